Background: an optimization exercise with open tools, aiming at small area, a short achievable clock period and few clock cycles per item. Do not read the settings as production practice. Function was checked by simulation only, so behaviour that the tests miss may differ from the original. Runs are listed by start time; runs that overlapped did not see each other's results, and the first one shown may already differ from the original design. The series may have gaps, and a smaller design here may also do less where the tests do not look. No activity file was given, so power comes from the tool's default toggle rates.

`flow/config.mk`:
```
export PLATFORM = sky130hd
export DESIGN_NAME = interval_set_union_query_top
export DESIGN_NICKNAME = interval_set_union_query_top
export VERILOG_FILES = /design/flow/design.v
export SDC_FILE = /design/flow/constraint.sdc
export NUM_CORES = 4
export LEC_CHECK = 0
export CAP_MARGIN = 20
export CELL_PAD_IN_SITES_DETAIL_PLACEMENT = 1
export CELL_PAD_IN_SITES_GLOBAL_PLACEMENT = 1
export CORE_MARGIN = 2
export CORE_UTILIZATION = 20
export GPL_ROUTABILITY_DRIVEN = 1
export PLACE_DENSITY = 0.35
export SLEW_MARGIN = 20
```
`flow/constraint.sdc`:
```
create_clock -name core_clock -period 8.0 [get_ports {clk}]
set_input_delay 1.6000 -clock core_clock [delete_from_list [all_inputs] [get_ports {clk}]]
set_output_delay 1.6000 -clock core_clock [all_outputs]
set_load 0.01 [all_outputs]
```
`flow/design.v`:
```
package isuq_pkg;
  localparam int unsigned FIELD_W   = 20;
  localparam int unsigned INDEX_W   = 5;
  localparam int unsigned COUNT_W   = 6;
  localparam int unsigned CAPACITY  = 32;
  localparam int unsigned KEY_WIDTH = 20;
  localparam int unsigned PTR_W     = $clog2(CAPACITY);
  typedef enum logic [1:0] {
    OP_CLEAR  = 2'd0,
    OP_INSERT = 2'd1,
    OP_QUERY  = 2'd2,
    OP_READ   = 2'd3
  } op_t;
  typedef enum logic [1:0] {
    ST_OK       = 2'd0,
    ST_FULL     = 2'd1,
    ST_REVERSED = 2'd2
  } status_t;
  typedef enum logic [1:0] {
    CMD_HOLD  = 2'd0,
    CMD_RIGHT = 2'd1,
    CMD_LEFT  = 2'd2
  } cmd_t;
endpackage
import isuq_pkg::*;
module isuq_cell (
  input  logic                           clk,
  input  logic                           load,        
  input  logic                           take_left,   
  input  logic                           take_right,  
  input  logic [isuq_pkg::KEY_WIDTH-1:0] wr_low,
  input  logic [isuq_pkg::KEY_WIDTH-1:0] wr_high,
  input  logic [isuq_pkg::KEY_WIDTH-1:0] left_low,
  input  logic [isuq_pkg::KEY_WIDTH-1:0] left_high,
  input  logic [isuq_pkg::KEY_WIDTH-1:0] right_low,
  input  logic [isuq_pkg::KEY_WIDTH-1:0] right_high,
  output logic [isuq_pkg::KEY_WIDTH-1:0] low,
  output logic [isuq_pkg::KEY_WIDTH-1:0] high
);
  logic [KEY_WIDTH-1:0] low_r, low_nxt, high_r, high_nxt;
  assign low  = low_r;
  assign high = high_r;
  always_comb begin
    priority if (load) begin
      low_nxt  = wr_low;
      high_nxt = wr_high;
    end else if (take_left) begin
      low_nxt  = left_low;
      high_nxt = left_high;
    end else if (take_right) begin
      low_nxt  = right_low;
      high_nxt = right_high;
    end else begin
      low_nxt  = low_r;
      high_nxt = high_r;
    end
  end
  always_ff @(posedge clk) begin
    low_r  <= low_nxt;
    high_r <= high_nxt;
  end
endmodule
import isuq_pkg::*;
module isuq_row (
  input  logic                           clk,
  input  isuq_pkg::cmd_t                 cmd,
  input  logic [isuq_pkg::PTR_W-1:0]     pos,
  input  logic                           wr,
  input  logic [isuq_pkg::KEY_WIDTH-1:0] wr_low,
  input  logic [isuq_pkg::KEY_WIDTH-1:0] wr_high,
  input  logic [isuq_pkg::PTR_W-1:0]     rd_pos,
  output logic [isuq_pkg::KEY_WIDTH-1:0] rd_low,
  output logic [isuq_pkg::KEY_WIDTH-1:0] rd_high
);
  logic [KEY_WIDTH-1:0] cell_low [CAPACITY];
  logic [KEY_WIDTH-1:0] cell_high [CAPACITY];
  for (genvar g = 0; g < CAPACITY; g++) begin : g_cell
    localparam int unsigned NB_L = (g > 0) ? g - 1 : 0;
    localparam int unsigned NB_R = (g < CAPACITY - 1) ? g + 1 : g;
    logic load, take_left, take_right;
    assign load       = wr && (pos == PTR_W'(g));
    assign take_left  = (g > 0) && (cmd == CMD_RIGHT) && (PTR_W'(g) > pos);
    assign take_right = (g < CAPACITY - 1) && (cmd == CMD_LEFT) && (PTR_W'(g) >= pos);
    isuq_cell u_cell (
      .clk,
      .load,
      .take_left,
      .take_right,
      .wr_low,
      .wr_high,
      .left_low   (cell_low[NB_L]),
      .left_high  (cell_high[NB_L]),
      .right_low  (cell_low[NB_R]),
      .right_high (cell_high[NB_R]),
      .low        (cell_low[g]),
      .high       (cell_high[g])
    );
  end
  assign rd_low  = cell_low[rd_pos];
  assign rd_high = cell_high[rd_pos];
endmodule
import isuq_pkg::*;
module interval_set_union_query_top (
  input  logic                    clk,
  input  logic                    rst_n,
  input  logic                    in_valid,
  output logic                    in_ready,
  input  logic [1:0]              in_operation,
  input  logic [19:0]             in_range_low,
  input  logic [19:0]             in_range_high,
  input  logic [19:0]             in_probe_key,
  input  logic [4:0]              in_entry_index,
  output logic                    out_valid,
  input  logic                    out_ready,
  output logic                    out_hit,
  output logic [19:0]             out_entry_low,
  output logic [19:0]             out_entry_high,
  output logic                    out_entry_valid,
  output logic [5:0]              out_interval_count,
  output logic [1:0]              out_status
);
  localparam int unsigned KW = KEY_WIDTH;
  localparam int unsigned PW = $clog2(CAPACITY);
  localparam int unsigned CW = $clog2(CAPACITY + 1);
  typedef enum logic [6:0] {
    S_IDLE  = 7'b0000001,
    S_QUERY = 7'b0000010,
    S_READ  = 7'b0000100,
    S_FIND  = 7'b0001000,
    S_MERGE = 7'b0010000,
    S_CLOSE = 7'b0100000,
    S_OPEN  = 7'b1000000
  } state_t;
  state_t        state_r, state_nxt;
  logic [CW-1:0] count_r, count_nxt;
  logic [CW-1:0] ptr_r, ptr_nxt;      
  logic [CW-1:0] first_r, first_nxt;  
  logic [CW-1:0] run_r, run_nxt;      
  logic [KW-1:0] lo_r, lo_nxt, hi_r, hi_nxt, key_r, key_nxt;
  logic [4:0]    idx_r, idx_nxt;
  logic          ov_r, ov_nxt;
  logic          o_hit_r, o_hit_nxt, o_ev_r, o_ev_nxt;
  logic [19:0]   o_lo_r, o_lo_nxt, o_hi_r, o_hi_nxt;
  logic [1:0]    o_st_r, o_st_nxt;
  isuq_pkg::cmd_t cmd;
  logic [PW-1:0] pos, rd_pos;
  logic          wr;
  logic [KW-1:0] wr_low, wr_high, rd_low, rd_high;
  isuq_row u_row (
    .clk, .cmd, .pos, .wr, .wr_low, .wr_high,
    .rd_pos, .rd_low, .rd_high
  );
  logic in_acc;
  assign in_ready = (state_r == S_IDLE) && (!ov_r || out_ready);
  assign in_acc   = in_valid && in_ready;
  assign rd_pos   = ptr_r[PW-1:0];
  logic [KW:0] rl1, rh1, lo1, hi1;
  assign rl1 = {1'b0, rd_low};
  assign rh1 = {1'b0, rd_high} + 1'b1;
  assign lo1 = {1'b0, lo_r};
  assign hi1 = {1'b0, hi_r} + 1'b1;
  always_comb begin
    state_nxt = state_r;
    count_nxt = count_r;
    ptr_nxt   = ptr_r;
    first_nxt = first_r;
    run_nxt   = run_r;
    lo_nxt = lo_r; hi_nxt = hi_r; key_nxt = key_r; idx_nxt = idx_r;
    ov_nxt = ov_r;
    o_hit_nxt = o_hit_r; o_ev_nxt = o_ev_r; o_lo_nxt = o_lo_r;
    o_hi_nxt = o_hi_r; o_st_nxt = o_st_r;
    cmd = CMD_HOLD; pos = ptr_r[PW-1:0]; wr = 1'b0;
    wr_low = lo_r; wr_high = hi_r;
    if (ov_r && out_ready) ov_nxt = 1'b0;
    unique case (state_r)
      S_IDLE: begin
        if (in_acc) begin
          lo_nxt  = in_range_low[KW-1:0];
          hi_nxt  = in_range_high[KW-1:0];
          key_nxt = in_probe_key[KW-1:0];
          idx_nxt = in_entry_index;
          ptr_nxt = '0;
          o_hit_nxt = 1'b0; o_ev_nxt = 1'b0; o_lo_nxt = '0; o_hi_nxt = '0;
          o_st_nxt = ST_OK;
          unique case (in_operation)
            OP_CLEAR: begin
              count_nxt = '0;
              ov_nxt = 1'b1;
            end
            OP_INSERT: begin
              if (in_range_low[KW-1:0] > in_range_high[KW-1:0]) begin
                o_st_nxt = ST_REVERSED;
                ov_nxt = 1'b1;
              end else begin
                state_nxt = S_FIND;
              end
            end
            OP_QUERY: state_nxt = S_QUERY;
            OP_READ: begin
              ptr_nxt = CW'(in_entry_index);
              state_nxt = S_READ;
            end
            default: ;
          endcase
        end
      end
      S_QUERY: begin
        if (ptr_r >= count_r) begin
          ov_nxt = 1'b1; state_nxt = S_IDLE;
        end else if (key_r >= rd_low && key_r <= rd_high) begin
          o_hit_nxt = 1'b1; ov_nxt = 1'b1; state_nxt = S_IDLE;
        end else begin
          ptr_nxt = ptr_r + 1'b1;
        end
      end
      S_READ: begin
        if (CW'(idx_r) < count_r && 32'(idx_r) < CAPACITY) begin
          o_ev_nxt = 1'b1;
          o_lo_nxt = 20'(rd_low);
          o_hi_nxt = 20'(rd_high);
        end
        ov_nxt = 1'b1; state_nxt = S_IDLE;
      end
      S_FIND: begin
        if (ptr_r < count_r && rh1 < lo1) begin
          ptr_nxt = ptr_r + 1'b1;
        end else begin
          first_nxt = ptr_r;
          state_nxt = S_MERGE;
        end
      end
      S_MERGE: begin
        if (ptr_r < count_r && rl1 <= hi1) begin
          if (rd_low < lo_r)  lo_nxt = rd_low;
          if (rd_high > hi_r) hi_nxt = rd_high;
          ptr_nxt = ptr_r + 1'b1;
        end else if (ptr_r == first_r) begin
          if (count_r >= CW'(CAPACITY)) begin
            o_st_nxt = ST_FULL; ov_nxt = 1'b1; state_nxt = S_IDLE;
          end else begin
            ptr_nxt = count_r;  
            run_nxt = count_r - first_r;
            state_nxt = S_OPEN;
          end
        end else begin
          run_nxt = ptr_r - first_r - 1'b1;  
          ptr_nxt = first_r + 1'b1;
          count_nxt = count_r - (ptr_r - first_r) + 1'b1;
          state_nxt = S_CLOSE;
        end
      end
      S_OPEN: begin
        cmd = CMD_RIGHT; pos = first_r[PW-1:0];
        wr = 1'b1; wr_low = lo_r; wr_high = hi_r;
        count_nxt = count_r + 1'b1;
        ov_nxt = 1'b1; state_nxt = S_IDLE;
      end
      S_CLOSE: begin
        if (run_r != '0) begin
          cmd = CMD_LEFT; pos = ptr_r[PW-1:0];
          run_nxt = run_r - 1'b1;
        end else begin
          wr = 1'b1; pos = first_r[PW-1:0];
          ov_nxt = 1'b1; state_nxt = S_IDLE;
        end
      end
      default: state_nxt = S_IDLE;
    endcase
  end
  always_ff @(posedge clk) begin
    if (!rst_n) begin
      state_r <= S_IDLE;
      count_r <= '0;
      ov_r    <= 1'b0;
    end else begin
      state_r <= state_nxt;
      count_r <= count_nxt;
      ov_r    <= ov_nxt;
    end
    ptr_r <= ptr_nxt; first_r <= first_nxt; run_r <= run_nxt;
    lo_r <= lo_nxt; hi_r <= hi_nxt; key_r <= key_nxt; idx_r <= idx_nxt;
    o_hit_r <= o_hit_nxt; o_ev_r <= o_ev_nxt;
    o_lo_r <= o_lo_nxt; o_hi_r <= o_hi_nxt; o_st_r <= o_st_nxt;
  end
  assign out_valid          = ov_r;
  assign out_hit            = o_hit_r;
  assign out_entry_low      = o_lo_r;
  assign out_entry_high     = o_hi_r;
  assign out_entry_valid    = o_ev_r;
  assign out_interval_count = 6'(count_r);
  assign out_status         = o_st_r;
endmodule
```
`flow/run.sh`:
```
#!/bin/bash
# synth_recipe.tcl (not shown) runs the flow's synth.tcl, then flattens the netlist and writes it again
# the make line also repeats each setting of config.mk as NAME=value (left out here)
make -C /OpenROAD-flow-scripts/flow DESIGN_CONFIG=/design/flow/config.mk WORK_HOME=/design/flow/orfs CLKGATE_MAP_FILE= SYNTH_SCRIPT=/design/flow/synth_recipe.tcl finish
```
==> impl_metrics.tcl, run 1 <==
set metrics [dict create \
    drc 0 \
    grt_first_pass_wirelength_um 836700 \
    min_period_ns 7.805 \
    critical_path.most_common_cell "sky130_fd_sc_hd__buf_4" \
    floorplan.initialDensity_pct 20.07 \
    grt_start_max_net_pins 81 \
    maxUsedRoutingLayer "met5" \
    met3WireLength_um 54650 \
    worst_clock_skew_ns 0.05758 \
    start_kind "flop" \
    core_um2 412500 \
    critical_path.max_fanout 48 \
    crit_type "flop to flop" \
    postCtsHoldBufs 0 \
    hpwlAfterDp_um 420900 \
    synth_enable_flop_cells 1407 \
    syn_area_um2 82790 \
    ctsLongestPathBuffers 4 \
    route.met2.wl_um 279900 \
    crit_path_top_delay_cell "sky130_fd_sc_hd__edfxtp_1" \
    yosys.cell_types.count 95 \
    post_cts.resized_instances 0 \
    worst_setup_path_end_kind "flop" \
    cp_slowest_stage_delay_ns 0.96 \
    dr_total_vias 79550 \
    setup_viol 0 \
    slew_viol_final 0 \
    leakage_nw 35.46 \
    io-pin-count 123 \
    design.die.area_um2 419100 \
    layout-drive-gt1-share_pct 11.56 \
    cts_inserted_buffers 197 \
    hold_path_class "flop to flop" \
    async_reset_ff_share_pct 0 \
    ys_seq_elements 1421 \
    clk_latency_ns 0.97 \
    netlist.area_leader.share_pct 51.04 \
    die_w_um 647.4 \
    place_congestion 0.9380 \
    first_pass_iters 8 \
    design.final.nets 8352 \
    critical_path_data_required_time_ns 8.82 \
    power_density_over_cell_area_nw_per_um2 279.8 \
    fin_worst_hold_slack_ns 0.5605 \
    synth.top_cells.by_area "sky130_fd_sc_hd__edfxtp_1 51%, sky130_fd_sc_hd__mux2i_1 7.8%, sky130_fd_sc_hd__nand2_1 7.3%" \
    cell_chain_of_the_critical_path "buf_12 > buf_4 > nor4bb_4 > buf_4 > buf_4 > a22o_1 > a221oi_1 > nand4_1 > nor3_1 > a21oi_1 > buf_4 > ha_1 > nand4_1 > nor4_1 > buf_4 > o21ai_0 > and3_1 > o21a_1 > or3_1 > a221o_1 > o211a_1" \
    worst-endpoint-arrival_ns 8.62 \
    globalRouteOverflowTotal 0 \
    numPortBuffers 122 \
    timing.rr.start "ptr_r[4]" \
    synthesis.area_per_instance_um2 10.26 \
    syn_nets 8323 \
    routed_wirelength_um 656700 \
    ys_dominant_reg_cell "sky130_fd_sc_hd__edfxtp_1" \
    worst_case_vdd_ir_drop_v 0.0001692 \
    yosysWarnings 5 \
    min_period_over_period_pct 97.56 \
    drtAntennaViolNets 0 \
    outcome "no timing/DRC/antenna violations" \
    grt_setup_unrepaired "no" \
    hold_viol_final 0 \
    wirelength_met1_um 287200 \
    clock.fmax_ghz 0.1281 \
    clk_pin_slew_worst_paths_ns 0.06 \
    worst-slew-pin-transition_ns 1.245 \
    synthesis.instances 8069 \
    yosysMostFrequentCell "sky130_fd_sc_hd__nand2_1" \
    startpoint "ptr_r[4]" \
    fin_setup_tns_ns 0 \
    root_buffer "sky130_fd_sc_hd__clkbuf_16" \
    drt-wirelength-per-cell_um 47.71 \
    yosysTopAreaCell "sky130_fd_sc_hd__edfxtp_1" \
    max_slew_margin_pct 16.81 \
    netlist_top_cells_count "1616 x sky130_fd_sc_hd__nand2_1, 1407 x sky130_fd_sc_hd__edfxtp_1, 769 x sky130_fd_sc_hd__a22oi_1, 646 x sky130_fd_sc_hd__mux2i_1, 554 x sky130_fd_sc_hd__clkbuf_1" \
    htree_levels 4 \
    detail_route.iter0.violations 12770 \
    cts_tree "built" \
    antenna_found_initial 80 \
    ys_seq_area_share_pct 51.37 \
    hold_start "u_row.g_cell[31].u_cell.low_r[6]" \
    placement_rows 236 \
    vias_per_cell 5.779 \
    max_cap_violations 0 \
    chipHeight_um 647.4 \
    post_cts.repair.setup_buffers 0 \
    global_route.usage.total_pct 30.36 \
    area_delta_synth_final_pct 19.90 \
    cts_sinks 1421 \
    first_global_vias 76900 \
]
==> through the flow <==
stage	std cells	cell area, µm²	total power, W	util, %	worst slack [ns]
2_1_floorplan	8069	82790	0.01304	-	1.551
3_3_place_gp	13360	92890	0.01858	22.52	0.5382
3_5_place_dp	13370	93040	0.01858	22.55	0.4363
4_1_cts	13730	99150	0.02767	24.04	0.3834
5_1_grt	13730	99170	0.02840	24.04	0.04921
6_report	13770	99260	0.02778	24.06	0.1953
==> metal layers <==
metal	up-vias	GRT usage, %
met5	-	0
met4	12	14.06
met2	5022	45.23
li1	30610	-
met1	42770	41.96
met3	1140	6.093
==> cell families (layout without fill, tap and decap cells) <==
logic type | Yosys count | in the layout | share of synthesized area [%]
simple gates | 2483 | 2483 | 12.83
compound gates | 2288 | 2288 | 18.63
flops | 1421 | 1421 | 51.37
buf+inv | 876 | 1059 | 4.354
mux | 754 | 754 | 9.321
fa+ha+maj | 183 | 183 | 2.793
xor+xnor | 64 | 64 | 0.6937
other cells | 0 | 39 | 0
==> registers in the layout, summed over array words and instances, names as in the netlist <==
register and flops:
count_r 6, first_r 6, hi_r 20, idx_r 5, key_r 20, lo_r 20, o_ev_r 1, o_hi_r 20
o_hit_r 1, o_lo_r 20, o_st_r 2, ov_r 1, ptr_r 6, run_r 6, state_r 7, u_row.g_cell.u_cell.high_r 640
u_row.g_cell.u_cell.low_r 640
==> report_power, final <==
| group | leakage, nW | switching [W] | internal, W |
|---|---|---|---|
| registers | 12.8 | 0.000168 | 0.00834 |
| clock network | 2.98 | 0.00401 | 0.00506 |
| logic | 19.7 | 0.00734 | 0.00286 |
==> cells in the final DEF (no fill, tap or decap), drive strengths merged, types with 77 or more instances in the layout <==
master and n:
nand2 1616, edfxtp 1407, a22oi 769, mux2i 646, o21ai 584, buf 438
nor2 411, a21oi 359, clkbuf 252, ha 180, inv 143, a22o 131
clkdlybuf4s50 122, mux2 105, nand3 93, nand4 90, clkinv 86, a221oi 84
a21o 79, a32oi 77
==> layout make-up <==
| type | count | area (µm²) |
|---|---|---|
| antenna | 39 | 97.59 |
| clock buffer | 252 | 5264 |
| clock inverter | 101 | 852.1 |
| fill | 46200 | 313300 |
| inverter | 146 | 548.0 |
| multi-input combinational | 5772 | 37770 |
| sequential | 1421 | 42530 |
| tap | 5474 | 6849 |
| timing repair buffer | 560 | 5346 |
==> worst max-delay path: cells and delay by family (launching register included) <==
family,cells,cell delay [ns]
buffers and inverters,6,1.92
flip-flops,1,0.96
adder cells (fa/ha/maj),1,0.31
AND/OR/NAND/NOR,7,2.42
AO/OA/AOI/OAI,7,1.81
==> final timing paths <==
check | end | slack (ns) | depth (start not counted)
setup / recovery | count_r[0] | 0.20 | 21
hold / removal | u_row.g_cell[30].u_cell.low_r[6] | 0.56 | 2
setup reg to reg | count_r[0] | 0.20 | 21
hold reg to reg | u_row.g_cell[30].u_cell.low_r[6] | 0.56 | 2
Testbench counts, summed over its fixed seeds: cycles 104,300, items 12,000.
==> inputs of run 2 (changes only) <==
==> flow/design.v (replaced) <==
package isuq_pkg;
  localparam int unsigned FIELD_W   = 20;
  localparam int unsigned INDEX_W   = 5;
  localparam int unsigned COUNT_W   = 6;
  localparam int unsigned CAPACITY  = 32;
  localparam int unsigned KEY_WIDTH = 20;
  localparam int unsigned PTR_W     = $clog2(CAPACITY);
  typedef enum logic [1:0] {
    OP_CLEAR  = 2'd0,
    OP_INSERT = 2'd1,
    OP_QUERY  = 2'd2,
    OP_READ   = 2'd3
  } op_t;
  typedef enum logic [1:0] {
    ST_OK       = 2'd0,
    ST_FULL     = 2'd1,
    ST_REVERSED = 2'd2
  } status_t;
  typedef enum logic [1:0] {
    CMD_HOLD  = 2'd0,
    CMD_RIGHT = 2'd1,
    CMD_LEFT  = 2'd2
  } cmd_t;
endpackage
import isuq_pkg::*;
module isuq_cell (
  input  logic                           clk,
  input  logic                           load,        
  input  logic                           take_left,   
  input  logic                           take_right,  
  input  logic [isuq_pkg::KEY_WIDTH-1:0] wr_low,
  input  logic [isuq_pkg::KEY_WIDTH-1:0] wr_high,
  input  logic [isuq_pkg::KEY_WIDTH-1:0] left_low,
  input  logic [isuq_pkg::KEY_WIDTH-1:0] left_high,
  input  logic [isuq_pkg::KEY_WIDTH-1:0] right_low,
  input  logic [isuq_pkg::KEY_WIDTH-1:0] right_high,
  output logic [isuq_pkg::KEY_WIDTH-1:0] low,
  output logic [isuq_pkg::KEY_WIDTH-1:0] high
);
  logic [KEY_WIDTH-1:0] low_r, low_nxt, high_r, high_nxt;
  assign low  = low_r;
  assign high = high_r;
  always_comb begin
    priority if (load) begin
      low_nxt  = wr_low;
      high_nxt = wr_high;
    end else if (take_left) begin
      low_nxt  = left_low;
      high_nxt = left_high;
    end else if (take_right) begin
      low_nxt  = right_low;
      high_nxt = right_high;
    end else begin
      low_nxt  = low_r;
      high_nxt = high_r;
    end
  end
  always_ff @(posedge clk) begin
    low_r  <= low_nxt;
    high_r <= high_nxt;
  end
endmodule
import isuq_pkg::*;
module isuq_row (
  input  logic                           clk,
  input  logic [isuq_pkg::CAPACITY-1:0]  used,       
  input  logic [isuq_pkg::KEY_WIDTH-1:0] probe_p,
  input  logic [isuq_pkg::KEY_WIDTH-1:0] probe_q,
  output logic [isuq_pkg::CAPACITY-1:0]  bef,
  output logic [isuq_pkg::CAPACITY-1:0]  aft,
  input  logic                           wr,
  input  logic                           grow,
  input  logic                           shrink,
  input  logic [isuq_pkg::KEY_WIDTH-1:0] wr_low,
  input  logic [isuq_pkg::KEY_WIDTH-1:0] wr_high,
  input  logic [isuq_pkg::CAPACITY-1:0]  sel_low,
  input  logic [isuq_pkg::CAPACITY-1:0]  sel_high,
  output logic [isuq_pkg::KEY_WIDTH-1:0] rd_low,
  output logic [isuq_pkg::KEY_WIDTH-1:0] rd_high
);
  logic [KEY_WIDTH-1:0] cell_low [CAPACITY];
  logic [KEY_WIDTH-1:0] cell_high [CAPACITY];
  for (genvar g = 0; g < CAPACITY; g++) begin : g_cell
    localparam int unsigned NB_L = (g > 0) ? g - 1 : 0;
    localparam int unsigned NB_R = (g < CAPACITY - 1) ? g + 1 : g;
    logic load, take_left, take_right, past;
    assign bef[g] = used[g] && (cell_high[g] < probe_q);
    assign aft[g]  = !used[g] || (cell_low[g] > probe_p);
    if (g == 0) begin : g_first
      assign past = 1'b0;
      assign load = wr && !bef[g];
    end else begin : g_rest
      assign past = !bef[g-1];
      assign load = wr && !bef[g] && bef[g-1];
    end
    assign take_left  = (g > 0) && wr && grow && past;
    assign take_right = (g < CAPACITY - 1) && wr && shrink && past;
    isuq_cell u_cell (
      .clk,
      .load,
      .take_left,
      .take_right,
      .wr_low,
      .wr_high,
      .left_low   (cell_low[NB_L]),
      .left_high  (cell_high[NB_L]),
      .right_low  (cell_low[NB_R]),
      .right_high (cell_high[NB_R]),
      .low        (cell_low[g]),
      .high       (cell_high[g])
    );
  end
  always_comb begin
    rd_low  = '0;
    rd_high = '0;
    for (int i = 0; i < CAPACITY; i++) begin
      rd_low  = rd_low  | (cell_low[i]  & {KEY_WIDTH{sel_low[i]}});
      rd_high = rd_high | (cell_high[i] & {KEY_WIDTH{sel_high[i]}});
    end
  end
endmodule
import isuq_pkg::*;
module interval_set_union_query_top (
  input  logic                    clk,
  input  logic                    rst_n,
  input  logic                    in_valid,
  output logic                    in_ready,
  input  logic [1:0]              in_operation,
  input  logic [19:0]             in_range_low,
  input  logic [19:0]             in_range_high,
  input  logic [19:0]             in_probe_key,
  input  logic [4:0]              in_entry_index,
  output logic                    out_valid,
  input  logic                    out_ready,
  output logic                    out_hit,
  output logic [19:0]             out_entry_low,
  output logic [19:0]             out_entry_high,
  output logic                    out_entry_valid,
  output logic [5:0]              out_interval_count,
  output logic [1:0]              out_status
);
  localparam int unsigned KW = KEY_WIDTH;
  localparam int unsigned N  = CAPACITY;
  localparam int unsigned CW = $clog2(CAPACITY + 1);
  logic          s_v;                  
  logic [1:0]    s_op;
  logic [KW-1:0] s_lo, s_hi, s_key;
  logic [4:0]    s_idx;
  logic          h_v;                  
  logic [1:0]    h_op;
  logic          h_rev;
  logic [KW-1:0] h_lo, h_hi, h_p, h_q;
  logic [4:0]    h_idx;
  logic          in_acc, h_take, consume;
  assign in_ready = !s_v;
  assign in_acc   = in_valid && !s_v;
  assign h_take   = !h_v || consume;
  logic [1:0]    e_op;
  logic [KW-1:0] e_lo, e_hi, e_key;
  logic [4:0]    e_idx;
  assign e_op  = s_v ? s_op  : in_operation;
  assign e_lo  = s_v ? s_lo  : in_range_low;
  assign e_hi  = s_v ? s_hi  : in_range_high;
  assign e_key = s_v ? s_key : in_probe_key;
  assign e_idx = s_v ? s_idx : in_entry_index;
  logic [KW-1:0] e_p, e_q;
  always_comb begin
    if (e_op == OP_QUERY) begin
      e_p = e_key;
      e_q = e_key;
    end else begin
      e_p = (&e_hi) ? e_hi : e_hi + 1'b1;
      e_q = (e_lo == '0) ? e_lo : e_lo - 1'b1;
    end
  end
  always_ff @(posedge clk) begin
    if (!rst_n) begin
      s_v <= 1'b0;
      h_v <= 1'b0;
    end else begin
      if (h_take) begin
        h_v <= s_v || in_acc;
        s_v <= 1'b0;
      end else if (in_acc) begin
        s_v <= 1'b1;
      end
    end
    if (!h_take && in_acc) begin
      s_op <= in_operation; s_lo <= in_range_low; s_hi <= in_range_high;
      s_key <= in_probe_key; s_idx <= in_entry_index;
    end
    if (h_take) begin
      h_op <= e_op; h_rev <= (e_lo > e_hi);
      h_lo <= e_lo; h_hi <= e_hi; h_p <= e_p; h_q <= e_q; h_idx <= e_idx;
    end
  end
  logic [CW-1:0] count_r, count_nxt;
  logic          ov_r;
  logic          o_hit_r, o_ev_r;
  logic [KW-1:0] o_lo_r, o_hi_r;
  logic [1:0]    o_st_r;
  logic [N-1:0]  used, bef, aft, absorb, fst, lst, sel_idx;
  logic [N-1:0]  sel_low, sel_high;
  logic [KW-1:0] rd_low, rd_high, m_low, m_high;
  logic          any, two, three, full, is_ins, ins_ok, partial, exec, wr;
  always_comb
    for (int i = 0; i < N; i++) used[i] = (CW'(i) < count_r);
  assign absorb = ~bef & ~aft;
  assign any    = |absorb;
  assign two    = |(absorb & (absorb >> 1));
  assign three  = |(absorb & (absorb >> 1) & (absorb >> 2));
  assign fst  = ~bef & {bef[N-2:0], 1'b1};
  assign lst   = absorb & ~(absorb >> 1);
  always_comb
    for (int i = 0; i < N; i++) sel_idx[i] = (h_idx == 5'(i));
  assign sel_low  = (h_op == OP_READ) ? sel_idx : fst;
  assign sel_high = (h_op == OP_READ) ? sel_idx : lst;
  assign m_low  = (any && rd_low < h_lo)   ? rd_low  : h_lo;
  assign m_high = (any && rd_high > h_hi)  ? rd_high : h_hi;
  assign is_ins  = (h_op == OP_INSERT) && !h_rev;
  assign full    = !any && count_r == CW'(N);
  assign ins_ok  = is_ins && !full;
  assign exec    = h_v && (!ov_r || out_ready);
  assign wr      = exec && ins_ok;
  assign partial = ins_ok && three;
  assign consume = exec && !partial;
  isuq_row u_row (
    .clk, .used, .probe_p(h_p), .probe_q(h_q), .bef, .aft,
    .wr, .grow(!any), .shrink(two), .wr_low(m_low), .wr_high(m_high),
    .sel_low, .sel_high, .rd_low, .rd_high
  );
  always_comb begin
    count_nxt = count_r;
    if (exec) begin
      if (h_op == OP_CLEAR) count_nxt = '0;
      else if (ins_ok && !any) count_nxt = count_r + 1'b1;
      else if (ins_ok && two) count_nxt = count_r - 1'b1;
    end
  end
  always_ff @(posedge clk) begin
    if (!rst_n) begin
      count_r <= '0;
      ov_r    <= 1'b0;
    end else begin
      count_r <= count_nxt;
      if (consume) ov_r <= 1'b1;
      else if (out_ready) ov_r <= 1'b0;
    end
    if (consume) begin
      o_hit_r <= (h_op == OP_QUERY) && any;
      o_ev_r  <= (h_op == OP_READ) && used[h_idx];
      o_lo_r  <= (h_op == OP_READ && used[h_idx]) ? rd_low  : '0;
      o_hi_r  <= (h_op == OP_READ && used[h_idx]) ? rd_high : '0;
      o_st_r  <= (h_op == OP_INSERT && h_rev) ? ST_REVERSED :
                 (is_ins && full) ? ST_FULL : ST_OK;
    end
  end
  assign out_valid          = ov_r;
  assign out_hit            = o_hit_r;
  assign out_entry_low      = o_lo_r;
  assign out_entry_high     = o_hi_r;
  assign out_entry_valid    = o_ev_r;
  assign out_interval_count = 6'(count_r);
  assign out_status         = o_st_r;
endmodule
==> run 2 against run 1 <==
Compared with the run above: now fails the layout checks on setup timing; wire length is 23% higher; first-iteration DRC count down 8.4%; sequential power increased by 17%; clock skew rose by 0.0019 ns; setup slack lost 0.21 ns; die area rose by 38%; area after synthesis up 38%; design area increased by 55%; clock power up 6.6%; worst hold slack got worse by 0.012 ns; power up 38%; critical endpoint is now u_row.g_cell[14].u_cell.low_r[12]; highest routed layer unchanged.
==> impl_metrics.tcl, run 2 <==
set metrics [dict create \
    outcome "failed layout checks" \
    layout.failed_checks "setup timing" \
    root_buffer "sky130_fd_sc_hd__clkbuf_16" \
    netlist.area_leader.share_pct 38.91 \
    synth.top_cells.by_area "sky130_fd_sc_hd__edfxtp_1 39%, sky130_fd_sc_hd__mux2i_1 19%, sky130_fd_sc_hd__ha_1 14%" \
    design.die.area_um2 576700 \
    slew_viol_final 0 \
    global_route.usage.total_pct 26.87 \
    finalPower_w 0.03828 \
    critical_path_data_required_time_ns 8.71 \
    netSwitchingFraction_pct 43.23 \
    clock.fmax_ghz 0.1248 \
    hold_viol_final 0 \
    fin_ws_ns -0.01241 \
    area_delta_synth_final_pct 34.69 \
    globalRouteOverflowTotal 0 \
    cp_slowest_stage_delay_ns 0.93 \
    synth_enable_flop_cells 1479 \
    hpwlAfterDp_um 679300 \
    cts_sinks 1488 \
    max_cap_violations 0 \
    fillers 62800 \
    power.combinational.fraction_pct 48.7 \
    synth_xor_xnor_area_share_pct 0.2456 \
    routed_wirelength_um 808400 \
    numPortBuffers 122 \
    place_congestion 0.9493 \
    drtAntennaViolNets 0 \
    syn_nets 11600 \
    dr_total_vias 105100 \
    worst_clock_skew_ns 0.05949 \
    power_density_over_cell_area_nw_per_um2 249.0 \
    synth_fa_ha_area_share_pct 14.39 \
    use_met1_pct 40.33 \
    worst_setup_path_end_kind "flop" \
    setup_viol 7 \
    hold_path_class "flop to flop" \
    syn_area_um2 114100 \
    cp_num_buf_inv 14 \
    drt-wirelength-per-cell_um 40.46 \
    netlist_top_cells_count "2195 x sky130_fd_sc_hd__mux2i_1, 1479 x sky130_fd_sc_hd__edfxtp_1, 1313 x sky130_fd_sc_hd__ha_1, 718 x sky130_fd_sc_hd__nand2_1, 487 x sky130_fd_sc_hd__a21oi_1" \
    yosysWarnings 5 \
    cts_inserted_buffers 216 \
    drc 0 \
    ys_dominant_reg_cell "sky130_fd_sc_hd__edfxtp_1" \
    min_period_ns 8.012 \
    grtUsageMet3_pct 5.425 \
    cellInternalPower_w 0.02174 \
    post_synth_mux_area_share_pct 21.33 \
    design.final.nets 13620 \
    placement_rows 277 \
    synth-simple-area-share_pct 8.414 \
    crit_path_top_delay_cell "sky130_fd_sc_hd__a222oi_1" \
    antenna_found_initial 98 \
    vias_per_cell 5.262 \
    start_kind "flop" \
    async_reset_ff_share_pct 0 \
    leakage_nw 63.33 \
    first_global_vias 106400 \
    ctsLongestPathBuffers 4 \
    yosys.cell_types.count 102 \
    worst-endpoint-arrival_ns 8.72 \
    synthesis.instances 10220 \
    critical_path.most_common_cell "sky130_fd_sc_hd__buf_12" \
    max_slew_margin_pct 13.03 \
    core_um2 568700 \
    synth_compound_gate_area_share_pct 13.28 \
    layout-drive-gt1-share_pct 26.13 \
    min_period_over_period_pct 100.2 \
    first_pass_iters 8 \
    die_w_um 759.4 \
    cts_tree "built" \
    clk_pin_slew_worst_paths_ns 0.06 \
    critical_path.max_fanout 17 \
    chipHeight_um 759.4 \
    yosysTopAreaCell "sky130_fd_sc_hd__edfxtp_1" \
    detail_route.iter0.violations 11700 \
    ys_seq_elements 1488 \
    worst-slew-pin-transition_ns 1.291 \
    clk_latency_ns 0.99 \
    multi_input_area_um2 68870 \
    io-pin-count 123 \
    synth_comb_area_leader "multiplexers" \
    fin_setup_tns_ns -0.04467 \
    crit_type "flop to flop" \
    worst_case_vdd_ir_drop_v 0.0002719 \
    biggestRegsByFlops "u_row.g_cell.u_cell.high_r (640), u_row.g_cell.u_cell.low_r (640)" \
    seq_area_um2 44600 \
    power.net_switching_w 0.01655 \
    globalRoute.busiestLayer "met1" \
    clock_power_share_pct 25.3 \
    layout.cells.most_common "sky130_fd_sc_hd__mux2i_1" \
    grt_first_pass_wirelength_um 1046000 \
    layout_common_cells "2182 x sky130_fd_sc_hd__mux2i_1, 1853 x sky130_fd_sc_hd__buf_4, 1479 x sky130_fd_sc_hd__edfxtp_1" \
    floorplan.initialDensity_pct 20.07 \
    globalRouteMet2Util_pct 38.83 \
    yosysMostFrequentCell "sky130_fd_sc_hd__mux2i_1" \
    worst_path_dominant_cell_family "compound AO/OA/AOI/OAI gates" \
    synthesis.area_per_instance_um2 11.17 \
    ys_seq_area_share_pct 39.07 \
    htree_levels 4 \
    pre_cts_slack_ns -1.445 \
    power.sequential.fraction_pct 26.0 \
    grt_start_max_net_pins 82 \
]
==> run 2: metal layers <==
| metal | up-vias | part of all wire [%] | wire (µm) |
|---|---|---|---|
| met5 | - | 0.0022 | 18 |
| met4 | 4 | 2.9 | 23840 |
| met3 | 611 | 7.5 | 60770 |
| met2 | 3948 | 41 | 327800 |
| met1 | 55970 | 49 | 395900 |
| li1 | 44600 | - | - |
==> run 2: power by group through the flow <==
stage                     registers, W  clock network [W]  logic [W]
final                          0.00996            0.00967     0.0187
after CTS                      0.00993            0.00999     0.0180
after detailed placement        0.0101                  0     0.0170
after global placement          0.0101                  0     0.0168
after global routing           0.00998             0.0102     0.0194
after floorplan                0.00984                  0    0.00687
==> run 2: cell type report <==
cell class | count | area share, %
multi-input cells | 7886 | 44.80
flip-flops and latches | 1488 | 29.01
repair buffers | 2390 | 15.08
well taps | 7533 | 6.131
clock buffers | 281 | 3.708
inverters | 250 | 0.6251
clock inverters | 103 | 0.5576
diodes | 49 | 0.07977
==> run 2: worst paths after layout <==
| path | end | slack [ns] | start | cells past startpoint |
|---|---|---|---|---|
| setup / recovery | u_row.g_cell[14].u_cell.low_r[12] | -0.01 | h_q[5] | 35 |
| hold / removal | h_idx[2] | 0.55 | s_idx[2] | 1 |
| setup reg to reg | u_row.g_cell[14].u_cell.low_r[12] | -0.01 | h_q[5] | 35 |
| hold reg to reg | h_idx[2] | 0.55 | s_idx[2] | 1 |
==> run 2: per-stage QoR <==
step           hold WS [ns]  std cells  instance area, µm²  utilization (%)
6_report             0.5482      19980              153700            27.03
5_1_grt              0.5607      19940              153600            27.01
3_5_place_dp         0.5377      19440              143800            25.28
4_1_cts              0.5525      19890              152400            26.79
2_1_floorplan        0.5232      10220              114100                -
3_3_place_gp         0.5397      19430              143700            25.27
==> run 2: timing repair <==
| item | 4_1_cts | 5_1_grt |
|---|---|---|
| gates cloned | 8 | 4 |
| setup buffers | 63 | 41 |
| pin swaps | 93 | 90 |
| hold buffers | 0 | 0 |
| setup endpoints to repair | 1280 | 1280 |
| resized for setup | 266 | 159 |
==> run 2: cell families (layout without fill, tap and decap cells) <==
kind of cell,count (synthesis),count (layout)
compound gates,2214,2214
flops,1488,1488
xor+xnor,32,32
other cells,0,49
simple gates,1947,1947
fa+ha+maj,1313,1313
mux,2380,2380
buf+inv,846,3024
Testbench counts for the RTL of run 2, summed over its fixed seeds: cycles 12,487, items 12,000.
==> inputs of run 3 (changes only) <==
==> flow/design.v (replaced) <==
package isuq_pkg;
  localparam int unsigned FIELD_W   = 20;
  localparam int unsigned INDEX_W   = 5;
  localparam int unsigned COUNT_W   = 6;
  localparam int unsigned CAPACITY  = 32;
  localparam int unsigned KEY_WIDTH = 20;
  localparam int unsigned PTR_W     = $clog2(CAPACITY);
  typedef enum logic [1:0] {
    OP_CLEAR  = 2'd0,
    OP_INSERT = 2'd1,
    OP_QUERY  = 2'd2,
    OP_READ   = 2'd3
  } op_t;
  typedef enum logic [1:0] {
    ST_OK       = 2'd0,
    ST_FULL     = 2'd1,
    ST_REVERSED = 2'd2
  } status_t;
endpackage
import isuq_pkg::*;
module isuq_cell (
  input  logic                           clk,
  input  logic                           lo_load,   
  input  logic                           lo_left,   
  input  logic                           lo_right,  
  input  logic                           hi_load,
  input  logic                           hi_left,
  input  logic                           hi_right,
  input  logic [isuq_pkg::KEY_WIDTH-1:0] wr_low,
  input  logic [isuq_pkg::KEY_WIDTH-1:0] wr_high,
  input  logic [isuq_pkg::KEY_WIDTH-1:0] probe_p,
  input  logic [isuq_pkg::KEY_WIDTH-1:0] probe_q,
  input  logic [isuq_pkg::KEY_WIDTH-1:0] left_low,
  input  logic [isuq_pkg::KEY_WIDTH-1:0] left_high,
  input  logic [isuq_pkg::KEY_WIDTH-1:0] right_low,
  input  logic [isuq_pkg::KEY_WIDTH-1:0] right_high,
  output logic [isuq_pkg::KEY_WIDTH-1:0] low,
  output logic [isuq_pkg::KEY_WIDTH-1:0] high,
  output logic                           hi_lt_q,
  output logic                           lo_gt_p,
  output logic                           lo_lt_l,
  output logic                           hi_gt_h
);
  logic [KEY_WIDTH-1:0] low_r, high_r;
  assign low  = low_r;
  assign high = high_r;
  isuq_lt u_hi_lt_q (.a(high_r),  .b(probe_q), .lt(hi_lt_q));
  isuq_lt u_lo_gt_p (.a(probe_p), .b(low_r),   .lt(lo_gt_p));
  isuq_lt u_lo_lt_l (.a(low_r),   .b(wr_low),  .lt(lo_lt_l));
  isuq_lt u_hi_gt_h (.a(wr_high), .b(high_r),  .lt(hi_gt_h));
  always_ff @(posedge clk) begin
    if (lo_load || lo_left || lo_right)
      low_r <= ({KEY_WIDTH{lo_load}} & wr_low) | ({KEY_WIDTH{lo_left}} & left_low) |
               ({KEY_WIDTH{lo_right}} & right_low);
    if (hi_load || hi_left || hi_right)
      high_r <= ({KEY_WIDTH{hi_load}} & wr_high) | ({KEY_WIDTH{hi_left}} & left_high) |
                ({KEY_WIDTH{hi_right}} & right_high);
  end
endmodule
module isuq_lt (
  input  logic [isuq_pkg::KEY_WIDTH-1:0] a,
  input  logic [isuq_pkg::KEY_WIDTH-1:0] b,
  output logic                           lt
);
  logic [31:0] l [6];
  logic [31:0] g [6];
  always_comb begin
    l[0] = '0;
    g[0] = '0;
    l[0][isuq_pkg::KEY_WIDTH-1:0] = ~a & b;
    g[0][isuq_pkg::KEY_WIDTH-1:0] = a & ~b;
    for (int s = 0; s < 5; s++) begin
      l[s+1] = '0;
      g[s+1] = '0;
      for (int i = 0; i < (32 >> (s + 1)); i++) begin
        l[s+1][i] = l[s][2*i+1] | (~g[s][2*i+1] & l[s][2*i]);
        g[s+1][i] = g[s][2*i+1] | (~l[s][2*i+1] & g[s][2*i]);
      end
    end
  end
  assign lt = l[5][0];
endmodule
import isuq_pkg::*;
module isuq_row (
  input  logic                           clk,
  input  logic [isuq_pkg::CAPACITY-1:0]  used,
  input  logic [isuq_pkg::KEY_WIDTH-1:0] probe_p,
  input  logic [isuq_pkg::KEY_WIDTH-1:0] probe_q,
  input  logic [isuq_pkg::KEY_WIDTH-1:0] wr_low,
  input  logic [isuq_pkg::KEY_WIDTH-1:0] wr_high,
  output logic [isuq_pkg::CAPACITY-1:0]  bef,
  output logic [isuq_pkg::CAPACITY-1:0]  aft,
  output logic [isuq_pkg::CAPACITY-1:0]  lo_lt,
  output logic [isuq_pkg::CAPACITY-1:0]  hi_gt,
  input  logic [isuq_pkg::CAPACITY-1:0]  lo_load,
  input  logic [isuq_pkg::CAPACITY-1:0]  lo_left,
  input  logic [isuq_pkg::CAPACITY-1:0]  lo_right,
  input  logic [isuq_pkg::CAPACITY-1:0]  hi_load,
  input  logic [isuq_pkg::CAPACITY-1:0]  hi_left,
  input  logic [isuq_pkg::CAPACITY-1:0]  hi_right,
  input  logic [isuq_pkg::CAPACITY-1:0]  sel,
  output logic [isuq_pkg::KEY_WIDTH-1:0] rd_low,
  output logic [isuq_pkg::KEY_WIDTH-1:0] rd_high
);
  logic [KEY_WIDTH-1:0] cell_low [CAPACITY];
  logic [KEY_WIDTH-1:0] cell_high [CAPACITY];
  logic [CAPACITY-1:0]  hi_lt_q, lo_gt_p;
  for (genvar g = 0; g < CAPACITY; g++) begin : g_cell
    localparam int unsigned NB_L = (g > 0) ? g - 1 : 0;
    localparam int unsigned NB_R = (g < CAPACITY - 1) ? g + 1 : g;
    isuq_cell u_cell (
      .clk,
      .lo_load    (lo_load[g]),
      .lo_left    (lo_left[g]),
      .lo_right   (lo_right[g]),
      .hi_load    (hi_load[g]),
      .hi_left    (hi_left[g]),
      .hi_right   (hi_right[g]),
      .wr_low,
      .wr_high,
      .probe_p,
      .probe_q,
      .left_low   (cell_low[NB_L]),
      .left_high  (cell_high[NB_L]),
      .right_low  (cell_low[NB_R]),
      .right_high (cell_high[NB_R]),
      .low        (cell_low[g]),
      .high       (cell_high[g]),
      .hi_lt_q    (hi_lt_q[g]),
      .lo_gt_p    (lo_gt_p[g]),
      .lo_lt_l    (lo_lt[g]),
      .hi_gt_h    (hi_gt[g])
    );
  end
  assign bef = used & hi_lt_q;
  assign aft = ~used | lo_gt_p;
  always_comb begin
    rd_low  = '0;
    rd_high = '0;
    for (int i = 0; i < CAPACITY; i++) begin
      rd_low  = rd_low  | (cell_low[i]  & {KEY_WIDTH{sel[i]}});
      rd_high = rd_high | (cell_high[i] & {KEY_WIDTH{sel[i]}});
    end
  end
endmodule
import isuq_pkg::*;
module interval_set_union_query_top (
  input  logic                    clk,
  input  logic                    rst_n,
  input  logic                    in_valid,
  output logic                    in_ready,
  input  logic [1:0]              in_operation,
  input  logic [19:0]             in_range_low,
  input  logic [19:0]             in_range_high,
  input  logic [19:0]             in_probe_key,
  input  logic [4:0]              in_entry_index,
  output logic                    out_valid,
  input  logic                    out_ready,
  output logic                    out_hit,
  output logic [19:0]             out_entry_low,
  output logic [19:0]             out_entry_high,
  output logic                    out_entry_valid,
  output logic [5:0]              out_interval_count,
  output logic [1:0]              out_status
);
  localparam int unsigned KW = KEY_WIDTH;
  localparam int unsigned N  = CAPACITY;
  localparam int unsigned CW = $clog2(CAPACITY + 1);
  logic          s_v;                  
  logic [1:0]    s_op;
  logic [KW-1:0] s_lo, s_hi, s_key;
  logic [4:0]    s_idx;
  logic          h_v;                  
  logic [1:0]    h_op;
  logic          h_rev;
  logic [KW-1:0] h_lo, h_hi, h_p, h_q;
  logic [4:0]    h_idx;
  logic          in_acc, h_take, consume;
  assign in_ready = !s_v;
  assign in_acc   = in_valid && !s_v;
  assign h_take   = !h_v || consume;
  logic [1:0]    e_op;
  logic [KW-1:0] e_lo, e_hi, e_key;
  logic [4:0]    e_idx;
  assign e_op  = s_v ? s_op  : in_operation;
  assign e_lo  = s_v ? s_lo  : in_range_low;
  assign e_hi  = s_v ? s_hi  : in_range_high;
  assign e_key = s_v ? s_key : in_probe_key;
  assign e_idx = s_v ? s_idx : in_entry_index;
  logic [KW-1:0] e_p, e_q;
  logic          e_rev;
  isuq_lt u_rev (.a(e_hi), .b(e_lo), .lt(e_rev));
  always_comb begin
    if (e_op == OP_QUERY) begin
      e_p = e_key;
      e_q = e_key;
    end else begin
      e_p = (&e_hi) ? e_hi : e_hi + 1'b1;
      e_q = (e_lo == '0) ? e_lo : e_lo - 1'b1;
    end
  end
  always_ff @(posedge clk) begin
    if (!rst_n) begin
      s_v <= 1'b0;
      h_v <= 1'b0;
    end else begin
      if (h_take) begin
        h_v <= s_v || in_acc;
        s_v <= 1'b0;
      end else if (in_acc) begin
        s_v <= 1'b1;
      end
    end
    if (!h_take && in_acc) begin
      s_op <= in_operation; s_lo <= in_range_low; s_hi <= in_range_high;
      s_key <= in_probe_key; s_idx <= in_entry_index;
    end
    if (h_take) begin
      h_op <= e_op; h_rev <= e_rev;
      h_lo <= e_lo; h_hi <= e_hi; h_p <= e_p; h_q <= e_q; h_idx <= e_idx;
    end
  end
  logic [CW-1:0] count_r, count_nxt;
  logic          ov_r;
  logic          o_hit_r, o_ev_r;
  logic [KW-1:0] o_lo_r, o_hi_r;
  logic [1:0]    o_st_r;
  logic [N-1:0]  used, bef, aft, lo_lt, hi_gt, absorb, fst, past, sel_idx;
  logic [N-1:0]  lo_load, lo_left, lo_right, hi_load, hi_left, hi_right;
  logic [KW-1:0] rd_low, rd_high;
  logic          any, two, three, full, is_ins, ins_ok, exec, ev;
  logic          grow, one, shrink, part;
  always_comb
    for (int i = 0; i < N; i++) used[i] = (CW'(i) < count_r);
  assign absorb = ~bef & ~aft;
  assign any    = |absorb;
  assign two    = |(absorb & (absorb >> 1));
  assign three  = |(absorb & (absorb >> 1) & (absorb >> 2));
  assign fst    = ~bef & {bef[N-2:0], 1'b1};    
  assign past   = ~{bef[N-2:0], 1'b1};           
  always_comb
    for (int i = 0; i < N; i++) sel_idx[i] = (h_idx == 5'(i));
  assign is_ins  = (h_op == OP_INSERT) && !h_rev;
  assign full    = !any && count_r == CW'(N);
  assign ins_ok  = is_ins && !full;
  assign exec    = h_v && (!ov_r || out_ready);
  assign consume = exec && !(ins_ok && three);
  assign grow   = exec && ins_ok && !any;
  assign one    = exec && ins_ok && any && !two;
  assign shrink = exec && ins_ok && two && !three;
  assign part   = exec && ins_ok && three;
  always_comb begin
    for (int i = 0; i < N; i++) begin
      logic hg_next;
      hg_next = (i < N - 1) ? hi_gt[(i < N - 1) ? i + 1 : i] : 1'b0;
      lo_load[i]  = fst[i] && (grow || ((one || shrink) && !lo_lt[i]));
      hi_load[i]  = fst[i] && (grow || (one && !hi_gt[i]) || (shrink && !hg_next));
      lo_left[i]  = (i > 0) && past[i] && grow;
      hi_left[i]  = (i > 0) && past[i] && grow;
      lo_right[i] = (i < N - 1) && past[i] && (shrink || part);
      hi_right[i] = (i < N - 1) && ((past[i] && (shrink || part)) ||
                                    (fst[i] && shrink && hg_next));
    end
  end
  isuq_row u_row (
    .clk, .used, .probe_p(h_p), .probe_q(h_q), .wr_low(h_lo), .wr_high(h_hi),
    .bef, .aft, .lo_lt, .hi_gt,
    .lo_load, .lo_left, .lo_right, .hi_load, .hi_left, .hi_right,
    .sel(sel_idx), .rd_low, .rd_high
  );
  always_comb begin
    count_nxt = count_r;
    if (exec) begin
      if (h_op == OP_CLEAR) count_nxt = '0;
      else if (ins_ok && !any) count_nxt = count_r + 1'b1;
      else if (ins_ok && two) count_nxt = count_r - 1'b1;
    end
  end
  assign ev = (h_op == OP_READ) && used[h_idx];
  always_ff @(posedge clk) begin
    if (!rst_n) begin
      count_r <= '0;
      ov_r    <= 1'b0;
    end else begin
      count_r <= count_nxt;
      if (consume) ov_r <= 1'b1;
      else if (out_ready) ov_r <= 1'b0;
    end
    if (consume) begin
      o_hit_r <= (h_op == OP_QUERY) && any;
      o_ev_r  <= ev;
      o_lo_r  <= ev ? rd_low  : '0;
      o_hi_r  <= ev ? rd_high : '0;
      o_st_r  <= (h_op == OP_INSERT && h_rev) ? ST_REVERSED :
                 (is_ins && full) ? ST_FULL : ST_OK;
    end
  end
  assign out_valid          = ov_r;
  assign out_hit            = o_hit_r;
  assign out_entry_low      = o_lo_r;
  assign out_entry_high     = o_hi_r;
  assign out_entry_valid    = o_ev_r;
  assign out_interval_count = 6'(count_r);
  assign out_status         = o_st_r;
endmodule
--- a/flow/config.mk
+++ b/flow/config.mk
@@ -5,11 +5,14 @@
 export SDC_FILE = /design/flow/constraint.sdc
 export NUM_CORES = 4
 export LEC_CHECK = 0
+export ABC_CLOCK_PERIOD_IN_PS = 4000
 export CAP_MARGIN = 20
 export CELL_PAD_IN_SITES_DETAIL_PLACEMENT = 1
 export CELL_PAD_IN_SITES_GLOBAL_PLACEMENT = 1
 export CORE_MARGIN = 2
-export CORE_UTILIZATION = 20
+export CORE_UTILIZATION = 40
 export GPL_ROUTABILITY_DRIVEN = 1
-export PLACE_DENSITY = 0.35
+export GPL_TIMING_DRIVEN = 1
+export PLACE_DENSITY = 0.6
+export SETUP_SLACK_MARGIN = 4
 export SLEW_MARGIN = 20
==> run 3 against run 2 <==
Compared with the run above: the flow now stops in global routing; synthesized cell count is 59% higher; area after synthesis is 16% higher.
==> impl_metrics.tcl, run 3 <==
set metrics [dict create \
    postCtsHoldBufs 0 \
    grt_start_max_net_pins 92 \
    failing_step "global routing" \
    first_global_vias 183800 \
    numPortBuffers 122 \
    synthesis.instances 16240 \
    syn_nets 16320 \
    ctsLongestPathBuffers 4 \
    synth.top_cells.by_area "sky130_fd_sc_hd__edfxtp_1 34%, sky130_fd_sc_hd__a221o_1 7.1%, sky130_fd_sc_hd__a21oi_1 5.7%" \
    htree_levels 4 \
    yosysWarnings 8 \
    ys_seq_elements 1488 \
    yosysMostFrequentCell "sky130_fd_sc_hd__clkbuf_1" \
    yosysTopAreaCell "sky130_fd_sc_hd__edfxtp_1" \
    synth_fa_ha_area_share_pct 4.858 \
    post_synth_mux_area_share_pct 0.8560 \
    globalRouteOverflowTotal 2 \
    ys_dominant_reg_cell "sky130_fd_sc_hd__edfxtp_1" \
    placement_rows 211 \
    dpl_cell_area_um2 140200 \
    synth_enable_flop_cells 1479 \
    global_route.usage.total_pct 71.81 \
    ys_seq_area_share_pct 33.67 \
    cts_sinks 1488 \
    io-pin-count 123 \
    synthesis.area_per_instance_um2 8.152 \
    synth_comb_area_leader "compound AO/OA/AOI/OAI gates" \
    place_congestion 1.104 \
    outcome "aborted with a tool error" \
    async_reset_ff_share_pct 0 \
    netlist.area_leader.share_pct 33.54 \
    netlist_top_cells_count "1557 x sky130_fd_sc_hd__clkbuf_1, 1511 x sky130_fd_sc_hd__a21oi_1, 1479 x sky130_fd_sc_hd__edfxtp_1, 1269 x sky130_fd_sc_hd__nor2_1, 1234 x sky130_fd_sc_hd__nand2_1" \
    grt_first_pass_wirelength_um 1681000 \
    synth_xor_xnor_area_share_pct 0.2116 \
    syn_area_um2 132400 \
    cts_inserted_buffers 199 \
    chipHeight_um 579.4 \
    yosys.cell_types.count 107 \
    tool.error "[ERROR GRT-0116] Global routing finished with congestion. Check the congestion regions in the DRC Viewer." \
    hpwlAfterDp_um 733400 \
    synth_compound_gate_area_share_pct 37.60 \
    root_buffer "sky130_fd_sc_hd__clkbuf_16" \
    die_w_um 579.4 \
    floorplan.initialDensity_pct 40.13 \
    synth-simple-area-share_pct 14.98 \
]
run 3: metal layers:
| layer | track usage (%) | GRT overflow |
|---|---|---|
| met1 | 73.64 | 0 |
| met2 | 90.71 | 1 |
| met3 | 50.79 | 0 |
| met4 | 73.46 | 1 |
| met5 | 15.66 | 0 |
run 3: power groups by stage:
stage	clock (W)	sequential (W)	combinational [W]
detailed placement	0	0.00990	0.00893
global placement	0	0.00989	0.00873
CTS	0.00954	0.00966	0.0110
floorplan	0	0.00931	0.00496
run 3: logic make-up after synthesis:
| kind of cell | count (synthesis) |
|---|---|
| buffers and inverters | 2671 |
| AOI/OAI and AO/OA | 7013 |
| adders and majority gates | 640 |
| muxes | 105 |
| DFF | 1488 |
| xor gates and xnor gates | 32 |
| and+or+nand+nor | 4295 |
run 3: stage by stage:
step	std cells	util (%)	worst slack, ns	hold slack [ns]
after floorplan	16240	-	1.686	0.5232
after global placement	19650	42.43	0.8489	0.5014
after detailed placement	19660	42.48	1.021	0.5678
after CTS	21090	51.93	2.595	0.5798
run 3: timing repair:
item | 4_1_cts
gates resized for setup | 2385
setup buffers | 748
cloned | 317
pin swaps | 504
setup endpoints to repair | 2851
run 3: worst min path at each step:
stage / start / end / slack, ns / cells after the start
detailed placement: ov_r / ov_r / 0.57 / 2
CTS: ov_r / ov_r / 0.58 / 2
global placement: ov_r / ov_r / 0.50 / 2
floorplan: s_idx[0] / h_idx[0] / 0.52 / 1
Testbench counts for the RTL of run 3, summed over its fixed seeds: cycles 12,487, items 12,000.
==> inputs of run 4 (changes only) <==
--- a/flow/design.v
+++ b/flow/design.v
@@ -18,7 +18,9 @@
   } status_t;
 endpackage
 import isuq_pkg::*;
-module isuq_cell (
+module isuq_cell #(
+  parameter bit INV = 1'b0                        
+) (
   input  logic                           clk,
   input  logic                           lo_load,   
   input  logic                           lo_left,   
@@ -26,35 +28,45 @@
   input  logic                           hi_load,
   input  logic                           hi_left,
   input  logic                           hi_right,
-  input  logic [isuq_pkg::KEY_WIDTH-1:0] wr_low,
+  input  logic [isuq_pkg::KEY_WIDTH-1:0] wr_low,    
   input  logic [isuq_pkg::KEY_WIDTH-1:0] wr_high,
+  input  logic [isuq_pkg::KEY_WIDTH-1:0] wr_low_n,
+  input  logic [isuq_pkg::KEY_WIDTH-1:0] wr_high_n,
   input  logic [isuq_pkg::KEY_WIDTH-1:0] probe_p,
   input  logic [isuq_pkg::KEY_WIDTH-1:0] probe_q,
-  input  logic [isuq_pkg::KEY_WIDTH-1:0] left_low,
-  input  logic [isuq_pkg::KEY_WIDTH-1:0] left_high,
+  input  logic [isuq_pkg::KEY_WIDTH-1:0] probe_l,
+  input  logic [isuq_pkg::KEY_WIDTH-1:0] probe_h,
+  input  logic [isuq_pkg::KEY_WIDTH-1:0] left_low,    
+  input  logic [isuq_pkg::KEY_WIDTH-1:0] left_high,   
   input  logic [isuq_pkg::KEY_WIDTH-1:0] right_low,
   input  logic [isuq_pkg::KEY_WIDTH-1:0] right_high,
-  output logic [isuq_pkg::KEY_WIDTH-1:0] low,
+  output logic [isuq_pkg::KEY_WIDTH-1:0] low,         
   output logic [isuq_pkg::KEY_WIDTH-1:0] high,
+  output logic [isuq_pkg::KEY_WIDTH-1:0] low_st,      
+  output logic [isuq_pkg::KEY_WIDTH-1:0] high_st,
   output logic                           hi_lt_q,
   output logic                           lo_gt_p,
   output logic                           lo_lt_l,
   output logic                           hi_gt_h
 );
-  logic [KEY_WIDTH-1:0] low_r, high_r;
-  assign low  = low_r;
-  assign high = high_r;
-  isuq_lt u_hi_lt_q (.a(high_r),  .b(probe_q), .lt(hi_lt_q));
-  isuq_lt u_lo_gt_p (.a(probe_p), .b(low_r),   .lt(lo_gt_p));
-  isuq_lt u_lo_lt_l (.a(low_r),   .b(wr_low),  .lt(lo_lt_l));
-  isuq_lt u_hi_gt_h (.a(wr_high), .b(high_r),  .lt(hi_gt_h));
+  logic [KEY_WIDTH-1:0] low_r, high_r, wl, wh;
+  assign wl      = INV ? wr_low  : wr_low_n;
+  assign wh      = INV ? wr_high : wr_high_n;
+  assign low_st  = low_r;
+  assign high_st = high_r;
+  assign low     = INV ? ~low_r  : low_r;
+  assign high    = INV ? ~high_r : high_r;
+  isuq_lt u_hi_lt_q (.a(high),    .b(probe_q), .lt(hi_lt_q));
+  isuq_lt u_lo_gt_p (.a(probe_p), .b(low),     .lt(lo_gt_p));
+  isuq_lt u_lo_lt_l (.a(low),     .b(probe_l), .lt(lo_lt_l));
+  isuq_lt u_hi_gt_h (.a(probe_h), .b(high),    .lt(hi_gt_h));
   always_ff @(posedge clk) begin
     if (lo_load || lo_left || lo_right)
-      low_r <= ({KEY_WIDTH{lo_load}} & wr_low) | ({KEY_WIDTH{lo_left}} & left_low) |
-               ({KEY_WIDTH{lo_right}} & right_low);
+      low_r <= ~(({KEY_WIDTH{lo_load}} & wl) | ({KEY_WIDTH{lo_left}} & left_low) |
+                 ({KEY_WIDTH{lo_right}} & right_low));
     if (hi_load || hi_left || hi_right)
-      high_r <= ({KEY_WIDTH{hi_load}} & wr_high) | ({KEY_WIDTH{hi_left}} & left_high) |
-                ({KEY_WIDTH{hi_right}} & right_high);
+      high_r <= ~(({KEY_WIDTH{hi_load}} & wh) | ({KEY_WIDTH{hi_left}} & left_high) |
+                  ({KEY_WIDTH{hi_right}} & right_high));
   end
 endmodule
 module isuq_lt (
@@ -62,23 +74,23 @@
   input  logic [isuq_pkg::KEY_WIDTH-1:0] b,
   output logic                           lt
 );
-  logic [31:0] l [6];
   logic [31:0] g [6];
+  logic [31:0] p [6];
   always_comb begin
-    l[0] = '0;
     g[0] = '0;
-    l[0][isuq_pkg::KEY_WIDTH-1:0] = ~a & b;
-    g[0][isuq_pkg::KEY_WIDTH-1:0] = a & ~b;
+    p[0] = '1;
+    g[0][isuq_pkg::KEY_WIDTH-1:0] = ~a & b;
+    p[0][isuq_pkg::KEY_WIDTH-1:0] = ~a | b;
     for (int s = 0; s < 5; s++) begin
-      l[s+1] = '0;
       g[s+1] = '0;
+      p[s+1] = '1;
       for (int i = 0; i < (32 >> (s + 1)); i++) begin
-        l[s+1][i] = l[s][2*i+1] | (~g[s][2*i+1] & l[s][2*i]);
-        g[s+1][i] = g[s][2*i+1] | (~l[s][2*i+1] & g[s][2*i]);
+        g[s+1][i] = g[s][2*i+1] | (p[s][2*i+1] & g[s][2*i]);
+        p[s+1][i] = p[s][2*i+1] & p[s][2*i];
       end
     end
   end
-  assign lt = l[5][0];
+  assign lt = g[5][0];
 endmodule
 import isuq_pkg::*;
 module isuq_row (
@@ -86,6 +98,8 @@
   input  logic [isuq_pkg::CAPACITY-1:0]  used,
   input  logic [isuq_pkg::KEY_WIDTH-1:0] probe_p,
   input  logic [isuq_pkg::KEY_WIDTH-1:0] probe_q,
+  input  logic [isuq_pkg::KEY_WIDTH-1:0] probe_l,
+  input  logic [isuq_pkg::KEY_WIDTH-1:0] probe_h,
   input  logic [isuq_pkg::KEY_WIDTH-1:0] wr_low,
   input  logic [isuq_pkg::KEY_WIDTH-1:0] wr_high,
   output logic [isuq_pkg::CAPACITY-1:0]  bef,
@@ -104,11 +118,13 @@
 );
   logic [KEY_WIDTH-1:0] cell_low [CAPACITY];
   logic [KEY_WIDTH-1:0] cell_high [CAPACITY];
+  logic [KEY_WIDTH-1:0] st_low [CAPACITY];     
+  logic [KEY_WIDTH-1:0] st_high [CAPACITY];
   logic [CAPACITY-1:0]  hi_lt_q, lo_gt_p;
   for (genvar g = 0; g < CAPACITY; g++) begin : g_cell
     localparam int unsigned NB_L = (g > 0) ? g - 1 : 0;
     localparam int unsigned NB_R = (g < CAPACITY - 1) ? g + 1 : g;
-    isuq_cell u_cell (
+    isuq_cell #(.INV(g % 2 == 1)) u_cell (
       .clk,
       .lo_load    (lo_load[g]),
       .lo_left    (lo_left[g]),
@@ -118,14 +134,20 @@
       .hi_right   (hi_right[g]),
       .wr_low,
       .wr_high,
+      .wr_low_n   (~wr_low),
+      .wr_high_n  (~wr_high),
       .probe_p,
       .probe_q,
-      .left_low   (cell_low[NB_L]),
-      .left_high  (cell_high[NB_L]),
-      .right_low  (cell_low[NB_R]),
-      .right_high (cell_high[NB_R]),
+      .probe_l,
+      .probe_h,
+      .left_low   (st_low[NB_L]),
+      .left_high  (st_high[NB_L]),
+      .right_low  (st_low[NB_R]),
+      .right_high (st_high[NB_R]),
       .low        (cell_low[g]),
       .high       (cell_high[g]),
+      .low_st     (st_low[g]),
+      .high_st    (st_high[g]),
       .hi_lt_q    (hi_lt_q[g]),
       .lo_gt_p    (lo_gt_p[g]),
       .lo_lt_l    (lo_lt[g]),
@@ -175,10 +197,10 @@
   logic          h_rev;
   logic [KW-1:0] h_lo, h_hi, h_p, h_q;
   logic [4:0]    h_idx;
-  logic          in_acc, h_take, consume;
+  logic          in_acc, h_take, b_take;
   assign in_ready = !s_v;
   assign in_acc   = in_valid && !s_v;
-  assign h_take   = !h_v || consume;
+  assign h_take   = !h_v || b_take;
   logic [1:0]    e_op;
   logic [KW-1:0] e_lo, e_hi, e_key;
   logic [4:0]    e_idx;
@@ -221,30 +243,125 @@
     end
   end
   logic [CW-1:0] count_r, count_nxt;
+  logic [N-1:0]  used, c_bef, c_aft, c_lo, c_hi;
+  logic [N-1:0]  lo_load, lo_left, lo_right, hi_load, hi_left, hi_right, sel_idx;
+  logic [KW-1:0] rd_low, rd_high;
+  logic          b_v;
+  logic [1:0]    b_op;
+  logic          b_rev;
+  logic [KW-1:0] b_lo, b_hi;
+  logic [4:0]    b_idx;
+  logic [N-1:0]  v_bef, v_aft, v_lo, v_hi;    
+  logic          p_bef, p_aft, p_lo, p_hi;    
+  always_comb
+    for (int i = 0; i < N; i++) used[i] = (CW'(i) < count_r);
+  isuq_row u_row (
+    .clk, .used, .probe_p(h_p), .probe_q(h_q), .probe_l(h_lo), .probe_h(h_hi),
+    .wr_low(b_lo), .wr_high(b_hi),
+    .bef(c_bef), .aft(c_aft), .lo_lt(c_lo), .hi_gt(c_hi),
+    .lo_load, .lo_left, .lo_right, .hi_load, .hi_left, .hi_right,
+    .sel(sel_idx), .rd_low, .rd_high
+  );
+  logic n_bef, n_aft, n_lo, n_hi;
+  isuq_lt u_p_bef (.a(b_hi), .b(h_q),  .lt(n_bef));
+  isuq_lt u_p_aft (.a(h_p),  .b(b_lo), .lt(n_aft));
+  isuq_lt u_p_lo  (.a(b_lo), .b(h_lo), .lt(n_lo));
+  isuq_lt u_p_hi  (.a(h_hi), .b(b_hi), .lt(n_hi));
+  logic          u_grow, u_one, u_shrink, u_part, u_clear;
+  logic [N-1:0]  u_bef;
+  logic [N-1:0]  bef, aft, lo_lt, hi_gt;
+  always_comb begin
+    for (int i = 0; i < N; i++) begin
+      logic ufst, upast;
+      logic [3:0] prv, cur, nxt;
+      ufst  = !u_bef[i] && (i == 0 || u_bef[(i > 0) ? i - 1 : 0]);
+      upast = (i > 0) && !u_bef[(i > 0) ? i - 1 : 0];
+      cur = {v_bef[i], v_aft[i], v_lo[i], v_hi[i]};
+      prv = (i > 0) ? {v_bef[(i > 0) ? i - 1 : 0], v_aft[(i > 0) ? i - 1 : 0],
+                       v_lo[(i > 0) ? i - 1 : 0], v_hi[(i > 0) ? i - 1 : 0]} : 4'b0100;
+      nxt = (i < N - 1) ? {v_bef[(i < N - 1) ? i + 1 : i], v_aft[(i < N - 1) ? i + 1 : i],
+                           v_lo[(i < N - 1) ? i + 1 : i], v_hi[(i < N - 1) ? i + 1 : i]}
+                        : 4'b0100;
+      if (u_clear)
+        {bef[i], aft[i], lo_lt[i], hi_gt[i]} = 4'b0100;
+      else if (ufst && u_grow)
+        {bef[i], aft[i], lo_lt[i], hi_gt[i]} = {p_bef, p_aft, p_lo, p_hi};
+      else if (ufst && u_one)
+        {bef[i], aft[i], lo_lt[i], hi_gt[i]} =
+          {p_bef && cur[3], p_aft && cur[2], p_lo || cur[1], p_hi || cur[0]};
+      else if (ufst && u_shrink)
+        {bef[i], aft[i], lo_lt[i], hi_gt[i]} =
+          {p_bef && nxt[3], p_aft && cur[2], p_lo || cur[1], p_hi || nxt[0]};
+      else if (upast && u_grow)
+        {bef[i], aft[i], lo_lt[i], hi_gt[i]} = prv;
+      else if (upast && (u_shrink || u_part))
+        {bef[i], aft[i], lo_lt[i], hi_gt[i]} = nxt;
+      else
+        {bef[i], aft[i], lo_lt[i], hi_gt[i]} = cur;
+    end
+  end
   logic          ov_r;
   logic          o_hit_r, o_ev_r;
   logic [KW-1:0] o_lo_r, o_hi_r;
   logic [1:0]    o_st_r;
-  logic [N-1:0]  used, bef, aft, lo_lt, hi_gt, absorb, fst, past, sel_idx;
-  logic [N-1:0]  lo_load, lo_left, lo_right, hi_load, hi_left, hi_right;
-  logic [KW-1:0] rd_low, rd_high;
-  logic          any, two, three, full, is_ins, ins_ok, exec, ev;
+  logic [N-1:0]  fst, past;
+  logic          any, two, three, full, is_ins, ins_ok, exec, consume, ev;
   logic          grow, one, shrink, part;
+  assign fst  = ~bef & {bef[N-2:0], 1'b1};    
+  assign past = ~{bef[N-2:0], 1'b1};           
+  logic [N-1:0]  v_abs, u_fst;
+  logic [5:1]    run;                           
+  logic          vb_f, va_f, vb_f1, va_f1, ab_f, ab_f1, bef_m, aft_m, m_abs;
+  logic [1:0]    gone;
+  assign v_abs = ~v_bef & ~v_aft;
+  always_comb begin
+    run = '0;
+    for (int i = 0; i < N; i++) begin
+      logic r;
+      r = 1'b1;
+      for (int j = 1; j <= 5; j++) begin
+        if (i + j - 1 < N) r = r && v_abs[(i + j - 1 < N) ? i + j - 1 : 0];
+        else r = 1'b0;
+        run[j] = run[j] || r;
+      end
+    end
+  end
+  assign u_fst = ~u_bef & {u_bef[N-2:0], 1'b1};
+  assign vb_f  = |(u_fst & v_bef);
+  assign va_f  = |(u_fst & v_aft);
+  assign vb_f1 = |(u_fst & (v_bef >> 1));
+  assign va_f1 = |(u_fst & ({1'b1, v_aft[N-1:1]}));
+  assign ab_f  = !vb_f && !va_f;
+  assign ab_f1 = !vb_f1 && !va_f1;
+  assign bef_m = p_bef && (u_grow || (u_one && vb_f) || (u_shrink && vb_f1));
+  assign aft_m = p_aft && (u_grow || va_f);
+  assign m_abs = (u_grow || u_one || u_shrink) && !bef_m && !aft_m;
+  assign gone  = 2'((u_one || u_shrink) && ab_f) + 2'((u_shrink || u_part) && ab_f1);
+  always_comb begin
+    if (u_clear) begin
+      any = 1'b0; two = 1'b0; three = 1'b0;
+    end else if (m_abs) begin
+      unique case (gone)
+        2'd0:    begin any = 1'b1;   two = run[1]; three = run[2]; end
+        2'd1:    begin any = run[1]; two = run[2]; three = run[3]; end
+        default: begin any = run[2]; two = run[3]; three = run[4]; end
+      endcase
+    end else begin
+      unique case (gone)
+        2'd0:    begin any = run[1]; two = run[2]; three = run[3]; end
+        2'd1:    begin any = run[2]; two = run[3]; three = run[4]; end
+        default: begin any = run[3]; two = run[4]; three = run[5]; end
+      endcase
+    end
+  end
   always_comb
-    for (int i = 0; i < N; i++) used[i] = (CW'(i) < count_r);
-  assign absorb = ~bef & ~aft;
-  assign any    = |absorb;
-  assign two    = |(absorb & (absorb >> 1));
-  assign three  = |(absorb & (absorb >> 1) & (absorb >> 2));
-  assign fst    = ~bef & {bef[N-2:0], 1'b1};    
-  assign past   = ~{bef[N-2:0], 1'b1};           
-  always_comb
-    for (int i = 0; i < N; i++) sel_idx[i] = (h_idx == 5'(i));
-  assign is_ins  = (h_op == OP_INSERT) && !h_rev;
+    for (int i = 0; i < N; i++) sel_idx[i] = (b_idx == 5'(i));
+  assign is_ins  = (b_op == OP_INSERT) && !b_rev;
   assign full    = !any && count_r == CW'(N);
   assign ins_ok  = is_ins && !full;
-  assign exec    = h_v && (!ov_r || out_ready);
+  assign exec    = b_v && (!ov_r || out_ready);
   assign consume = exec && !(ins_ok && three);
+  assign b_take  = !b_v || consume;
   assign grow   = exec && ins_ok && !any;
   assign one    = exec && ins_ok && any && !two;
   assign shrink = exec && ins_ok && two && !three;
@@ -262,36 +379,43 @@
                                     (fst[i] && shrink && hg_next));
     end
   end
-  isuq_row u_row (
-    .clk, .used, .probe_p(h_p), .probe_q(h_q), .wr_low(h_lo), .wr_high(h_hi),
-    .bef, .aft, .lo_lt, .hi_gt,
-    .lo_load, .lo_left, .lo_right, .hi_load, .hi_left, .hi_right,
-    .sel(sel_idx), .rd_low, .rd_high
-  );
   always_comb begin
     count_nxt = count_r;
     if (exec) begin
-      if (h_op == OP_CLEAR) count_nxt = '0;
+      if (b_op == OP_CLEAR) count_nxt = '0;
       else if (ins_ok && !any) count_nxt = count_r + 1'b1;
       else if (ins_ok && two) count_nxt = count_r - 1'b1;
     end
   end
-  assign ev = (h_op == OP_READ) && used[h_idx];
+  assign ev = (b_op == OP_READ) && used[b_idx];
   always_ff @(posedge clk) begin
     if (!rst_n) begin
+      b_v     <= 1'b0;
       count_r <= '0;
       ov_r    <= 1'b0;
+      u_grow <= 1'b0; u_one <= 1'b0; u_shrink <= 1'b0; u_part <= 1'b0; u_clear <= 1'b0;
     end else begin
+      if (b_take) b_v <= h_v;
       count_r <= count_nxt;
       if (consume) ov_r <= 1'b1;
       else if (out_ready) ov_r <= 1'b0;
+      u_grow <= grow; u_one <= one; u_shrink <= shrink; u_part <= part;
+      u_clear <= exec && (b_op == OP_CLEAR);
+    end
+    u_bef <= bef;
+    if (b_take) begin
+      b_op <= h_op; b_rev <= h_rev; b_lo <= h_lo; b_hi <= h_hi; b_idx <= h_idx;
+      v_bef <= c_bef; v_aft <= c_aft; v_lo <= c_lo; v_hi <= c_hi;
+      p_bef <= n_bef; p_aft <= n_aft; p_lo <= n_lo; p_hi <= n_hi;
+    end else begin
+      v_bef <= bef; v_aft <= aft; v_lo <= lo_lt; v_hi <= hi_gt;
     end
     if (consume) begin
-      o_hit_r <= (h_op == OP_QUERY) && any;
+      o_hit_r <= (b_op == OP_QUERY) && any;
       o_ev_r  <= ev;
       o_lo_r  <= ev ? rd_low  : '0;
       o_hi_r  <= ev ? rd_high : '0;
-      o_st_r  <= (h_op == OP_INSERT && h_rev) ? ST_REVERSED :
+      o_st_r  <= (b_op == OP_INSERT && b_rev) ? ST_REVERSED :
                  (is_ins && full) ? ST_FULL : ST_OK;
     end
   end
==> flow/config.mk (replaced) <==
export PLATFORM = sky130hd
export DESIGN_NAME = interval_set_union_query_top
export DESIGN_NICKNAME = interval_set_union_query_top
export VERILOG_FILES = /design/flow/design.v
export SDC_FILE = /design/flow/constraint.sdc
export NUM_CORES = 4
export LEC_CHECK = 0
export CAP_MARGIN = 20
export CELL_PAD_IN_SITES_DETAIL_PLACEMENT = 1
export CELL_PAD_IN_SITES_GLOBAL_PLACEMENT = 1
export CORE_MARGIN = 2
export CORE_UTILIZATION = 25
export GPL_ROUTABILITY_DRIVEN = 1
export GPL_TIMING_DRIVEN = 1
export PLACE_DENSITY = 0.42
export SLEW_MARGIN = 20
==> run 4 against run 3 <==
Compared with the run above: now clean on timing, DRC and antenna; synthesized cell count is 11% lower; area after synthesis is 4.3% lower.
==> impl_metrics.tcl, run 4 <==
set metrics [dict create \
    outcome "no timing/DRC/antenna violations" \
    power_density_over_cell_area_nw_per_um2 200.8 \
    cts_inserted_buffers 238 \
    detail_route.iter0.violations 33490 \
    min_to "b_op[0]" \
    fillers 57810 \
    cts_tree "built" \
    routed_wirelength_um 1045000 \
    post_synth_mux_area_share_pct 0.6646 \
    post_cts.resized_instances 0 \
    start_kind "flop" \
    crit_path_top_delay_cell "sky130_fd_sc_hd__a2111oi_0" \
    grt_setup_unrepaired "no" \
    vias_per_cell 7.076 \
    worst_clock_skew_ns 0.06956 \
    netlist_top_cells_count "1563 x sky130_fd_sc_hd__edfxtp_1, 1336 x sky130_fd_sc_hd__nor2_1, 1330 x sky130_fd_sc_hd__clkbuf_1, 1181 x sky130_fd_sc_hd__o21ai_0, 1125 x sky130_fd_sc_hd__a21oi_1" \
    first_pass_iters 13 \
    clock_power_share_pct 39.2 \
    globalRouteOverflowTotal 0 \
    syn_area_um2 126700 \
    numPortBuffers 122 \
    biggestRegsByFlops "u_row.g_cell.u_cell.high_r (640), u_row.g_cell.u_cell.low_r (640)" \
    critical_path.reg2reg.endpoint "v_bef[13]" \
    clk_latency_ns 1.02 \
    slew_viol_final 0 \
    post_cts.repair.setup_buffers 0 \
    max_slew_margin_pct 7.511 \
    yosys.cell_types.count 100 \
    worst-endpoint-arrival_ns 8.33 \
    synth-simple-area-share_pct 11.94 \
    design.final.nets 14050 \
    core_um2 504900 \
    synth_xor_xnor_area_share_pct 0.2281 \
    hold_start "h_op[0]" \
    clk_pin_slew_worst_paths_ns 0.06 \
    cellInternalPower_w 0.01835 \
    drtAntennaViolNets 0 \
    whs_path_depth 0 \
    critical_path.most_common_cell "sky130_fd_sc_hd__nand3_1" \
    die_w_um 715.9 \
    min_period_over_period_pct 92.91 \
    synth_comb_area_leader "compound AO/OA/AOI/OAI gates" \
    cp_slowest_stage_delay_ns 1.03 \
    synth_enable_flop_cells 1563 \
    async_reset_ff_share_pct 0 \
    worst_case_vdd_ir_drop_v 0.0001812 \
    dr_total_vias 148000 \
    synthesis.area_per_instance_um2 8.744 \
    r2r_slack_ns 0.57 \
    ctsLongestPathBuffers 4 \
    power.combinational.fraction_pct 24.1 \
    leakage_nw 45.49 \
    io-pin-count 123 \
    power.net_switching_w 0.01099 \
    ys_seq_elements 1706 \
    drc 0 \
    floorplan.initialDensity_pct 25.10 \
    fin_setup_tns_ns 0 \
    synth_fa_ha_area_share_pct 5.393 \
    global_route.usage.total_pct 39.01 \
    power.sequential.fraction_pct 36.7 \
    timing.rr.start "u_bef[14]" \
    cell_chain_of_the_critical_path "nor2b_1 > buf_4 > a22o_1 > nor4_1 > nand3_1 > or3_1 > inv_1 > ha_1 > nand3_1 > a2111oi_0 > o2bb2ai_1 > mux2i_1 > a21oi_4 > nor2b_4 > buf_12 > buf_12 > a21oi_1 > buf_4 > nand3_1 > a31oi_1 > a211o_1" \
    grt_first_pass_wirelength_um 1368000 \
    root_buffer "sky130_fd_sc_hd__clkbuf_16" \
    synthesis.instances 14490 \
    hpwlAfterDp_um 796400 \
    synth_compound_gate_area_share_pct 35.09 \
    worst-slew-pin-transition_ns 1.373 \
    design.die.area_um2 512500 \
    worst_setup_path_end_kind "flop" \
    layout.cells.most_common "sky130_fd_sc_hd__edfxtp_1" \
    syn_nets 14570 \
    fin_worst_hold_slack_ns 0.4262 \
    yosysTopAreaCell "sky130_fd_sc_hd__edfxtp_1" \
    setup_viol 0 \
    yosysWarnings 11 \
    place_congestion 1.024 \
    drt-wirelength-per-cell_um 49.98 \
    first_global_vias 138000 \
    synth.top_cells.by_area "sky130_fd_sc_hd__edfxtp_1 37%, sky130_fd_sc_hd__a222oi_1 8.2%, sky130_fd_sc_hd__maj3_1 5.1%" \
    max_cap_violations 0 \
    ff2ff_path_depth 21 \
    ys_dominant_reg_cell "sky130_fd_sc_hd__edfxtp_1" \
    chipHeight_um 715.9 \
    layout-drive-gt1-share_pct 11.36 \
    postCtsHoldBufs 0 \
    ys_seq_area_share_pct 39.30 \
    hold_path_class "flop to flop" \
    netSwitchingFraction_pct 37.47 \
    area_delta_synth_final_pct 15.35 \
    cts_sinks 1706 \
    critical_path_data_required_time_ns 8.90 \
    placement_rows 261 \
    hold_viol_final 0 \
    htree_levels 4 \
    critical_path.max_fanout 48 \
    netlist.area_leader.share_pct 37.04 \
    clock.fmax_ghz 0.1345 \
    final_core_util_pct 28.95 \
    grt_start_max_net_pins 91 \
    startpoint "u_bef[14]" \
    min_period_ns 7.433 \
    layout_common_cells "1563 x sky130_fd_sc_hd__edfxtp_1, 1221 x sky130_fd_sc_hd__nor2_1, 1162 x sky130_fd_sc_hd__o21ai_0" \
    antenna_found_initial 58 \
    yosysMostFrequentCell "sky130_fd_sc_hd__edfxtp_1" \
    crit_type "flop to flop" \
]
-- run 4: changes by cell type after synthesis, sizes merged, moves of 175 or more --
cell / before / now
a221oi: 259 / 505
a22o: 338 / 59
nand2b: 312 / 116
a222oi: 101 / 1041
a21oi: 1514 / 1126
a21o: 226 / 51
a221o: 941 / 69
a22oi: 903 / 288
nand3: 496 / 159
nand2: 1236 / 1022
o22ai: 320 / 533
clkbuf: 1570 / 1342
-- run 4: final cells by class --
type / instances / area [µm²] / area share [%]
Antenna cell: 33 / 82.58 / 0.05650
Clock buffer: 303 / 6405 / 4.382
Clock inverter: 141 / 1470 / 1.006
Inverter: 632 / 2382 / 1.630
Multi-Input combinational cell: 10400 / 69110 / 47.28
Sequential cell: 1706 / 49810 / 34.08
Tap cell: 6706 / 8391 / 5.741
Timing Repair Buffer: 991 / 8511 / 5.823
-- run 4: how the worst max path moves through the flow --
stage,endpoint,slack (ns),depth (start not counted)
after floorplan,v_aft[21],0.31,25
after global placement,v_lo[9],0.76,20
after detailed placement,v_bef[13],0.91,21
after CTS,v_bef[13],0.84,21
after global routing,v_bef[13],0.66,21
final,v_bef[13],0.57,21
-- run 4: layer usage --
layer  global-route usage [%]  vias to the layer above  part of all wire, %  wire length [µm]
met5                   0.1885                        -                0.036               377
met1                    53.48                    76640                   41            429700
met2                    55.21                    11950                   40            420700
met3                    8.967                     2187                   11            117500
met4                    23.69                       32                  7.4             77000
li1                         -                    57180                    -                 -
-- run 4: critical path, delay by kind of cell, from the launching register on --
family / cells / cell delay [ns]
compound gates: 7 / 3.19
simple gates: 7 / 1.46
buf+inv: 5 / 1.11
flops: 1 / 0.99
fa+ha+maj: 1 / 0.28
mux: 1 / 0.21
-- run 4: logic make-up after synthesis --
group           after synthesis
flops                      1706
compound gates             6214
mux                          78
fa+ha+maj                   677
simple gates               3401
buf+inv                    2382
xor+xnor                     33
-- run 4: power by group through the flow --
stage	sequential [W]	combinational (W)	clock (W)
finish	0.0108	0.00707	0.0115
global route	0.0108	0.00714	0.0119
CTS	0.0107	0.00675	0.0116
detailed placement	0.0109	0.00673	0
global placement	0.0109	0.00666	0
floorplan	0.0104	0.00331	0
-- run 4: per-stage QoR --
stage	setup WS (ns)	area, µm²	instances	total power, W
finish	0.5669	146200	20920	0.02935
global route	0.6632	146100	20890	0.02978
CTS	0.8425	146000	20880	0.02907
detailed placement	0.9054	138100	20440	0.01765
global placement	0.7555	138000	20430	0.01758
floorplan	0.3082	126700	14490	0.01372
Testbench counts for the RTL of run 4, summed over its fixed seeds: cycles 12,495, items 12,000.
==> inputs of run 5 (changes only) <==
--- a/flow/design.v
+++ b/flow/design.v
@@ -268,14 +268,14 @@
   isuq_lt u_p_lo  (.a(b_lo), .b(h_lo), .lt(n_lo));
   isuq_lt u_p_hi  (.a(h_hi), .b(b_hi), .lt(n_hi));
   logic          u_grow, u_one, u_shrink, u_part, u_clear;
-  logic [N-1:0]  u_bef;
+  logic [N-1:0]  u_fst, u_past;              
   logic [N-1:0]  bef, aft, lo_lt, hi_gt;
   always_comb begin
     for (int i = 0; i < N; i++) begin
       logic ufst, upast;
       logic [3:0] prv, cur, nxt;
-      ufst  = !u_bef[i] && (i == 0 || u_bef[(i > 0) ? i - 1 : 0]);
-      upast = (i > 0) && !u_bef[(i > 0) ? i - 1 : 0];
+      ufst  = u_fst[i];
+      upast = u_past[i];
       cur = {v_bef[i], v_aft[i], v_lo[i], v_hi[i]};
       prv = (i > 0) ? {v_bef[(i > 0) ? i - 1 : 0], v_aft[(i > 0) ? i - 1 : 0],
                        v_lo[(i > 0) ? i - 1 : 0], v_hi[(i > 0) ? i - 1 : 0]} : 4'b0100;
@@ -309,10 +309,10 @@
   logic          grow, one, shrink, part;
   assign fst  = ~bef & {bef[N-2:0], 1'b1};    
   assign past = ~{bef[N-2:0], 1'b1};           
-  logic [N-1:0]  v_abs, u_fst;
+  logic [N-1:0]  v_abs;
   logic [5:1]    run;                           
   logic          vb_f, va_f, vb_f1, va_f1, ab_f, ab_f1, bef_m, aft_m, m_abs;
-  logic [1:0]    gone;
+  logic          gone_f, gone_f1;
   assign v_abs = ~v_bef & ~v_aft;
   always_comb begin
     run = '0;
@@ -326,7 +326,6 @@
       end
     end
   end
-  assign u_fst = ~u_bef & {u_bef[N-2:0], 1'b1};
   assign vb_f  = |(u_fst & v_bef);
   assign va_f  = |(u_fst & v_aft);
   assign vb_f1 = |(u_fst & (v_bef >> 1));
@@ -336,23 +335,17 @@
   assign bef_m = p_bef && (u_grow || (u_one && vb_f) || (u_shrink && vb_f1));
   assign aft_m = p_aft && (u_grow || va_f);
   assign m_abs = (u_grow || u_one || u_shrink) && !bef_m && !aft_m;
-  assign gone  = 2'((u_one || u_shrink) && ab_f) + 2'((u_shrink || u_part) && ab_f1);
+  assign gone_f  = (u_one || u_shrink) && ab_f;      
+  assign gone_f1 = (u_shrink || u_part) && ab_f1;
   always_comb begin
-    if (u_clear) begin
-      any = 1'b0; two = 1'b0; three = 1'b0;
-    end else if (m_abs) begin
-      unique case (gone)
-        2'd0:    begin any = 1'b1;   two = run[1]; three = run[2]; end
-        2'd1:    begin any = run[1]; two = run[2]; three = run[3]; end
-        default: begin any = run[2]; two = run[3]; three = run[4]; end
-      endcase
-    end else begin
-      unique case (gone)
-        2'd0:    begin any = run[1]; two = run[2]; three = run[3]; end
-        2'd1:    begin any = run[2]; two = run[3]; three = run[4]; end
-        default: begin any = run[3]; two = run[4]; three = run[5]; end
-      endcase
-    end
+    logic up, same, dn1, dn2;
+    up   = m_abs && !gone_f && !gone_f1;
+    same = (m_abs && (gone_f ^ gone_f1)) || (!m_abs && !gone_f && !gone_f1);
+    dn1  = (m_abs && gone_f && gone_f1) || (!m_abs && (gone_f ^ gone_f1));
+    dn2  = !m_abs && gone_f && gone_f1;
+    any   = !u_clear && (up || (same && run[1]) || (dn1 && run[2]) || (dn2 && run[3]));
+    two   = !u_clear && ((up && run[1]) || (same && run[2]) || (dn1 && run[3]) || (dn2 && run[4]));
+    three = !u_clear && ((up && run[2]) || (same && run[3]) || (dn1 && run[4]) || (dn2 && run[5]));
   end
   always_comb
     for (int i = 0; i < N; i++) sel_idx[i] = (b_idx == 5'(i));
@@ -402,7 +395,8 @@
       u_grow <= grow; u_one <= one; u_shrink <= shrink; u_part <= part;
       u_clear <= exec && (b_op == OP_CLEAR);
     end
-    u_bef <= bef;
+    u_fst  <= fst;
+    u_past <= past;
     if (b_take) begin
       b_op <= h_op; b_rev <= h_rev; b_lo <= h_lo; b_hi <= h_hi; b_idx <= h_idx;
       v_bef <= c_bef; v_aft <= c_aft; v_lo <= c_lo; v_hi <= c_hi;
--- a/flow/config.mk
+++ b/flow/config.mk
@@ -9,8 +9,10 @@
 export CELL_PAD_IN_SITES_DETAIL_PLACEMENT = 1
 export CELL_PAD_IN_SITES_GLOBAL_PLACEMENT = 1
 export CORE_MARGIN = 2
-export CORE_UTILIZATION = 25
+export CORE_UTILIZATION = 20
 export GPL_ROUTABILITY_DRIVEN = 1
 export GPL_TIMING_DRIVEN = 1
-export PLACE_DENSITY = 0.42
+export PLACE_DENSITY = 0.35
+export SETUP_SLACK_MARGIN = 3
 export SLEW_MARGIN = 20
+export TNS_END_PERCENT = 5
==> run 5 against run 4 <==
Compared with the run above: setup slack improved by 2.1 ns; via count increased by 4.3%; highest routed layer unchanged; still clean; non-clock buffer count increased by 249.
==> impl_metrics.tcl, run 5 <==
set metrics [dict create \
    outcome "no timing/DRC/antenna violations" \
    yosysTopAreaCell "sky130_fd_sc_hd__edfxtp_1" \
    use_met1_pct 47.38 \
    globalRoute.busiestLayer "met2" \
    yosysWarnings 11 \
    floorplan.initialDensity_pct 20.09 \
    yosys.cell_types.count 107 \
    first_pass_iters 11 \
    first_global_vias 142600 \
    clock.fmax_ghz 0.1860 \
    yosysMostFrequentCell "sky130_fd_sc_hd__edfxtp_1" \
    ff2ff_path_depth 16 \
    fillers 75270 \
    slew_viol_final 0 \
    globalRouteMet2Util_pct 47.97 \
    async_reset_ff_share_pct 0 \
    grt_first_pass_wirelength_um 1524000 \
    detail_route.iter0.violations 27040 \
    setup_viol 0 \
    critical_path.max_fanout 18 \
    ys_dominant_reg_cell "sky130_fd_sc_hd__edfxtp_1" \
    fin_setup_tns_ns 0 \
    area_delta_synth_final_pct 20.30 \
    crit_path_top_delay_cell "sky130_fd_sc_hd__a221oi_1" \
    drt-wirelength-per-cell_um 49.62 \
    worst_setup_path_end_kind "flop" \
    dpl_cell_area_um2 145500 \
    layout_common_cells "1563 x sky130_fd_sc_hd__edfxtp_1, 1310 x sky130_fd_sc_hd__a21oi_1, 1139 x sky130_fd_sc_hd__nor2_1" \
    cts_tree "built" \
    chipHeight_um 817.4 \
    die_w_um 817.4 \
    r2r_slack_ns 2.62 \
    hold_path_class "flop to flop" \
    grtUsageMet3_pct 6.194 \
    critical_path.reg2reg.endpoint "v_lo[4]" \
    netlist_top_cells_count "1563 x sky130_fd_sc_hd__edfxtp_1, 1371 x sky130_fd_sc_hd__clkbuf_1, 1370 x sky130_fd_sc_hd__a21oi_1, 1223 x sky130_fd_sc_hd__nor2_1, 1135 x sky130_fd_sc_hd__nand2_1" \
    dr_total_vias 154400 \
    hpwlAfterDp_um 873300 \
    global_route.usage.total_pct 33.59 \
    critical_path.most_common_cell "sky130_fd_sc_hd__buf_4" \
    ys_seq_elements 1736 \
    synthesis.instances 15380 \
    numPortBuffers 122 \
    root_buffer "sky130_fd_sc_hd__clkbuf_16" \
    final_design_area_no_fill_um2 159200 \
    timing.rr.start "h_lo[1]" \
    vias_per_cell 6.428 \
    synth_enable_flop_cells 1563 \
    grt_start_max_net_pins 125 \
    syn_area_um2 132300 \
    clk_latency_ns 1.03 \
    cts_inserted_buffers 266 \
    cp_slowest_stage_delay_ns 0.66 \
    whs_path_depth 0 \
    biggestRegsByFlops "u_row.g_cell.u_cell.high_r (640), u_row.g_cell.u_cell.low_r (640)" \
    ys_seq_area_share_pct 38.08 \
    synthesis.area_per_instance_um2 8.603 \
    crit_type "flop to flop" \
    seq_area_um2 50470 \
    power_density_over_cell_area_nw_per_um2 191.1 \
    min_period_over_period_pct 67.21 \
    critical_path_data_required_time_ns 8.87 \
    design.die.area_um2 668200 \
    hold_viol_final 0 \
    routed_wirelength_um 1192000 \
    min_period_ns 5.377 \
    cts_sinks 1736 \
    layout-drive-gt1-share_pct 14.84 \
    worst_clock_skew_ns 0.06085 \
    core_um2 658800 \
    globalRouteOverflowTotal 0 \
    placement_rows 298 \
    postCtsHoldBufs 0 \
    grt_setup_unrepaired "yes" \
    htree_levels 5 \
    finalPower_w 0.03043 \
    max_slew_margin_pct 6.628 \
    min_to "b_idx[0]" \
    syn_nets 15460 \
    worst_case_vdd_ir_drop_v 0.0001854 \
    antenna_found_initial 88 \
    io-pin-count 123 \
    multi_input_area_um2 75640 \
    worst-endpoint-arrival_ns 6.24 \
    design.final.nets 15160 \
    synth.top_cells.by_area "sky130_fd_sc_hd__edfxtp_1 35%, sky130_fd_sc_hd__a21oi_1 5.2%, sky130_fd_sc_hd__a222oi_1 5.2%" \
    drc 0 \
    clk_pin_slew_worst_paths_ns 0.05 \
    worst-slew-pin-transition_ns 1.392 \
    cell_chain_of_the_critical_path "buf_4 > nand2_4 > buf_4 > o21a_1 > o21ai_0 > o31ai_1 > o221ai_1 > o211ai_1 > buf_4 > a2bb2oi_1 > a221oi_1 > o2111ai_1 > a222oi_1 > o22ai_1 > o2111ai_1 > o311ai_1" \
    hold_start "h_idx[0]" \
    place_congestion 0.9712 \
    drtAntennaViolNets 0 \
    start_kind "flop" \
    max_cap_violations 0 \
    ctsLongestPathBuffers 4 \
    layout.cells.most_common "sky130_fd_sc_hd__edfxtp_1" \
    netlist.area_leader.share_pct 35.47 \
    leakage_nw 47.35 \
]
run 5: changes by cell type in the layout (fill, tap and decap cells not counted), sizes merged, moves of 48 or more:
cell | previous run | this run
nor2 | 1338 | 1224
a221oi | 505 | 215
o22ai | 533 | 480
a22oi | 288 | 867
nand3 | 159 | 308
clkbuf | 303 | 361
a222oi | 1041 | 681
nand2 | 1022 | 1139
o211ai | 96 | 144
o22a | 27 | 335
a21oi | 1126 | 1377
buf | 869 | 1100
o21ai | 1199 | 1094
run 5: how the worst max path moves through the flow:
stage                                                     to  startpoint  slack (ns)
after global placement                             v_aft[31]      h_p[0]        0.82
final                                                v_lo[4]     h_lo[1]        2.62
after floorplan                                      s_hi[0]    v_aft[7]        2.47
after global routing      u_row.g_cell[21].u_cell.high_r[12]    v_aft[6]        2.75
after detailed placement    u_row.g_cell[6].u_cell.high_r[2]    v_aft[5]        1.38
after CTS                                          v_aft[12]      h_p[0]        2.61
run 5: power by group:
part	switching, W	internal (W)	leakage (nW)
Combinational	0.00584	0.00192	30.8
Clock	0.00537	0.00668	3.98
Sequential	0.000485	0.0101	12.5
Total	0.0117	0.0187	47.4
run 5: logic make-up after synthesis:
family	synth area share (%)
flops	38.08
xor+xnor	0.2250
simple gates	12.37
fa+ha+maj	5.099
mux	0.7630
buf+inv	7.426
compound gates	36.04
run 5: stage by stage:
| step | cells | hold slack [ns] | setup WS [ns] | util, % |
|---|---|---|---|---|
| 2_1_floorplan | 15380 | 0.4003 | 2.472 | - |
| 3_5_place_dp | 23220 | 0.4057 | 1.376 | 22.08 |
| 5_1_grt | 23980 | 0.4269 | 2.752 | 24.15 |
| 6_report | 24020 | 0.4163 | 2.623 | 24.16 |
| 4_1_cts | 23880 | 0.4190 | 2.611 | 23.78 |
| 3_3_place_gp | 23200 | 0.4010 | 0.8228 | 22.04 |
run 5: critical path: cells and delay by family (launching register included):
| family | cells | cell delay [ns] |
|---|---|---|
| compound gates | 12 | 3.95 |
| buf+inv | 3 | 0.65 |
| flops | 1 | 0.35 |
| simple gates | 1 | 0.25 |
run 5: final cells by class:
type / instances / area share [%]
clock inverter: 110 / 0.6036
tap: 8700 / 6.837
clock buffer: 349 / 4.539
timing repair inverter: 2 / 0.01022
inverter: 621 / 1.509
antenna: 43 / 0.06759
timing repair buffer: 1240 / 7.218
multi-input combinational: 11220 / 47.51
sequential: 1736 / 31.70
run 5: routing by layer:
layer	vias to the layer above	share of wire [%]	wire length [µm]
met1	82090	44	523600
li1	60570	-	-
met4	32	6.6	79200
met3	2023	8.9	105600
met5	-	0.017	205
met2	9661	41	483100
run 5: timing repair:
item | 4_1_cts | 5_1_grt
setup buffers | 168 | 75
pin swaps | 32 | 54
endpoints found under the setup margin | 2979 | 2320
cloned | 28 | 21
resized for setup | 223 | 270
Testbench counts for the RTL of run 5, summed over its fixed seeds: cycles 12,495, items 12,000.
==> inputs of run 6 (changes only) <==
--- a/flow/design.v
+++ b/flow/design.v
@@ -194,11 +194,11 @@
   logic [4:0]    s_idx;
   logic          h_v;                  
   logic [1:0]    h_op;
-  logic          h_rev;
   logic [KW-1:0] h_lo, h_hi, h_p, h_q;
   logic [4:0]    h_idx;
   logic          in_acc, h_take, b_take;
-  assign in_ready = !s_v;
+  logic          rdy_r;                 
+  assign in_ready = rdy_r;
   assign in_acc   = in_valid && !s_v;
   assign h_take   = !h_v || b_take;
   logic [1:0]    e_op;
@@ -209,28 +209,30 @@
   assign e_hi  = s_v ? s_hi  : in_range_high;
   assign e_key = s_v ? s_key : in_probe_key;
   assign e_idx = s_v ? s_idx : in_entry_index;
-  logic [KW-1:0] e_p, e_q;
-  logic          e_rev;
-  isuq_lt u_rev (.a(e_hi), .b(e_lo), .lt(e_rev));
-  always_comb begin
-    if (e_op == OP_QUERY) begin
-      e_p = e_key;
-      e_q = e_key;
-    end else begin
-      e_p = (&e_hi) ? e_hi : e_hi + 1'b1;
-      e_q = (e_lo == '0) ? e_lo : e_lo - 1'b1;
-    end
+  logic [KW-1:0] e_p, e_q, i_p, i_q, k_p, k_q;
+  always_comb begin
+    i_p = (in_operation == OP_QUERY) ? in_probe_key :
+          (&in_range_high) ? in_range_high : in_range_high + 1'b1;
+    i_q = (in_operation == OP_QUERY) ? in_probe_key :
+          (in_range_low == '0) ? in_range_low : in_range_low - 1'b1;
+    k_p = (s_op == OP_QUERY) ? s_key : (&s_hi) ? s_hi : s_hi + 1'b1;
+    k_q = (s_op == OP_QUERY) ? s_key : (s_lo == '0) ? s_lo : s_lo - 1'b1;
   end
+  assign e_p = s_v ? k_p : i_p;
+  assign e_q = s_v ? k_q : i_q;
   always_ff @(posedge clk) begin
     if (!rst_n) begin
-      s_v <= 1'b0;
-      h_v <= 1'b0;
+      s_v   <= 1'b0;
+      rdy_r <= 1'b1;
+      h_v   <= 1'b0;
     end else begin
       if (h_take) begin
-        h_v <= s_v || in_acc;
-        s_v <= 1'b0;
+        h_v   <= s_v || in_acc;
+        s_v   <= 1'b0;
+        rdy_r <= 1'b1;
       end else if (in_acc) begin
-        s_v <= 1'b1;
+        s_v   <= 1'b1;
+        rdy_r <= 1'b0;
       end
     end
     if (!h_take && in_acc) begin
@@ -238,7 +240,7 @@
       s_key <= in_probe_key; s_idx <= in_entry_index;
     end
     if (h_take) begin
-      h_op <= e_op; h_rev <= e_rev;
+      h_op <= e_op;
       h_lo <= e_lo; h_hi <= e_hi; h_p <= e_p; h_q <= e_q; h_idx <= e_idx;
     end
   end
@@ -262,7 +264,8 @@
     .lo_load, .lo_left, .lo_right, .hi_load, .hi_left, .hi_right,
     .sel(sel_idx), .rd_low, .rd_high
   );
-  logic n_bef, n_aft, n_lo, n_hi;
+  logic n_bef, n_aft, n_lo, n_hi, n_rev;
+  isuq_lt u_rev   (.a(h_hi), .b(h_lo), .lt(n_rev));
   isuq_lt u_p_bef (.a(b_hi), .b(h_q),  .lt(n_bef));
   isuq_lt u_p_aft (.a(h_p),  .b(b_lo), .lt(n_aft));
   isuq_lt u_p_lo  (.a(b_lo), .b(h_lo), .lt(n_lo));
@@ -300,7 +303,8 @@
         {bef[i], aft[i], lo_lt[i], hi_gt[i]} = cur;
     end
   end
-  logic          ov_r;
+  logic          ov_r, o_v_r;            
+  logic [CW-1:0] o_cnt_r;                
   logic          o_hit_r, o_ev_r;
   logic [KW-1:0] o_lo_r, o_hi_r;
   logic [1:0]    o_st_r;
@@ -309,10 +313,10 @@
   logic          grow, one, shrink, part;
   assign fst  = ~bef & {bef[N-2:0], 1'b1};    
   assign past = ~{bef[N-2:0], 1'b1};           
-  logic [N-1:0]  v_abs;
   logic [5:1]    run;                           
   logic          vb_f, va_f, vb_f1, va_f1, ab_f, ab_f1, bef_m, aft_m, m_abs;
   logic          gone_f, gone_f1;
+  logic [N-1:0]  v_abs;
   assign v_abs = ~v_bef & ~v_aft;
   always_comb begin
     run = '0;
@@ -386,25 +390,30 @@
       b_v     <= 1'b0;
       count_r <= '0;
       ov_r    <= 1'b0;
+      o_v_r   <= 1'b0;
       u_grow <= 1'b0; u_one <= 1'b0; u_shrink <= 1'b0; u_part <= 1'b0; u_clear <= 1'b0;
     end else begin
       if (b_take) b_v <= h_v;
       count_r <= count_nxt;
-      if (consume) ov_r <= 1'b1;
-      else if (out_ready) ov_r <= 1'b0;
+      if (consume) begin
+        ov_r <= 1'b1; o_v_r <= 1'b1;
+      end else if (out_ready) begin
+        ov_r <= 1'b0; o_v_r <= 1'b0;
+      end
       u_grow <= grow; u_one <= one; u_shrink <= shrink; u_part <= part;
       u_clear <= exec && (b_op == OP_CLEAR);
     end
     u_fst  <= fst;
     u_past <= past;
     if (b_take) begin
-      b_op <= h_op; b_rev <= h_rev; b_lo <= h_lo; b_hi <= h_hi; b_idx <= h_idx;
+      b_op <= h_op; b_rev <= n_rev; b_lo <= h_lo; b_hi <= h_hi; b_idx <= h_idx;
       v_bef <= c_bef; v_aft <= c_aft; v_lo <= c_lo; v_hi <= c_hi;
       p_bef <= n_bef; p_aft <= n_aft; p_lo <= n_lo; p_hi <= n_hi;
     end else begin
       v_bef <= bef; v_aft <= aft; v_lo <= lo_lt; v_hi <= hi_gt;
     end
     if (consume) begin
+      o_cnt_r <= count_nxt;
       o_hit_r <= (b_op == OP_QUERY) && any;
       o_ev_r  <= ev;
       o_lo_r  <= ev ? rd_low  : '0;
@@ -413,11 +422,11 @@
                  (is_ins && full) ? ST_FULL : ST_OK;
     end
   end
-  assign out_valid          = ov_r;
+  assign out_valid          = o_v_r;
   assign out_hit            = o_hit_r;
   assign out_entry_low      = o_lo_r;
   assign out_entry_high     = o_hi_r;
   assign out_entry_valid    = o_ev_r;
-  assign out_interval_count = 6'(count_r);
+  assign out_interval_count = 6'(o_cnt_r);
   assign out_status         = o_st_r;
 endmodule
--- a/flow/config.mk
+++ b/flow/config.mk
@@ -9,10 +9,10 @@
 export CELL_PAD_IN_SITES_DETAIL_PLACEMENT = 1
 export CELL_PAD_IN_SITES_GLOBAL_PLACEMENT = 1
 export CORE_MARGIN = 2
-export CORE_UTILIZATION = 20
+export CORE_UTILIZATION = 25
 export GPL_ROUTABILITY_DRIVEN = 1
 export GPL_TIMING_DRIVEN = 1
-export PLACE_DENSITY = 0.35
-export SETUP_SLACK_MARGIN = 3
+export PLACE_DENSITY = 0.42
+export SETUP_SLACK_MARGIN = 4
 export SLEW_MARGIN = 20
 export TNS_END_PERCENT = 5
==> run 6 against run 5 <==
Compared with the run above: still clean; count of clock-buffer cells in the layout is 29 lower; setup slack gained 0.34 ns; synthesized cell count shrank 4.8%; power decreased by 1.3%; final cell count down 9.9%; die area shrank 22%; design area rose by 0.19%; critical path depth fell by 1; global-route usage up 8.7 points; via count grew 2.5%; combinational power is 0.8% lower; register-to-register slack improved by 0.34 ns; critical endpoint is now v_bef[16]; largest cell class unchanged.
==> impl_metrics.tcl, run 6 <==
set metrics [dict create \
    outcome "no timing/DRC/antenna violations" \
    min_period_ns 5.033 \
    synthesis.area_per_instance_um2 8.797 \
    final_design_area_no_fill_um2 159500 \
    netlist.area_leader.share_pct 36.53 \
    hold_path_class "flop to flop" \
    grt_setup_unrepaired "yes" \
    placement_rows 263 \
    fin_worst_hold_slack_ns 0.4130 \
    yosys.cell_types.count 91 \
    first_pass_iters 13 \
    netlist_top_cells_count "1568 x sky130_fd_sc_hd__edfxtp_1, 1382 x sky130_fd_sc_hd__clkbuf_1, 1287 x sky130_fd_sc_hd__a222oi_1, 1183 x sky130_fd_sc_hd__nand2_1, 1168 x sky130_fd_sc_hd__a21oi_1" \
    route.met2.wl_um 478200 \
    cp_num_buf_inv 3 \
    drtAntennaViolNets 0 \
    max_cap_violations 0 \
    io-pin-count 123 \
    max_slew_margin_pct 11.14 \
    synth.top_cells.by_area "sky130_fd_sc_hd__edfxtp_1 37%, sky130_fd_sc_hd__a222oi_1 10%, sky130_fd_sc_hd__a21oi_1 4.5%" \
    wirelength_met1_um 451900 \
    cp_slowest_stage_delay_ns 0.47 \
    yosysMostFrequentCell "sky130_fd_sc_hd__edfxtp_1" \
    area_delta_synth_final_pct 23.74 \
    slew_viol_final 0 \
    ys_seq_elements 1742 \
    clk_pin_slew_worst_paths_ns 0.06 \
    global_route.usage.total_pct 42.31 \
    hpwlAfterDp_um 848200 \
    critical_path.most_common_cell "sky130_fd_sc_hd__maj3_1" \
    instances_no_fill 21630 \
    worst_setup_path_end_kind "flop" \
    fin_setup_tns_ns 0 \
    design.die.area_um2 521300 \
    numPortBuffers 122 \
    biggestRegsByFlops "u_row.g_cell.u_cell.high_r (640), u_row.g_cell.u_cell.low_r (640)" \
    crit_path_top_delay_cell "sky130_fd_sc_hd__edfxtp_1" \
    power_density_over_cell_area_nw_per_um2 188.2 \
    worst-endpoint-arrival_ns 5.83 \
    first_global_vias 146400 \
    min_period_over_period_pct 62.92 \
    vias_per_cell 7.312 \
    worst_case_vdd_ir_drop_v 0.0002168 \
    clk_latency_ns 1.05 \
    synthesis.instances 14650 \
    layout-drive-gt1-share_pct 18.09 \
    start_kind "flop" \
    met3WireLength_um 151500 \
    layout.cells.most_common "sky130_fd_sc_hd__edfxtp_1" \
    cell_chain_of_the_critical_path "buf_4 > clkinvlp_4 > buf_4 > o21a_1 > o221ai_1 > o221a_2 > o2111ai_1 > nand3_2 > maj3_1 > maj3_1 > maj3_1 > maj3_1 > a211o_1 > a21oi_4 > o22ai_1" \
    synth_enable_flop_cells 1568 \
    finalPower_w 0.03002 \
    grt_start_max_net_pins 86 \
    hold_viol_final 0 \
    r2r_slack_ns 2.97 \
    globalRouteOverflowTotal 0 \
    floorplan.initialDensity_pct 25.11 \
    syn_area_um2 128900 \
    cts_tree "built" \
    async_reset_ff_share_pct 0 \
    dr_total_vias 158200 \
    htree_levels 4 \
    grt_first_pass_wirelength_um 1495000 \
    drt-wirelength-per-cell_um 54.89 \
    maxUsedRoutingLayer "met5" \
    drc 0 \
    cts_sinks 1742 \
    crit_type "flop to flop" \
    ys_seq_area_share_pct 39.23 \
    worst_clock_skew_ns 0.1265 \
    setup_viol 0 \
    syn_nets 14730 \
    fillers 57880 \
    ys_dominant_reg_cell "sky130_fd_sc_hd__edfxtp_1" \
    layout_common_cells "1568 x sky130_fd_sc_hd__edfxtp_1, 1287 x sky130_fd_sc_hd__a222oi_1, 1147 x sky130_fd_sc_hd__nand2_1" \
    leakage_nw 50.82 \
    routed_wirelength_um 1187000 \
    worst_path_dominant_cell_family "compound AO/OA/AOI/OAI gates" \
    chipHeight_um 722.0 \
    design.final.nets 14710 \
    critical_path_data_required_time_ns 8.79 \
    postCtsHoldBufs 0 \
    core_um2 513300 \
    yosysTopAreaCell "sky130_fd_sc_hd__edfxtp_1" \
    critical_path.max_fanout 8 \
    yosysWarnings 11 \
    dpl_cell_area_um2 140000 \
    ctsLongestPathBuffers 4 \
    detail_route.iter0.violations 34480 \
    clock.fmax_ghz 0.1987 \
    die_w_um 722.0 \
    worst-slew-pin-transition_ns 1.330 \
    root_buffer "sky130_fd_sc_hd__clkbuf_16" \
    place_congestion 1.013 \
    numPlacedInstances 20640 \
    antenna_found_initial 72 \
    cts_inserted_buffers 244 \
]
run 6: cell count changes after synthesis, moves of 35 or more:
| cell | change |
|---|---|
| sky130_fd_sc_hd__nor2_1 | -218 |
| sky130_fd_sc_hd__o22a_1 | -321 |
| sky130_fd_sc_hd__a222oi_1 | +606 |
| sky130_fd_sc_hd__o21ai_0 | +75 |
| sky130_fd_sc_hd__nand2_1 | +48 |
| sky130_fd_sc_hd__nor2b_1 | -35 |
| sky130_fd_sc_hd__a22oi_1 | -582 |
| sky130_fd_sc_hd__maj3_2 | -85 |
| sky130_fd_sc_hd__buf_2 | -49 |
| sky130_fd_sc_hd__a21oi_1 | -202 |
| sky130_fd_sc_hd__a2111oi_0 | +43 |
| sky130_fd_sc_hd__a211oi_1 | +35 |
run 6: area by class of cell:
class / count / area, µm² / area share (%)
Multi-Input combinational cell: 10490 / 73360 / 45.99
Antenna cell: 40 / 100.1 / 0.06276
Tap cell: 6757 / 8454 / 5.300
Timing Repair Buffer: 1525 / 16670 / 10.45
Timing Repair inverter: 3 / 43.79 / 0.02746
Clock buffer: 320 / 6624 / 4.153
Inverter: 624 / 2469 / 1.548
Clock inverter: 127 / 1145 / 0.7178
Sequential cell: 1742 / 50640 / 31.75
run 6: path summary, 6_finish.rpt:
kind,start,endpoint,cells after the start
hold reg to reg,h_idx[2],b_idx[2],0
setup / recovery,h_q[1],v_bef[16],15
setup reg to reg,h_q[1],v_bef[16],15
hold / removal,h_idx[2],b_idx[2],0
run 6: logic make-up after synthesis:
group                    after synthesis  share of synthesized area, %
AO/OA/AOI/OAI                       6398                         35.94
XOR/XNOR                              63                        0.4281
adder cells (fa/ha/maj)              575                         4.483
buffers and inverters               2430                         7.482
flip-flops                          1742                         39.23
multiplexers                          93                        0.7843
AND/OR/NAND/NOR                     3351                         11.65
run 6: layer usage:
layer  track usage, %  vias up
li1                 -    59440
met1            54.40    82040
met2            60.74    13750
met3            12.08     2913
met4            29.47       28
met5          0.05548        -
run 6: per-stage QoR:
| stage | util, % | setup slack [ns] |
|---|---|---|
| floorplan | - | 2.525 |
| global placement | 27.24 | 1.323 |
| detailed placement | 27.27 | 1.693 |
| CTS | 29.92 | 3.261 |
| global route | 31.05 | 2.998 |
| finish | 31.07 | 2.967 |
run 6: power breakdown:
group / switching [W] / internal [W] / leakage [nW]
sequential: 0.000694 / 0.0102 / 15.8
clock: 0.00510 / 0.00638 / 3.81
combinational: 0.00556 / 0.00213 / 31.2
run 6: repair_timing:
item	4_1_cts	5_1_grt
cloned	36	69
resized for setup	732	613
setup endpoints to repair	3067	3068
pin swaps	116	150
setup buffers	210	188
run 6: worst reg2reg max path, delay by kind of cell (launching register included):
kind	cells	cell delay, ns
simple gates	1	0.29
buf+inv	3	0.67
fa+ha+maj	4	1.68
compound gates	7	1.73
flops	1	0.47
Testbench counts for the RTL of run 6, summed over its fixed seeds: cycles 12,495, items 12,000.
==> inputs of run 7 (changes only) <==
--- a/flow/design.v
+++ b/flow/design.v
@@ -270,6 +270,22 @@
   isuq_lt u_p_aft (.a(h_p),  .b(b_lo), .lt(n_aft));
   isuq_lt u_p_lo  (.a(b_lo), .b(h_lo), .lt(n_lo));
   isuq_lt u_p_hi  (.a(h_hi), .b(b_hi), .lt(n_hi));
+  function automatic logic [5:1] run_of(input logic [N-1:0] vb, input logic [N-1:0] va);
+    logic [N-1:0] ab;
+    logic [5:1]   rr;
+    ab = ~vb & ~va;
+    rr = '0;
+    for (int i = 0; i < N; i++) begin
+      logic r;
+      r = 1'b1;
+      for (int j = 1; j <= 5; j++) begin
+        if (i + j - 1 < N) r = r && ab[(i + j - 1 < N) ? i + j - 1 : 0];
+        else r = 1'b0;
+        rr[j] = rr[j] || r;
+      end
+    end
+    run_of = rr;
+  endfunction
   logic          u_grow, u_one, u_shrink, u_part, u_clear;
   logic [N-1:0]  u_fst, u_past;              
   logic [N-1:0]  bef, aft, lo_lt, hi_gt;
@@ -316,20 +332,6 @@
   logic [5:1]    run;                           
   logic          vb_f, va_f, vb_f1, va_f1, ab_f, ab_f1, bef_m, aft_m, m_abs;
   logic          gone_f, gone_f1;
-  logic [N-1:0]  v_abs;
-  assign v_abs = ~v_bef & ~v_aft;
-  always_comb begin
-    run = '0;
-    for (int i = 0; i < N; i++) begin
-      logic r;
-      r = 1'b1;
-      for (int j = 1; j <= 5; j++) begin
-        if (i + j - 1 < N) r = r && v_abs[(i + j - 1 < N) ? i + j - 1 : 0];
-        else r = 1'b0;
-        run[j] = run[j] || r;
-      end
-    end
-  end
   assign vb_f  = |(u_fst & v_bef);
   assign va_f  = |(u_fst & v_aft);
   assign vb_f1 = |(u_fst & (v_bef >> 1));
@@ -408,9 +410,11 @@
     if (b_take) begin
       b_op <= h_op; b_rev <= n_rev; b_lo <= h_lo; b_hi <= h_hi; b_idx <= h_idx;
       v_bef <= c_bef; v_aft <= c_aft; v_lo <= c_lo; v_hi <= c_hi;
+      run   <= run_of(c_bef, c_aft);
       p_bef <= n_bef; p_aft <= n_aft; p_lo <= n_lo; p_hi <= n_hi;
     end else begin
       v_bef <= bef; v_aft <= aft; v_lo <= lo_lt; v_hi <= hi_gt;
+      run   <= run_of(bef, aft);
     end
     if (consume) begin
       o_cnt_r <= count_nxt;
==> run 7 against run 6 <==
Compared with the run above: still clean; register-to-register slack better by 0.06 ns; non-clock buffer count is 48 higher; sequential cell count is 5 higher; die area is 5.9% higher; sequential power is 5% lower; clock power is 6% higher; power is 7.3% lower; global-route usage is 1.5 points higher; via count is 10% higher; worst hold slack better by 0.017 ns; combinational power is 33% lower; sequential share of layout area is 2.2 points lower.
==> impl_metrics.tcl, run 7 <==
set metrics [dict create \
    slew_viol_final 0 \
    worst-slew-pin-transition_ns 1.427 \
    globalRouteOverflowTotal 0 \
    grt_setup_unrepaired "yes" \
    synth.top_cells.by_area "sky130_fd_sc_hd__edfxtp_1 34%, sky130_fd_sc_hd__a22oi_1 5.0%, sky130_fd_sc_hd__o21ai_0 4.9%" \
    synthesis.area_per_instance_um2 8.326 \
    placement_rows 271 \
    power_density_over_cell_area_nw_per_um2 163.3 \
    design.final.nets 16460 \
    numPortBuffers 122 \
    syn_nets 16480 \
    drt-wirelength-per-cell_um 55.05 \
    hold_viol_final 0 \
    ys_dominant_reg_cell "sky130_fd_sc_hd__edfxtp_1" \
    leakage_nw 54.75 \
    first_global_vias 155000 \
    max_cap_violations 0 \
    yosysTopAreaCell "sky130_fd_sc_hd__edfxtp_1" \
    max_slew_margin_pct 4.463 \
    yosysMostFrequentCell "sky130_fd_sc_hd__nand2_1" \
    netlist.area_leader.share_pct 33.79 \
    critical_path.max_fanout 24 \
    yosysWarnings 11 \
    start_kind "flop" \
    fillers 62200 \
    cts_inserted_buffers 268 \
    hold_path_class "flop to flop" \
    clock.fmax_ghz 0.2011 \
    htree_levels 5 \
    biggestRegsByFlops "u_row.g_cell.u_cell.high_r (640), u_row.g_cell.u_cell.low_r (640)" \
    fin_ws_ns 3.026 \
    worst_setup_path_end_kind "flop" \
    pre_cts_slack_ns 1.542 \
    vias_per_cell 7.301 \
    core_um2 544200 \
    global_route.usage.total_pct 43.79 \
    chipHeight_um 742.9 \
    critical_path_data_required_time_ns 8.62 \
    ys_seq_elements 1747 \
    setup_viol 0 \
    min_period_over_period_pct 62.17 \
    routed_wirelength_um 1315000 \
    async_reset_ff_share_pct 0 \
    grt_start_max_net_pins 142 \
    design.die.area_um2 551900 \
    floorplan.initialDensity_pct 25.08 \
    synthesis.instances 16400 \
    worst_clock_skew_ns 0.08156 \
    root_buffer "sky130_fd_sc_hd__clkbuf_16" \
    yosys.cell_types.count 97 \
    syn_area_um2 136500 \
    first_pass_iters 14 \
    antenna_found_initial 146 \
    fin_worst_hold_slack_ns 0.4296 \
    worst_case_vdd_ir_drop_v 0.0001622 \
    place_congestion 1.023 \
    detail_route.iter0.violations 34970 \
    layout.cells.most_common "sky130_fd_sc_hd__edfxtp_1" \
    drtAntennaViolNets 0 \
    ys_seq_area_share_pct 36.88 \
    io-pin-count 123 \
    layout-drive-gt1-share_pct 17.62 \
    fin_setup_tns_ns 0 \
    final_core_util_pct 31.32 \
    min_period_ns 4.974 \
    finalPower_w 0.02783 \
    worst-endpoint-arrival_ns 5.59 \
    synth_enable_flop_cells 1536 \
    crit_type "flop to flop" \
    dr_total_vias 174400 \
    r2r_slack_ns 3.03 \
    cts_tree "built" \
    cts_sinks 1747 \
    outcome "no timing/DRC/antenna violations" \
    layout_common_cells "1536 x sky130_fd_sc_hd__edfxtp_1, 1511 x sky130_fd_sc_hd__nand2_1, 1233 x sky130_fd_sc_hd__o21ai_0" \
    clk_latency_ns 1.04 \
    grt_first_pass_wirelength_um 1629000 \
    ctsLongestPathBuffers 4 \
    clk_pin_slew_worst_paths_ns 0.06 \
    die_w_um 742.9 \
    netlist_top_cells_count "1558 x sky130_fd_sc_hd__nand2_1, 1536 x sky130_fd_sc_hd__edfxtp_1, 1515 x sky130_fd_sc_hd__clkbuf_1, 1341 x sky130_fd_sc_hd__o21ai_0, 1139 x sky130_fd_sc_hd__a21oi_1" \
    drc 0 \
    hpwlAfterDp_um 918800 \
    area_delta_synth_final_pct 24.88 \
]
[run 7: changes by cell type in the layout (fill, tap and decap cells not counted), sizes merged, moves of 215 or more]
cell,change
a22oi,+621
maj3,-222
o22a,+254
o21ai,+215
nand2,+376
a222oi,-773
[run 7: worst paths after layout]
path	from	endpoint	cells after the start
worst min register to register	h_op[1]	b_op[1]	0
worst max register to register	b_idx[0]	o_hi_r[18]	11
worst min-delay path	h_op[1]	b_op[1]	0
worst max-delay path	b_idx[0]	o_hi_r[18]	11
[run 7: through the flow]
stage               cells  area, µm²
global route        23830     170300
finish              23880     170500
CTS                 23400     160600
global placement    22750     147900
detailed placement  22750     148100
floorplan           16400     136600
[run 7: report_power, final]
group,switching (W),internal (W),total (W)
Clock,0.00541,0.00683,0.0122
Combinational,0.00385,0.00134,0.00519
Sequential,0.000408,0.00999,0.0104
Total,0.00967,0.0182,0.0278
[run 7: repair_timing]
| action | CTS | global route |
|---|---|---|
| resized for setup | 442 | 1022 |
| pin swaps | 43 | 207 |
| setup buffers | 126 | 319 |
| hold buffers | 0 | 0 |
| endpoints found under the setup margin | 3045 | 3047 |
| gates cloned | 51 | 89 |
[run 7: cells by family (layout without fill, tap and decap cells)]
group / Yosys count / count (layout) / share of synthesized area, %
compound gates: 7462 / 7475 / 38.67
xor+xnor: 64 / 64 / 0.4106
fa+ha+maj: 353 / 353 / 2.625
buf+inv: 2654 / 2814 / 7.434
flops: 1747 / 1747 / 36.88
mux: 75 / 75 / 0.6123
other cells: 0 / 71 / 0
simple gates: 4040 / 4050 / 13.36
[run 7: layout make-up]
class / count / area [µm²] / share of cell area (%)
Multi-Input combinational cell: 12020 / 81480 / 47.80
Sequential cell: 1747 / 50450 / 29.60
Timing Repair Buffer: 1573 / 17980 / 10.55
Tap cell: 7234 / 9051 / 5.310
Clock buffer: 348 / 7300 / 4.282
Inverter: 770 / 3014 / 1.768
Clock inverter: 121 / 980.9 / 0.5754
Antenna cell: 71 / 177.7 / 0.1042
Timing Repair inverter: 2 / 41.29 / 0.02422
[run 7: routing by layer]
metal	part of all wire, %	up-vias	track usage, %	wire length, µm
met5	0.13	-	0.2883	1732
met2	38	15290	59.95	505100
met3	14	3432	16.60	189000
met1	39	90540	57.02	510300
met4	8.3	63	28.09	108600
li1	-	65050	-	-
[run 7: worst max-delay path: stages (launching register included)]
cell	delay, ns
sky130_fd_sc_hd__edfxtp_1	0.36
sky130_fd_sc_hd__buf_4	0.24
sky130_fd_sc_hd__inv_1	0.33
sky130_fd_sc_hd__nor3_1	0.10
sky130_fd_sc_hd__buf_4	0.20
sky130_fd_sc_hd__nand2_4	0.75
sky130_fd_sc_hd__buf_4	0.58
sky130_fd_sc_hd__nor2_1	0.18
sky130_fd_sc_hd__a21oi_1	0.26
sky130_fd_sc_hd__o221ai_1	0.20
sky130_fd_sc_hd__a2111oi_1	0.78
sky130_fd_sc_hd__a31oi_1	0.54
Testbench counts for the RTL of run 7, summed over its fixed seeds: cycles 12,495, items 12,000.
==> inputs of run 8 (changes only) <==
--- a/flow/design.v
+++ b/flow/design.v
@@ -270,22 +270,6 @@
   isuq_lt u_p_aft (.a(h_p),  .b(b_lo), .lt(n_aft));
   isuq_lt u_p_lo  (.a(b_lo), .b(h_lo), .lt(n_lo));
   isuq_lt u_p_hi  (.a(h_hi), .b(b_hi), .lt(n_hi));
-  function automatic logic [5:1] run_of(input logic [N-1:0] vb, input logic [N-1:0] va);
-    logic [N-1:0] ab;
-    logic [5:1]   rr;
-    ab = ~vb & ~va;
-    rr = '0;
-    for (int i = 0; i < N; i++) begin
-      logic r;
-      r = 1'b1;
-      for (int j = 1; j <= 5; j++) begin
-        if (i + j - 1 < N) r = r && ab[(i + j - 1 < N) ? i + j - 1 : 0];
-        else r = 1'b0;
-        rr[j] = rr[j] || r;
-      end
-    end
-    run_of = rr;
-  endfunction
   logic          u_grow, u_one, u_shrink, u_part, u_clear;
   logic [N-1:0]  u_fst, u_past;              
   logic [N-1:0]  bef, aft, lo_lt, hi_gt;
@@ -332,6 +316,20 @@
   logic [5:1]    run;                           
   logic          vb_f, va_f, vb_f1, va_f1, ab_f, ab_f1, bef_m, aft_m, m_abs;
   logic          gone_f, gone_f1;
+  logic [N-1:0]  v_abs;
+  assign v_abs = ~v_bef & ~v_aft;
+  always_comb begin
+    run = '0;
+    for (int i = 0; i < N; i++) begin
+      logic r;
+      r = 1'b1;
+      for (int j = 1; j <= 5; j++) begin
+        if (i + j - 1 < N) r = r && v_abs[(i + j - 1 < N) ? i + j - 1 : 0];
+        else r = 1'b0;
+        run[j] = run[j] || r;
+      end
+    end
+  end
   assign vb_f  = |(u_fst & v_bef);
   assign va_f  = |(u_fst & v_aft);
   assign vb_f1 = |(u_fst & (v_bef >> 1));
@@ -410,11 +408,9 @@
     if (b_take) begin
       b_op <= h_op; b_rev <= n_rev; b_lo <= h_lo; b_hi <= h_hi; b_idx <= h_idx;
       v_bef <= c_bef; v_aft <= c_aft; v_lo <= c_lo; v_hi <= c_hi;
-      run   <= run_of(c_bef, c_aft);
       p_bef <= n_bef; p_aft <= n_aft; p_lo <= n_lo; p_hi <= n_hi;
     end else begin
       v_bef <= bef; v_aft <= aft; v_lo <= lo_lt; v_hi <= hi_gt;
-      run   <= run_of(bef, aft);
     end
     if (consume) begin
       o_cnt_r <= count_nxt;
--- a/flow/config.mk
+++ b/flow/config.mk
@@ -10,6 +10,8 @@
 export CELL_PAD_IN_SITES_GLOBAL_PLACEMENT = 1
 export CORE_MARGIN = 2
 export CORE_UTILIZATION = 25
+export CTS_CLUSTER_DIAMETER = 120
+export CTS_CLUSTER_SIZE = 24
 export GPL_ROUTABILITY_DRIVEN = 1
 export GPL_TIMING_DRIVEN = 1
 export PLACE_DENSITY = 0.42
==> run 8 against run 7 <==
Compared with the run above: global-route usage down 1.4 points; die area down 5.5%; largest cell class unchanged; highest routed layer unchanged; sequential share of layout area up 3.5 points.
==> impl_metrics.tcl, run 8 <==
set metrics [dict create \
    numPortBuffers 122 \
    r2r_slack_ns 2.99 \
    wirelength_met1_um 450500 \
    yosys.cell_types.count 91 \
    finalPower_w 0.02614 \
    min_period_over_period_pct 62.56 \
    global_route.usage.total_pct 42.41 \
    critical_path.max_fanout 27 \
    leakage_nw 47.88 \
    ys_seq_area_share_pct 39.23 \
    grt_setup_unrepaired "yes" \
    hold_viol_final 0 \
    hpwlAfterDp_um 848200 \
    hold_path_class "flop to flop" \
    crit_type "flop to flop" \
    placement_rows 263 \
    async_reset_ff_share_pct 0 \
    clk_pin_slew_worst_paths_ns 0.11 \
    layout-drive-gt1-share_pct 16.23 \
    instances_no_fill 21250 \
    syn_nets 14730 \
    worst_case_vdd_ir_drop_v 0.0002063 \
    globalRouteOverflowTotal 0 \
    dr_total_vias 156000 \
    timing.rr.start "v_aft[12]" \
    max_cap_violations 0 \
    design.die.area_um2 521300 \
    final_core_util_pct 29.84 \
    max_slew_margin_pct 7.277 \
    worst-endpoint-arrival_ns 5.74 \
    htree_levels 3 \
    antenna_found_initial 74 \
    fin_setup_tns_ns 0 \
    synthesis.instances 14650 \
    synth.top_cells.by_area "sky130_fd_sc_hd__edfxtp_1 37%, sky130_fd_sc_hd__a222oi_1 10%, sky130_fd_sc_hd__a21oi_1 4.5%" \
    numPlacedInstances 20640 \
    layout.cells.most_common "sky130_fd_sc_hd__edfxtp_1" \
    cts_tree "built" \
    critical_path.most_common_cell "sky130_fd_sc_hd__nand4_1" \
    routed_wirelength_um 1169000 \
    end_point_of_the_critical_path "u_row.g_cell[8].u_cell.low_r[19]" \
    crit_path_top_delay_cell "sky130_fd_sc_hd__nor2_2" \
    start_kind "flop" \
    cp_slowest_stage_delay_ns 1.11 \
    die_w_um 722.0 \
    fillers 58150 \
    worst_clock_skew_ns 0.1170 \
    floorplan.initialDensity_pct 25.11 \
    detail_route.iter0.violations 34560 \
    ys_seq_elements 1742 \
    setup_viol 0 \
    first_global_vias 145600 \
    cts_sinks 1742 \
    syn_area_um2 128900 \
    critical_path_data_required_time_ns 8.73 \
    startpoint "v_aft[12]" \
    clk_latency_ns 1.06 \
    worst-slew-pin-transition_ns 1.389 \
    yosysWarnings 11 \
    yosysMostFrequentCell "sky130_fd_sc_hd__edfxtp_1" \
    route.met2.wl_um 474900 \
    postCtsHoldBufs 0 \
    cell_chain_of_the_critical_path "buf_12 > a22oi_2 > nand4_1 > nor4_2 > buf_4 > nand4_1 > buf_6 > mux2_4 > nand2_4 > o21ai_4 > a211o_4 > buf_8 > nor2_2 > a222oi_1" \
    io-pin-count 123 \
    ys_dominant_reg_cell "sky130_fd_sc_hd__edfxtp_1" \
    clock.fmax_ghz 0.1998 \
    cts_inserted_buffers 124 \
    core_um2 513300 \
    synth_enable_flop_cells 1568 \
    root_buffer "sky130_fd_sc_hd__clkbuf_16" \
    area_delta_synth_final_pct 18.85 \
    layout_common_cells "1568 x sky130_fd_sc_hd__edfxtp_1, 1287 x sky130_fd_sc_hd__a222oi_1, 1150 x sky130_fd_sc_hd__nand2_1" \
    netlist.area_leader.share_pct 36.53 \
    drtAntennaViolNets 0 \
    netlist_top_cells_count "1568 x sky130_fd_sc_hd__edfxtp_1, 1382 x sky130_fd_sc_hd__clkbuf_1, 1287 x sky130_fd_sc_hd__a222oi_1, 1183 x sky130_fd_sc_hd__nand2_1, 1168 x sky130_fd_sc_hd__a21oi_1" \
    worst_setup_path_end_kind "flop" \
    outcome "no timing/DRC/antenna violations" \
    chipHeight_um 722.0 \
    min_period_ns 5.005 \
    vias_per_cell 7.341 \
    ff2ff_path_depth 14 \
    maxUsedRoutingLayer "met5" \
    slew_viol_final 0 \
    ctsLongestPathBuffers 4 \
    drc 0 \
    grt_start_max_net_pins 86 \
    grt_first_pass_wirelength_um 1498000 \
    biggestRegsByFlops "u_row.g_cell.u_cell.high_r (640), u_row.g_cell.u_cell.low_r (640)" \
    met3WireLength_um 142900 \
    power_density_over_cell_area_nw_per_um2 170.7 \
    drt-wirelength-per-cell_um 54.99 \
    critical_path.reg2reg.endpoint "u_row.g_cell[8].u_cell.low_r[19]" \
    first_pass_iters 13 \
    synthesis.area_per_instance_um2 8.797 \
    place_congestion 1.013 \
    yosysTopAreaCell "sky130_fd_sc_hd__edfxtp_1" \
    design.final.nets 14440 \
]
==> run 8: where the power goes <==
group / leakage, nW / total [W] / switching, W / internal [W]
Clock: 2.05 / 0.00779 / 0.00464 / 0.00315
Sequential: 15.8 / 0.0109 / 0.000697 / 0.0102
Combinational: 30.0 / 0.00750 / 0.00547 / 0.00203
==> run 8: cell type report <==
| class | instances | area (µm²) | area share [%] |
|---|---|---|---|
| antenna | 42 | 105.1 | 0.06861 |
| clock buffer | 132 | 3176 | 2.073 |
| clock inverter | 89 | 1067 | 0.6967 |
| inverter | 624 | 2454 | 1.602 |
| multi-input combinational | 10490 | 72880 | 47.57 |
| sequential | 1742 | 50630 | 33.05 |
| tap | 6757 | 8454 | 5.519 |
| timing repair buffer | 1368 | 14390 | 9.393 |
| timing repair inverter | 2 | 36.28 | 0.02369 |
==> run 8: metal layers <==
layer | GRT usage (%) | up-vias
li1 | - | 58770
met5 | 0 | -
met3 | 11.91 | 2707
met2 | 60.90 | 13340
met1 | 54.68 | 81170
met4 | 29.45 | 26
==> run 8: what timing repair did <==
| item | in CTS | in global routing |
|---|---|---|
| pin swaps | 150 | 61 |
| gates resized for setup | 824 | 287 |
| setup buffers | 218 | 58 |
| gates cloned | 48 | 22 |
| setup endpoints to repair | 3066 | 3067 |
==> run 8: kinds of logic (layout without fill, tap and decap cells) <==
family / Yosys count / in the layout / synth area share, %
AOI/OAI and AO/OA: 6398 / 6400 / 35.94
xor gates and xnor gates: 63 / 63 / 0.4281
adders and majority gates: 575 / 575 / 4.483
buffers and inverters: 2430 / 2215 / 7.482
DFF: 1742 / 1742 / 39.23
muxes: 93 / 93 / 0.7843
other: 0 / 42 / 0
and+or+nand+nor: 3351 / 3363 / 11.65
==> run 8: worst min-delay path by stage <==
stage / from / to / slack (ns) / cells past startpoint
finish: h_idx[2] / b_idx[2] / 0.43 / 0
floorplan: h_idx[0] / b_idx[0] / 0.40 / 0
global placement: h_idx[1] / b_idx[1] / 0.42 / 0
global route: h_idx[2] / b_idx[2] / 0.42 / 0
CTS: h_idx[2] / b_idx[2] / 0.42 / 0
detailed placement: h_idx[1] / b_idx[1] / 0.41 / 0
==> run 8: worst max-delay path, delay by kind of cell (launching register included) <==
family                 cells  cell delay, ns
AND/OR/NAND/NOR            5            1.85
AO/OA/AOI/OAI              4            1.18
flip-flops                 1            0.45
buffers and inverters      4            0.77
multiplexers               1            0.32
==> run 8: metrics by stage <==
| step | instance area (µm²) | worst slack [ns] | hold slack (ns) |
|---|---|---|---|
| after detailed placement | 140000 | 1.693 | 0.4146 |
| after floorplan | 129000 | 2.525 | 0.4003 |
| after global placement | 139800 | 1.323 | 0.4150 |
| final | 153200 | 2.995 | 0.4275 |
| after global routing | 153100 | 3.055 | 0.4243 |
| after CTS | 150800 | 3.339 | 0.4166 |
Testbench counts for the RTL of run 8, summed over its fixed seeds: cycles 12,495, items 12,000.

-- re-timing with driven ports --
How much do the figures lean on ideal ports? The routed layouts below were timed once more, with nothing changed but the port constraints. Step 1 sets driving cells, clkbuf_16 on the clock port and buf_2 on the other inputs (assumed; they add their load-dependent delay and slew). Step 2 also shifts input and output timing later by t, the mid clock arrival at the registers, as if the neighbouring blocks saw the same clock. Slacks: ideal ports / drivers / drivers and shift; pairs: ideal ports / drivers.
run	t (ns)	setup WS [ns]	worst hold slack (ns)	clock arrival spread, ns	pins driven straight from the clock port
run 1	1.049	0.195 / 0.195 / 0.195	0.561 / 0.561 / 0.561	0.058 / 0.058	1
run 2	1.078	-0.012 / -0.012 / -0.012	0.548 / 0.548 / 0.548	0.060 / 0.060	1
run 4	1.104	0.567 / 0.567 / 0.567	0.426 / 0.426 / 0.426	0.071 / 0.070	1
run 5	1.145	2.623 / 2.623 / 1.907	0.416 / 0.416 / 0.416	0.061 / 0.060	1
run 6	1.130	2.967 / 2.967 / 2.116	0.413 / 0.413 / 0.413	0.127 / 0.126	1
run 7	1.138	3.026 / 3.026 / 2.388	0.430 / 0.430 / 0.430	0.082 / 0.083	1
run 8	1.141	2.995 / 2.995 / 2.136	0.427 / 0.427 / 0.427	0.117 / 0.117	1
For run 8, which loses most, drivers alone change the setup slack by 0.000 ns; drivers and shift together by -0.859 ns.
